From an optimization exercise on the open Yosys and OpenROAD flow, aimed at small area and few clock cycles; shortcuts taken in it are not production practice.
RTL that was checked went through simulation tests only; none was proved equivalent to the original.
Runs are listed by start time; runs that overlapped did not see each other's results, and the first one shown may already differ from the original design.
Not every run is shown, and edits may drop behaviour that the tests do not exercise.
Only the layout flow was run in runs 3 and 4; the RTL was not checked for function there.

==> design.v <==
`timescale 1ns/1ps
module cmd_decode (
    input  logic                          clk,
    input  logic                          i_rst_n,
    input  logic                          i_cmd_req,
    input  logic [1:0]                    i_cmd_op,
    input  logic [2-1:0]     i_cmd_lane,
    input  logic [(9*8)-1:0]   i_cmd_data,
    output logic                          o_cmd_ack,
    output logic                          o_wr_kernel,    
    output logic                          o_wr_window,    
    output logic [2-1:0]     o_sel_lane,     
    output logic [(9*2)-1:0]   o_kernel,
    output logic [(9*8)-1:0]   o_window,
    output logic                          o_run,          
    output logic [16-1:0]   o_scale,
    input  logic                          i_busy
);
    localparam logic [1:0] S_IDLE = 2'd0;   
    localparam logic [1:0] S_HOLD = 2'd1;   
    localparam logic [1:0] S_ACK  = 2'd2;   
    logic [1:0] state;
    logic       take;                       
    assign take = (state == S_IDLE) && i_cmd_req;
    always_ff @(posedge clk) begin
        if (!i_rst_n) begin
            state       <= S_IDLE;
            o_cmd_ack   <= 1'b0;
            o_wr_kernel <= 1'b0;
            o_wr_window <= 1'b0;
            o_run       <= 1'b0;
            o_scale     <= 16'(1);   
        end else begin
            o_wr_kernel <= 1'b0;   
            o_wr_window <= 1'b0;
            o_run       <= 1'b0;
            case (state)
                S_IDLE: begin
                    if (i_cmd_req) begin
                        case (i_cmd_op)
                            0: begin
                                o_wr_kernel <= 1'b1;
                                o_cmd_ack   <= 1'b1;
                                state       <= S_ACK;
                            end
                            1: begin
                                o_wr_window <= 1'b1;
                                o_cmd_ack   <= 1'b1;
                                state       <= S_ACK;
                            end
                            2: begin
                                o_scale   <= i_cmd_data[16-1:0];
                                o_cmd_ack <= 1'b1;
                                state     <= S_ACK;
                            end
                            default: begin   
                                if (!i_busy) begin
                                    o_run     <= 1'b1;
                                    o_cmd_ack <= 1'b1;
                                    state     <= S_ACK;
                                end else begin
                                    state <= S_HOLD;   
                                end
                            end
                        endcase
                    end
                end
                S_HOLD: begin
                    if (!i_busy) begin   
                        o_run     <= 1'b1;
                        o_cmd_ack <= 1'b1;
                        state     <= S_ACK;
                    end
                end
                S_ACK: begin
                    if (!i_cmd_req) begin
                        o_cmd_ack <= 1'b0;
                        state     <= S_IDLE;
                    end
                end
                default: state <= S_IDLE;
            endcase
        end
    end
    always_ff @(posedge clk) begin
        if (take) begin
            o_sel_lane <= i_cmd_lane;
            o_kernel   <= i_cmd_data[(9*2)-1:0];   
            o_window   <= i_cmd_data;
        end
    end
endmodule
`timescale 1ns/1ps
module tern_lane #(
    parameter logic [2-1:0] LANE_ID = '0
)(
    input  logic                                clk,
    input  logic                                i_rst_n,
    input  logic                                i_wr_kernel,
    input  logic                                i_wr_window,
    input  logic [2-1:0]           i_sel_lane,
    input  logic [(9*2)-1:0]         i_kernel,
    input  logic [(9*8)-1:0]         i_window,
    input  logic                                i_run,
    output logic signed [(8+4)-1:0] o_sum,
    output logic                                o_sum_valid
);
    logic [(9*2)-1:0]           kernel_q;
    logic [(9*8)-1:0]           window_q;
    logic signed [(8+4)-1:0] sum_d;
    logic                                  hit;      
    assign hit = (i_sel_lane == LANE_ID);
    always_ff @(posedge clk) begin
        if (!i_rst_n) begin
            kernel_q <= '0;
            window_q <= '0;
        end else begin
            if (i_wr_kernel && hit)
                kernel_q <= i_kernel;
            if (i_wr_window && hit)
                window_q <= i_window;
        end
    end
    always_comb begin
        sum_d = '0;
        for (int t = 0; t < 9; t++) begin
            case (kernel_q[2*t +: 2])
                2'b01:  sum_d = sum_d + $signed(window_q[8*t +: 8]);
                2'b11: sum_d = sum_d - $signed(window_q[8*t +: 8]);
                default:         sum_d = sum_d;   
            endcase
        end
    end
    always_ff @(posedge clk) begin
        if (!i_rst_n)
            o_sum_valid <= 1'b0;
        else
            o_sum_valid <= i_run;   
    end
    always_ff @(posedge clk) begin
        if (i_run)
            o_sum <= sum_d;   
    end
endmodule
`timescale 1ns/1ps
module chan_accum (
    input  logic                                        clk,
    input  logic                                        i_rst_n,
    input  logic [4*(8+4)-1:0]      i_lane_sum,    
    input  logic                                        i_sum_valid,
    input  logic signed [16-1:0]          i_scale,
    output logic                                        o_busy,
    output logic                                        o_res_req,
    input  logic                                        i_res_ack,
    output logic [32-1:0]                o_res_data
);
    localparam int PAIRS = 4 / 2;
    localparam int LW    = (8+4);
    localparam logic [1:0] R_IDLE = 2'd0;   
    localparam logic [1:0] R_REQ  = 2'd1;   
    localparam logic [1:0] R_DROP = 2'd2;   
    logic signed [LW:0]                      pair_sum [PAIRS];   
    logic signed [((8+4)+2)-1:0]   tree_sum;           
    logic signed [((8+4)+2)-1:0]   chan_sum_q;
    logic signed [16-1:0]      scale_q;      
    logic                                    stage1_vld;
    logic                                    busy_q;
    logic [1:0]                              res_state;
    always_comb begin
        for (int i = 0; i < PAIRS; i++)
            pair_sum[i] = $signed(i_lane_sum[LW*(2*i) +: LW]) + $signed(i_lane_sum[LW*(2*i+1) +: LW]);
    end
    always_comb begin
        tree_sum = '0;
        for (int i = 0; i < PAIRS; i++)
            tree_sum = tree_sum + pair_sum[i];
    end
    always_ff @(posedge clk) begin
        if (i_sum_valid) begin
            chan_sum_q <= tree_sum;
            scale_q    <= i_scale;   
        end
    end
    always_ff @(posedge clk) begin
        if (stage1_vld)
            o_res_data <= chan_sum_q * scale_q;   
    end
    always_ff @(posedge clk) begin
        if (!i_rst_n) begin
            stage1_vld <= 1'b0;
            busy_q     <= 1'b0;
            o_res_req  <= 1'b0;
            res_state  <= R_IDLE;
        end else begin
            stage1_vld <= i_sum_valid;
            if (i_sum_valid)
                busy_q <= 1'b1;
            case (res_state)
                R_IDLE: begin
                    if (stage1_vld) begin
                        o_res_req <= 1'b1;   
                        res_state <= R_REQ;
                    end
                end
                R_REQ: begin
                    if (i_res_ack) begin
                        o_res_req <= 1'b0;
                        res_state <= R_DROP;
                    end
                end
                R_DROP: begin
                    if (!i_res_ack) begin   
                        busy_q    <= 1'b0;
                        res_state <= R_IDLE;
                    end
                end
                default: res_state <= R_IDLE;
            endcase
        end
    end
    assign o_busy = busy_q | i_sum_valid;
endmodule
`timescale 1ns/1ps
module dla_top (
    input  logic                            clk,
    input  logic                            i_rst_n,
    input  logic                            i_cmd_req,
    input  logic [1:0]                      i_cmd_op,
    input  logic [2-1:0]       i_cmd_lane,
    input  logic [(9*8)-1:0]     i_cmd_data,
    output logic                            o_cmd_ack,
    output logic                            o_res_req,
    input  logic                            i_res_ack,
    output logic [32-1:0]    o_res_data
);
    logic                              wr_kernel;
    logic                              wr_window;
    logic [2-1:0]         sel_lane;
    logic [(9*2)-1:0]       kernel;
    logic [(9*8)-1:0]       window;
    logic                              run;
    logic [16-1:0]              scale;
    logic                                     busy;
    logic [4*(8+4)-1:0]   lane_sum;     
    logic [4-1:0]                       lane_valid;   
    cmd_decode instruction_decoder (
        .clk         (clk),
        .i_rst_n     (i_rst_n),
        .i_cmd_req   (i_cmd_req),
        .i_cmd_op    (i_cmd_op),
        .i_cmd_lane  (i_cmd_lane),
        .i_cmd_data  (i_cmd_data),
        .o_cmd_ack   (o_cmd_ack),
        .o_wr_kernel (wr_kernel),
        .o_wr_window (wr_window),
        .o_sel_lane  (sel_lane),
        .o_kernel    (kernel),
        .o_window    (window),
        .o_run       (run),
        .o_scale     (scale),
        .i_busy      (busy)
    );
    for (genvar g = 0; g < 4; g++) begin : g_lane
        tern_lane #(
            .LANE_ID (g)
        ) ternary_lane (
            .clk         (clk),
            .i_rst_n     (i_rst_n),
            .i_wr_kernel (wr_kernel),
            .i_wr_window (wr_window),
            .i_sel_lane  (sel_lane),
            .i_kernel    (kernel),
            .i_window    (window),
            .i_run       (run),
            .o_sum       (lane_sum[(8+4)*g +: (8+4)]),
            .o_sum_valid (lane_valid[g])
        );
    end
    chan_accum channel_adder_tree (
        .clk         (clk),
        .i_rst_n     (i_rst_n),
        .i_lane_sum  (lane_sum),
        .i_sum_valid (lane_valid[0]),   
        .i_scale     (scale),
        .o_busy      (busy),
        .o_res_req   (o_res_req),
        .i_res_ack   (i_res_ack),
        .o_res_data  (o_res_data)
    );
endmodule
==> run.sh <==
#!/bin/bash
# synth_recipe.tcl (not shown) runs the flow's synth.tcl, then flattens the netlist and writes it again
# the make line also repeats each setting of config.mk as NAME=value (left out here)
make -C /OpenROAD-flow-scripts/flow DESIGN_CONFIG=/design/flow/config.mk WORK_HOME=/design/flow/orfs CLKGATE_MAP_FILE= SYNTH_SCRIPT=/design/flow/synth_recipe.tcl finish
==> config.mk <==
export PLATFORM = sky130hd
export DESIGN_NAME = dla_top
export DESIGN_NICKNAME = dla_top
export VERILOG_FILES = /design/flow/design.v
export SDC_FILE = /design/flow/constraint.sdc
export NUM_CORES = 4
export LEC_CHECK = 0
export CAP_MARGIN = 20
export CORE_MARGIN = 2
export CORE_UTILIZATION = 40
export SLEW_MARGIN = 20
==> constraint.sdc <==
create_clock -name core_clock -period 12.0 [get_ports {clk}]
set_input_delay 2.4000 -clock core_clock [delete_from_list [all_inputs] [get_ports {clk}]]
set_output_delay 2.4000 -clock core_clock [all_outputs]
set_load 0.01 [all_outputs]
==> impl_metrics.py, run 1 <==
metrics = {
    "synth": {
        "synth_ff_type": "dfxtp_1",
        "synthArstFlopShare": 0,
        "yosysWarnings": 7,
        "synthDistinctLibCells": 95,
        "synth_cells": 6663,
        "synth_nets": 7487,
        "syn_area_mm2": 0.0543,
        "seq_area_frac_synth": 0.244,
        "syn-mean-instance-area_um2": 8.15,
        "synth_seq_cells": 570,
        "synth_edf_count": 182,
    },
    "grt": {
        "grt-ovfl-total": 0,
        "grt_pass1_vias": 44600,
        "grt_max_degree": 120,
        "grt_pass1_wl_um": 253000,
        "antenna_found_initial": 7,
        "track_usage": 0.235,
    },
    "route": {
        "drt_wl_total_um": 165000,
        "drc": 0,
        "viasPerCell": 5.49,
        "vias": 46300,
        "ant_nets": 0,
        "drt-wirelength-per-cell_um": 19.5,
        "drtIter0Drc": 3389,
        "drt-pass1-iter-count": 5,
    },
    "placement": {
        "hpwlAfterDp_um": 127000,
        "port_buffers": 113,
        "routabilityCongestion": 0.924,
        "post-place-ws_ps": 48.9,
    },
    "setup_path": {
        "crit_fanout": 8,
        "rr_startpoint": "g_lane[1].ternary_lane.window_q[2]",
        "r2r_end": "g_lane[1].ternary_lane.o_sum[11]",
        "r2r_setup_slack_ps": 630,
        "cp.arrival_ps": 11810,
        "r2r_cells": 52,
        "crit_path_start_kind": "register",
        "cp_slowest_cell": "or4_1",
        "worstPathRequired_ps": 12440,
        "crit_top_cell": "ha_1",
        "critPathKind": "register to register",
        "max_stage_delay_ps": 530,
        "end_kind": "register",
    },
    "sta": {
        "tightest_slew_ps": 1250,
        "relSlewSlack": 0.166,
        "fin_worst_skew_ps": 38.2,
        "finalCriticalPeriod_ps": 11370,
        "drv_slew": 0,
        "fmax_ghz": 0.0879,
        "finalCritPeriodShare": 0.948,
        "setup_viol": 0,
        "timing.final.ws_setup_ps": 626,
        "finalHoldViolCount": 0,
        "tns_ps": 0,
    },
    "clocking": {
        "cts_tree": "built",
        "cts_buffers": 72,
        "clk_latency_ps": 690,
        "cts_hold_buf": 0,
        "path_clk_slew_ps": 60,
        "cts_buffer_depth": 3,
        "cts_num_sinks": 570,
        "root_buffer": "clkbuf_16",
        "htreeDepth": 3,
    },
    "final_layout": {
        "syn2layout_area_growth_pct": 10.1,
        "multi_input_area_mm2": 0.0384,
        "drive_gt1_frac": 0.0636,
        "fill_cells": 13400,
        "seqCellArea_mm2": 0.0132,
        "nets": 7414,
    },
    "floorplanning": {
        "dieHeight_um": 372,
        "rows": 135,
        "die_w_um": 372,
        "io-pin-count": 114,
        "start_util": 0.402,
        "die-area_mm2": 0.139,
        "core_mm2": 0.135,
    },
    "min_path": {
        "hold_path_class": "register to register",
        "holdPathStages": 0,
        "hold_path.startpoint": "instruction_decoder.o_scale[6]",
        "min_to": "channel_adder_tree.scale_q[6]",
    },
    "outcome": {
        "status": "timing/DRC/antenna clean",
    },
    "job": {
        "drv_cap": 0,
    },
}
cell usage after synthesis (10+ instances only):
library cell     n  area [µm²]
nand2_1       1274        4780
a21oi_1        755        3780
inv_1          487        1830
ha_1           468        5860
dfxtp_1        388        7770
nor2_1         316        1190
xnor2_1        296        2590
fa_1           276        5530
clkbuf_1       270        1010
xor2_1         235        2060
o21ai_0        195         976
edfxtp_1       182        5470
and2_1         166        1040
nor3_1         134         671
mux2_2         133        1500
a21o_1         114         856
o31ai_1        108         811
nand2b_1        73         457
mux2i_1         72         721
nor2b_1         62         388
o21a_1          57         428
nand3_1         52         260
a31oi_1         42         263
nor4_1          41         257
o21bai_1        37         278
or3_1           37         231
o211ai_1        24         180
a21boi_0        23         173
buf_4           20         150
a211oi_1        19         143
nor3b_1         19         143
and3_1          18         113
a31o_2          16         140
nand3b_1        16         120
or2_2           15        93.8
nand4_1         13        81.3
o31a_1          13         114
a311oi_1        11        96.3
a2111oi_0       10        87.6
a41oi_1         10        87.6
buf_1           10        37.5
nor4b_1         10        87.6
cells in the final DEF (no fill, tap or decap), types with 107 or more instances in the layout:
cell type / n
a21o_1: 114
a21oi_1: 744
and2_1: 163
clkdlybuf4s50_1: 113
dfxtp_1: 382
edfxtp_1: 182
fa_1: 273
ha_1: 458
inv_1: 486
mux2_2: 133
nand2_1: 1271
nor2_1: 314
nor3_1: 133
o21ai_0: 184
o31ai_1: 107
xnor2_1: 293
xor2_1: 235
worst max-delay path by stage:
stage | startpoint | to | slack [ps] | cells past startpoint
2_1_floorplan | g_lane[3].ternary_lane.kernel_q[2] | g_lane[3].ternary_lane.o_sum[11] | 810 | 54
3_3_place_gp | g_lane[2].ternary_lane.window_q[0] | g_lane[2].ternary_lane.o_sum[11] | 240 | 55
3_5_place_dp | g_lane[3].ternary_lane.window_q[0] | g_lane[3].ternary_lane.o_sum[11] | 50 | 55
4_1_cts | g_lane[3].ternary_lane.window_q[0] | g_lane[3].ternary_lane.o_sum[11] | 20 | 55
5_1_grt | g_lane[3].ternary_lane.window_q[0] | g_lane[3].ternary_lane.o_sum[11] | -60 | 55
6_report | g_lane[1].ternary_lane.window_q[2] | g_lane[1].ternary_lane.o_sum[11] | 630 | 52
cells by family after synthesis:
family | Yosys count | share of synthesized area
AO/OA/AOI/OAI | 1524 | 0.171
XOR/XNOR | 539 | 0.0890
adder cells (fa/ha/maj) | 749 | 0.211
buffers and inverters | 794 | 0.0564
flip-flops | 570 | 0.244
multiplexers | 208 | 0.0418
AND/OR/NAND/NOR | 2279 | 0.188
layer usage:
metal	vias to the layer above	GRT usage	wire [µm]
met5	-	0	11
met4	2	0.0867	6310
met3	285	0.0332	9550
met2	1170	0.389	76100
met1	22300	0.310	72700
li1	22600	-	-
timing repair:
| item | CTS | global route |
|---|---|---|
| setup buffers | 0 | 6 |
| endpoints found under the setup margin | 0 | 4 |
| gates resized for setup | 0 | 89 |
sequential cells by signal (all words and copies together) (netlist names), 2 cells and up:
signal	cells
g_lane.ternary_lane.window_q	288
g_lane.ternary_lane.o_sum	48
g_lane.ternary_lane.kernel_q	72
channel_adder_tree.o_res_data	30
channel_adder_tree.scale_q	16
instruction_decoder.state	2
channel_adder_tree.chan_sum_q	14
instruction_decoder.o_sel_lane	2
instruction_decoder.o_scale	16
channel_adder_tree.res_state	2
instruction_decoder.o_window	72
critical path: cells and delay by family (launching register included):
family	cells	cell delay, ps
xor gates and xnor gates	9	1450
adders and majority gates	8	2590
DFF	1	350
and+or+nand+nor	13	2800
buffers and inverters	1	80
muxes	3	850
AOI/OAI and AO/OA	18	3020
area by class of cell:
type	count	share of cell area
flip-flops and latches	570	0.222
repair buffers	155	0.0243
clock buffers	99	0.0357
inverters	492	0.0310
multi-input cells	5299	0.643
clock inverters	33	0.00724
diodes	3	0.000126
well taps	1781	0.0373
per-stage QoR:
| stage | utilization | hold slack, ps | std cells | area [µm²] |
|---|---|---|---|---|
| after global placement | 0.420 | 412 | 8291 | 56700 |
| after detailed placement | 0.420 | 417 | 8291 | 56700 |
| after global routing | 0.442 | 446 | 8431 | 59800 |
| final | 0.442 | 430 | 8432 | 59800 |
| after CTS | 0.439 | 431 | 8423 | 59300 |
| after floorplan | - | 408 | 6663 | 54300 |
Testbench counts, summed over its fixed seeds: cycles 24,500.
Power of run 1 is not shown: the default activity estimate is doubtful for this run.
==> run 2: changes to the inputs <==
==> design.v (replaced) <==
`timescale 1ns/1ps
module cmd_decode (
    input  logic                          clk,
    input  logic                          i_rst_n,
    input  logic                          i_cmd_req,
    input  logic [1:0]                    i_cmd_op,
    input  logic [15:0]                   i_scale_data,
    output logic                          o_cmd_ack,
    output logic                          o_wr_kernel,    
    output logic                          o_wr_window,    
    output logic                          o_run,          
    output logic [16-1:0]   o_scale,
    input  logic                          i_run_ok        
);
    logic take;
    logic wrote_q;   
    assign take        = i_rst_n && i_cmd_req && !o_cmd_ack &&
                         (i_cmd_op != 2'(3) || (i_run_ok && !wrote_q));
    assign o_wr_kernel = take && (i_cmd_op == 2'(0));
    assign o_wr_window = take && (i_cmd_op == 2'(1));
    assign o_run       = take && (i_cmd_op == 2'(3));
    always_ff @(posedge clk) begin
        if (!i_rst_n) begin
            o_cmd_ack <= 1'b0;
            wrote_q   <= 1'b1;   
            o_scale   <= 16'(1);   
        end else begin
            if (o_cmd_ack)
                o_cmd_ack <= i_cmd_req;   
            else
                o_cmd_ack <= take;
            wrote_q <= o_wr_kernel || o_wr_window;
            if (take && i_cmd_op == 2'(2))
                o_scale <= i_scale_data;
        end
    end
endmodule
`timescale 1ns/1ps
module tern_lane (
    input  logic                                clk,
    input  logic                                i_rst_n,
    input  logic                                i_wr_kernel,
    input  logic                                i_wr_window,
    input  logic [2-1:0]           i_sel_lane,
    input  logic [(9*8)-1:0]         i_data,       
    output logic signed [(8+4)-1:0] o_sum        
);
    localparam int KB = (9*2);
    localparam int WB = (9*8);
    localparam int FW = 8;
    localparam int NT = 9;
    localparam int SW = (8+4);
    localparam logic [SW-1:0] OFS = (1 << SW) - NT * (1 << (FW-1));
    logic [KB-1:0] kern_q [4];
    logic [WB-1:0] win_q  [4];
    logic [3:0]    wvld_q;       
    logic [1:0]    rot_q;        
    logic [1:0]    dst;          
    logic [KB-1:0] kern_d;
    assign dst = i_sel_lane + rot_q + 2'd1;
    always_comb begin
        kern_d = i_data[KB-1:0];
        for (int t = 0; t < NT; t++)
            kern_d[2*t] = i_data[2*t] & i_rst_n;
    end
    always_ff @(posedge clk) begin
        if (!i_rst_n)
            rot_q <= 2'd0;
        else
            rot_q <= rot_q + 2'd1;
    end
    for (genvar s = 0; s < 4; s++) begin : g_slot
        localparam int P = (s + 3) % 4;   
        localparam bit INV = (s % 2) == 1;
        logic hit_k, hit_w;
        assign hit_k = !i_rst_n || (i_wr_kernel && dst == 2'(s));
        assign hit_w = i_wr_window && dst == 2'(s);
        always_ff @(posedge clk) begin
            kern_q[s] <= ~(hit_k ? (INV ? kern_d : ~kern_d) : kern_q[P]);
            win_q[s]  <= ~(hit_w ? (INV ? i_data : ~i_data) : win_q[P]);
            wvld_q[s] <= i_rst_n && (hit_w || wvld_q[P]);
        end
    end
    logic [FW-1:0] u   [NT];
    logic [NT-1:0] cin;
    always_comb begin
        logic          z, n;
        logic [FW-1:0] y;
        for (int t = 0; t < NT; t++) begin
            z      = kern_q[0][2*t] & wvld_q[0];
            n      = kern_q[0][2*t+1];
            y      = (win_q[0][FW*t +: FW] ^ {FW{n}}) & {FW{z}};
            u[t]   = {~y[FW-1], y[FW-2:0]};
            cin[t] = z & n;
        end
    end
    always_comb begin
        o_sum = OFS;
        for (int t = 0; t < NT; t++)
            o_sum = o_sum + {{(SW-FW){1'b0}}, u[t]} + {{(SW-1){1'b0}}, cin[t]};
    end
endmodule
`timescale 1ns/1ps
module chan_accum (
    input  logic                                   clk,
    input  logic                                   i_rst_n,
    input  logic signed [(8+4)-1:0]  i_lane_sum,   
    input  logic                                   i_run,
    input  logic signed [16-1:0]     i_scale,
    output logic                                   o_run_ok,
    output logic                                   o_res_req,
    input  logic                                   i_res_ack,
    output logic [32-1:0]           o_res_data
);
    localparam int CW = ((8+4)+2);   
    localparam int SC = 16;      
    localparam int PW = CW + 3;                
    logic signed [(8+4)-1:0] hist_q;   
    logic signed [CW-1:0]                  acc_q;    
    logic [1:0]                            cnt_q;    
    logic [2:0]                            mcnt_q;   
    logic                                  bm1_q;    
    logic                                  pend_q;   
    logic                                  drop_q;   
    logic                                  acc_last;
    logic                                  mul_last;
    assign acc_last = (cnt_q == 2'd1);
    assign mul_last = (mcnt_q == 3'd1);
    always_ff @(posedge clk)
        hist_q <= i_lane_sum;
    localparam int LW = (8+4);
    logic signed [CW-1:0] acc_base;   
    logic signed [CW-1:0] lane_ext;
    assign acc_base = i_run ? {{(CW-LW){hist_q[LW-1]}}, hist_q} : acc_q;
    assign lane_ext = {{(CW-LW){i_lane_sum[LW-1]}}, i_lane_sum};
    always_ff @(posedge clk) begin
        if (i_run || cnt_q != 2'd0)
            acc_q <= acc_base + lane_ext;
    end
    logic [SC-1:0]        lo;
    logic signed [SC-1:0] hi;
    logic [2:0]           dg0, dg1;
    logic [PW-1:0]        pp0, pp1;
    logic                 n0, n1;
    logic signed [PW-1:0] step_sum;
    assign lo  = o_res_data[SC-1:0];
    assign hi  = o_res_data[32-1:SC];
    assign dg0 = {lo[1], lo[0], bm1_q};
    assign dg1 = {lo[3], lo[2], lo[1]};
    logic [PW-1:0] m1, m2;   
    assign m1 = {{(PW-CW){acc_q[CW-1]}}, acc_q};
    assign m2 = {m1[PW-2:0], 1'b0};
    logic [PW-1:0] mag0, mag1;
    assign mag0 = (dg0[0] ^ dg0[1]) ? m1 : (dg0[2] ^ dg0[1]) ? m2 : '0;
    assign mag1 = (dg1[0] ^ dg1[1]) ? m1 : (dg1[2] ^ dg1[1]) ? m2 : '0;
    assign n0  = dg0[2];
    assign n1  = dg1[2];
    assign pp0 = mag0 ^ {PW{n0}};
    assign pp1 = mag1 ^ {PW{n1}};
    logic [PW-1:0] hi_ext;
    assign hi_ext   = {hi[SC-1], hi};
    assign step_sum = hi_ext + pp0 + {{(PW-1){1'b0}}, n0} + {pp1[PW-3:0], 2'b00} + {{(PW-3){1'b0}}, n1, 2'b00};
    always_ff @(posedge clk) begin
        if (i_run) begin
            o_res_data <= {{(32-SC){1'b0}}, i_scale};
            bm1_q      <= 1'b0;
        end else if (mcnt_q != 3'd0) begin
            o_res_data <= {{(32-PW-12){step_sum[PW-1]}}, step_sum, lo[SC-1:4]};
            bm1_q      <= lo[3];
        end
    end
    always_ff @(posedge clk) begin
        if (!i_rst_n) begin
            cnt_q     <= 2'd0;
            mcnt_q    <= 3'd0;
            pend_q    <= 1'b0;
            drop_q    <= 1'b0;
            o_res_req <= 1'b0;
        end else begin
            if (i_run)
                cnt_q <= 2'd2;
            else if (cnt_q != 2'd0)
                cnt_q <= cnt_q - 2'd1;
            if (acc_last)
                mcnt_q <= 3'd4;
            else if (mcnt_q != 3'd0)
                mcnt_q <= mcnt_q - 3'd1;
            if (o_res_req) begin
                if (i_res_ack) begin
                    o_res_req <= 1'b0;
                    drop_q    <= 1'b1;
                end
            end else if (drop_q) begin
                if (!i_res_ack)
                    drop_q <= 1'b0;
            end else if (mul_last || pend_q) begin
                o_res_req <= 1'b1;
                pend_q    <= 1'b0;
            end
            if (mul_last && (o_res_req || drop_q))
                pend_q <= 1'b1;
        end
    end
    assign o_run_ok = (cnt_q == 2'd0) && (mcnt_q == 3'd0) && !pend_q &&
                      (!o_res_req || i_res_ack);
endmodule
`timescale 1ns/1ps
module dla_top (
    input  logic                            clk,
    input  logic                            i_rst_n,
    input  logic                            i_cmd_req,
    input  logic [1:0]                      i_cmd_op,
    input  logic [2-1:0]       i_cmd_lane,
    input  logic [(9*8)-1:0]     i_cmd_data,
    output logic                            o_cmd_ack,
    output logic                            o_res_req,
    input  logic                            i_res_ack,
    output logic [32-1:0]    o_res_data
);
    logic                                     wr_kernel;
    logic                                     wr_window;
    logic                                     run;
    logic                                     run_ok;
    logic [16-1:0]              scale;
    logic signed [(8+4)-1:0]    lane_sum;
    cmd_decode instruction_decoder (
        .clk          (clk),
        .i_rst_n      (i_rst_n),
        .i_cmd_req    (i_cmd_req),
        .i_cmd_op     (i_cmd_op),
        .i_scale_data (i_cmd_data[16-1:0]),
        .o_cmd_ack    (o_cmd_ack),
        .o_wr_kernel  (wr_kernel),
        .o_wr_window  (wr_window),
        .o_run        (run),
        .o_scale      (scale),
        .i_run_ok     (run_ok)
    );
    tern_lane ternary_lanes (
        .clk         (clk),
        .i_rst_n     (i_rst_n),
        .i_wr_kernel (wr_kernel),
        .i_wr_window (wr_window),
        .i_sel_lane  (i_cmd_lane),
        .i_data      (i_cmd_data),
        .o_sum       (lane_sum)
    );
    chan_accum channel_adder_tree (
        .clk        (clk),
        .i_rst_n    (i_rst_n),
        .i_lane_sum (lane_sum),
        .i_run      (run),
        .i_scale    (scale),
        .o_run_ok   (run_ok),
        .o_res_req  (o_res_req),
        .i_res_ack  (i_res_ack),
        .o_res_data (o_res_data)
    );
endmodule
--- a/config.mk
+++ b/config.mk
@@ -6,4 +6,5 @@
 export NUM_CORES = 4
 export LEC_CHECK = 0
+export ABC_AREA = 1
 export CAP_MARGIN = 20
 export CORE_MARGIN = 2
==> impl_metrics.py, run 2 <==
metrics = {
    "outcome": {
        "status": "timing/DRC/antenna clean",
    },
    "setup_path": {
        "r2r_setup_slack_ps": 5160,
        "crit_fanout": 14,
        "crit_path_start_kind": "register",
        "r2r_end": "channel_adder_tree.acc_q[13]",
        "worstPathRequired_ps": 12340,
        "critPathKind": "register to register",
        "rr_startpoint": "ternary_lanes.wvld_q[0]",
        "cp.arrival_ps": 7180,
        "end_kind": "register",
        "r2r_cells": 27,
    },
    "route": {
        "drtIter0Drc": 1000,
        "drt_wl_total_um": 50500,
        "ant_nets": 0,
        "vias": 15300,
        "drc": 0,
        "drt-pass1-iter-count": 5,
        "viasPerCell": 4.91,
        "drt-wirelength-per-cell_um": 16.2,
    },
    "grt": {
        "grt_max_degree": 105,
        "grt_pass1_wl_um": 80400,
        "grt-ovfl-total": 0,
        "grt_pass1_vias": 14900,
        "antenna_found_initial": 0,
        "track_usage": 0.198,
    },
    "sta": {
        "timing.final.ws_setup_ps": 5160,
        "drv_slew": 0,
        "finalCritPeriodShare": 0.570,
        "setup_viol": 0,
        "fin_worst_skew_ps": 15.5,
        "relSlewSlack": 0.318,
        "tns_ps": 0,
        "rsz0062_at_grt": "no",
        "finalHoldViolCount": 0,
        "finalCriticalPeriod_ps": 6840,
        "fmax_ghz": 0.146,
        "tightest_slew_ps": 1020,
    },
    "synth": {
        "synthArstFlopShare": 0,
        "synth_top_area_frac": 0.418,
        "seq_area_frac_synth": 0.463,
        "synth_area_leader_cell": "dfxtp_1",
        "synthDistinctLibCells": 47,
        "yosysWarnings": 6,
        "syn-mean-instance-area_um2": 8.50,
        "synth_edf_count": 30,
        "yosys-top-cells-area": "dfxtp_1 42%, a21oi_1 8.8%, fa_1 7.7%",
        "synth_most_common_cell": "dfxtp_1",
        "synth_top_cells_by_count": "418 x dfxtp_1, 378 x nand2_1, 350 x a21oi_1",
        "syn_area_mm2": 0.0200,
        "synth_seq_cells": 448,
        "synth_nets": 2579,
        "synth_cells": 2354,
        "synth_ff_type": "dfxtp_1",
    },
    "placement": {
        "hpwlAfterDp_um": 36900,
        "routabilityCongestion": 0.878,
        "port_buffers": 113,
        "post-place-ws_ps": 5110,
    },
    "min_path": {
        "hold_path_class": "register to register",
        "min_to": "ternary_lanes.win_q[3][64]",
        "hold_path.startpoint": "ternary_lanes.win_q[2][64]",
        "holdPathStages": 1,
    },
    "clocking": {
        "path_clk_slew_ps": 60,
        "cts_resized": 0,
        "post_cts_buffers": 0,
        "htreeDepth": 2,
        "root_buffer": "clkbuf_16",
        "cts_buffer_depth": 3,
        "cts_buffers": 47,
        "clk_latency_ps": 580,
        "cts_num_sinks": 448,
        "cts_tree": "built",
        "cts_hold_buf": 0,
    },
    "floorplanning": {
        "rows": 81,
        "die-area_mm2": 0.0518,
        "die_w_um": 228,
        "core_mm2": 0.0492,
        "dieHeight_um": 228,
        "start_util": 0.407,
        "io-pin-count": 114,
    },
    "final_layout": {
        "final_util": 0.470,
        "num_antenna_cells": 0,
        "syn2layout_area_growth_pct": 15.5,
        "largest_reg_flops": 288,
        "layout_common_cells": "418 x dfxtp_1, 378 x nand2_1, 350 x a21oi_1",
        "final_common_cell": "dfxtp_1",
        "largest_register": "ternary_lanes.win_q",
        "nets": 2641,
        "largestRegisters": "ternary_lanes.win_q x288, ternary_lanes.kern_q x72, channel_adder_tree.o_res_data x29",
        "drive_gt1_frac": 0.0445,
    },
    "job": {
        "drv_cap": 0,
    },
}
## run 2: logic make-up (layout without fill, tap and decap cells)
logic type,after synthesis,count (layout),share of synthesized area
AO/OA/AOI/OAI,594,594,0.154
XOR/XNOR,60,60,0.0276
adder cells (fa/ha/maj),145,145,0.120
buffers and inverters,351,449,0.0742
flip-flops,448,448,0.463
multiplexers,38,38,0.0190
AND/OR/NAND/NOR,718,718,0.142
## run 2: critical path, cell delays in order, from the launching register on
cell and delay, ps:
dfxtp_1 620, nand2_1 330, a21oi_1 190, o21ai_0 170, fa_1 640, fa_1 460, fa_1 530, fa_1 430
fa_1 490, inv_1 40, ha_1 220, fa_1 500, a21oi_1 250, nor2_1 60, nor2_1 120, xnor2_1 180
ha_1 320, a21oi_1 140, a21boi_0 240, nand3_1 160, nand2_1 80, inv_1 30, nand3_1 60, nand2_1 80
nand2_1 80, nand2_1 50, nand2_1 50, nand2_1 50
## run 2: worst max path at each step
stage / from / to / slack (ps) / cells after the start
CTS: ternary_lanes.wvld_q[0] / channel_adder_tree.acc_q[13] / 5110 / 27
global route: ternary_lanes.wvld_q[0] / channel_adder_tree.acc_q[13] / 4700 / 27
global placement: ternary_lanes.wvld_q[0] / channel_adder_tree.acc_q[13] / 5160 / 29
detailed placement: ternary_lanes.wvld_q[0] / channel_adder_tree.acc_q[13] / 5110 / 27
finish: ternary_lanes.wvld_q[0] / channel_adder_tree.acc_q[13] / 5160 / 27
floorplan: ternary_lanes.wvld_q[0] / channel_adder_tree.acc_q[13] / 5830 / 30
## run 2: metrics by stage
stage / std cells / instance area [µm²] / hold WS, ps
detailed placement: 3031 / 21500 / 389
global placement: 3031 / 21500 / 385
finish: 3116 / 23100 / 392
CTS: 3116 / 23100 / 397
global route: 3116 / 23100 / 407
floorplan: 2354 / 20000 / 383
## run 2: layer usage
metal | global-route usage | routed length [µm]
met1 | 0.256 | 22700
met2 | 0.339 | 24400
met3 | 0.0306 | 1920
met4 | 0.0654 | 1400
met5 | 0 | 0
## run 2: layout make-up
class | count | area (µm²)
Multi-Input combinational cell | 1555 | 9300
Clock inverter | 15 | 160
Fill cell | 4736 | 26000
Sequential cell | 448 | 9270
Inverter | 241 | 906
Tap cell | 664 | 831
Clock buffer | 70 | 1440
Timing Repair Buffer | 123 | 1210
Testbench counts for the RTL of run 2, summed over its fixed seeds: cycles 24,647.
Power of run 2 is not shown: the default activity estimate is doubtful for this run.
==> run 3: changes to the inputs <==
--- a/design.v
+++ b/design.v
@@ -11,10 +11,13 @@
     output logic                          o_run,          
     output logic [16-1:0]   o_scale,
-    input  logic                          i_run_ok        
+    input  logic                          i_run_ok,       
+    input  logic                          i_scale_ok      
 );
     logic take;
     logic wrote_q;   
     assign take        = i_rst_n && i_cmd_req && !o_cmd_ack &&
-                         (i_cmd_op != 2'(3) || (i_run_ok && !wrote_q));
+                         (i_cmd_op[1] == 1'b0 ||
+                          (i_cmd_op == 2'(2) && i_scale_ok) ||
+                          (i_cmd_op == 2'(3) && i_run_ok && !wrote_q));
     assign o_wr_kernel = take && (i_cmd_op == 2'(0));
     assign o_wr_window = take && (i_cmd_op == 2'(1));
@@ -109,4 +112,5 @@
     input  logic signed [16-1:0]     i_scale,
     output logic                                   o_run_ok,
+    output logic                                   o_scale_ok,
     output logic                                   o_res_req,
     input  logic                                   i_res_ack,
@@ -116,15 +120,22 @@
     localparam int SC = 16;      
     localparam int PW = CW + 3;                
+    localparam int QW = PW + SC - 4;           
     logic signed [(8+4)-1:0] hist_q;   
     logic signed [CW-1:0]                  acc_q;    
     logic [1:0]                            cnt_q;    
     logic [2:0]                            mcnt_q;   
+    logic [QW-1:0]                         prod_q;   
     logic                                  bm1_q;    
+    logic                                  tset_q;   
     logic                                  pend_q;   
     logic                                  drop_q;   
     logic                                  acc_last;
     logic                                  mul_last;
+    logic                                  reg_free;    
+    logic                                  mul_start;
     assign acc_last = (cnt_q == 2'd1);
     assign mul_last = (mcnt_q == 3'd1);
+    assign reg_free  = (mcnt_q == 3'd0) && !pend_q && (!o_res_req || i_res_ack);
+    assign mul_start = (acc_last || tset_q) && reg_free;
     always_ff @(posedge clk)
         hist_q <= i_lane_sum;
@@ -144,6 +155,6 @@
     logic                 n0, n1;
     logic signed [PW-1:0] step_sum;
-    assign lo  = o_res_data[SC-1:0];
-    assign hi  = o_res_data[32-1:SC];
+    assign lo  = prod_q[SC-1:0];
+    assign hi  = {{(32-QW){prod_q[QW-1]}}, prod_q[QW-1:SC]};
     assign dg0 = {lo[1], lo[0], bm1_q};
     assign dg1 = {lo[3], lo[2], lo[1]};
@@ -162,9 +173,9 @@
     assign step_sum = hi_ext + pp0 + {{(PW-1){1'b0}}, n0} + {pp1[PW-3:0], 2'b00} + {{(PW-3){1'b0}}, n1, 2'b00};
     always_ff @(posedge clk) begin
-        if (i_run) begin
-            o_res_data <= {{(32-SC){1'b0}}, i_scale};
+        if (mul_start) begin
+            prod_q     <= {{(QW-SC){1'b0}}, i_scale};
             bm1_q      <= 1'b0;
         end else if (mcnt_q != 3'd0) begin
-            o_res_data <= {{(32-PW-12){step_sum[PW-1]}}, step_sum, lo[SC-1:4]};
+            prod_q     <= {step_sum, lo[SC-1:4]};
             bm1_q      <= lo[3];
         end
@@ -174,4 +185,5 @@
             cnt_q     <= 2'd0;
             mcnt_q    <= 3'd0;
+            tset_q    <= 1'b0;
             pend_q    <= 1'b0;
             drop_q    <= 1'b0;
@@ -182,5 +194,6 @@
             else if (cnt_q != 2'd0)
                 cnt_q <= cnt_q - 2'd1;
-            if (acc_last)
+            tset_q <= (acc_last || tset_q) && !reg_free;
+            if (mul_start)
                 mcnt_q <= 3'd4;
             else if (mcnt_q != 3'd0)
@@ -202,6 +215,7 @@
         end
     end
-    assign o_run_ok = (cnt_q == 2'd0) && (mcnt_q == 3'd0) && !pend_q &&
-                      (!o_res_req || i_res_ack);
+    assign o_run_ok   = (cnt_q == 2'd0) && !tset_q && (mcnt_q <= 3'd1);
+    assign o_scale_ok = (cnt_q != 2'd2) && !((acc_last || tset_q) && !reg_free);
+    assign o_res_data = {{(32-QW){prod_q[QW-1]}}, prod_q};
 endmodule
 `timescale 1ns/1ps
@@ -222,4 +236,5 @@
     logic                                     run;
     logic                                     run_ok;
+    logic                                     scale_ok;
     logic [16-1:0]              scale;
     logic signed [(8+4)-1:0]    lane_sum;
@@ -235,5 +250,6 @@
         .o_run        (run),
         .o_scale      (scale),
-        .i_run_ok     (run_ok)
+        .i_run_ok     (run_ok),
+        .i_scale_ok   (scale_ok)
     );
     tern_lane ternary_lanes (
@@ -253,4 +269,5 @@
         .i_scale    (scale),
         .o_run_ok   (run_ok),
+        .o_scale_ok (scale_ok),
         .o_res_req  (o_res_req),
         .i_res_ack  (i_res_ack),
--- a/config.mk
+++ b/config.mk
@@ -10,3 +10,4 @@
 export CORE_MARGIN = 2
 export CORE_UTILIZATION = 40
+export CTS_BUF_LIST = sky130_fd_sc_hd__clkbuf_4 sky130_fd_sc_hd__clkbuf_8
 export SLEW_MARGIN = 20
==> impl_metrics.py, run 3 <==
metrics = {
    "outcome": {
        "status": "timing/DRC/antenna clean",
    },
    "route": {
        "drc": 0,
        "vias": 15200,
        "ant_nets": 0,
        "drt_wl_total_um": 49200,
        "viasPerCell": 4.81,
        "drtIter0Drc": 986,
        "drt-wirelength-per-cell_um": 15.6,
        "drt-pass1-iter-count": 7,
    },
    "grt": {
        "grt_pass1_vias": 14700,
        "grt-ovfl-total": 0,
        "grt_max_degree": 94,
        "antenna_found_initial": 1,
        "grt_pass1_wl_um": 78400,
        "track_usage": 0.188,
    },
    "clocking": {
        "cts_hold_buf": 0,
        "cts_buffer_depth": 3,
        "root_buffer": "clkbuf_8",
        "cts_resized": 0,
        "cts_buffers": 78,
        "path_clk_slew_ps": 60,
        "post_cts_buffers": 0,
        "htreeDepth": 3,
        "cts_tree": "built",
        "clk_latency_ps": 640,
        "cts_num_sinks": 449,
    },
    "final_layout": {
        "drive_gt1_frac": 0.0882,
        "nets": 2648,
        "largest_reg_flops": 288,
        "largest_register": "ternary_lanes.win_q",
        "final_cells": 3157,
        "layout_common_cells": "419 x dfxtp_1, 360 x a21oi_1, 308 x nor2_1",
        "final_util": 0.467,
        "largestRegisters": "ternary_lanes.win_q x288, ternary_lanes.kern_q x72, channel_adder_tree.prod_q x29",
        "final_common_cell": "dfxtp_1",
        "syn2layout_area_growth_pct": 15.6,
    },
    "sta": {
        "fin_worst_skew_ps": 23.3,
        "finalCritPeriodShare": 0.561,
        "fmax_ghz": 0.149,
        "rsz0062_at_grt": "no",
        "tightest_slew_ps": 1060,
        "relSlewSlack": 0.294,
        "drv_slew": 0,
        "setup_viol": 0,
        "finalHoldViolCount": 0,
        "tns_ps": 0,
        "finalCriticalPeriod_ps": 6730,
    },
    "setup_path": {
        "worstPathRequired_ps": 12390,
        "crit_fanout": 13,
        "r2r_cells": 27,
        "critPathKind": "register to register",
        "r2r_setup_slack_ps": 5270,
        "end_kind": "register",
        "cp.arrival_ps": 7120,
        "crit_path_start_kind": "register",
    },
    "synth": {
        "synth_edf_count": 30,
        "synth_most_common_cell": "dfxtp_1",
        "synthDistinctLibCells": 46,
        "synth_area_leader_cell": "dfxtp_1",
        "seq_area_frac_synth": 0.460,
        "synth_cells": 2335,
        "yosys-top-cells-area": "dfxtp_1 42%, a21oi_1 8.9%, fa_1 7.6%",
        "syn_area_mm2": 0.0202,
        "syn-mean-instance-area_um2": 8.65,
        "synth_top_area_frac": 0.415,
        "synthArstFlopShare": 0,
        "synth_top_cells_by_count": "419 x dfxtp_1, 360 x a21oi_1, 308 x nor2_1",
        "yosysWarnings": 6,
        "synth_ff_type": "dfxtp_1",
        "synth_seq_cells": 449,
        "synth_nets": 2560,
    },
    "floorplanning": {
        "core_mm2": 0.0500,
        "io-pin-count": 114,
        "start_util": 0.404,
        "rows": 82,
        "die_w_um": 229,
        "die-area_mm2": 0.0523,
        "dieHeight_um": 229,
    },
    "min_path": {
        "hold_path_class": "register to register",
        "holdPathStages": 1,
    },
    "job": {
        "drv_cap": 0,
    },
    "placement": {
        "hpwlAfterDp_um": 35400,
        "place_inst": 3015,
        "port_buffers": 113,
        "routabilityCongestion": 0.896,
    },
}
run 3: area by class of cell:
class | instances | area [µm²]
tap | 672 | 841
timing repair buffer | 122 | 1200
multi-input combinational | 1525 | 9390
clock inverter | 17 | 124
inverter | 247 | 927
clock buffer | 124 | 1570
fill | 4812 | 26600
antenna | 1 | 2.50
sequential | 449 | 9290
run 3: critical path, cell delays in order, from the launching register on:
cell and delay, ps:
dfxtp_1 640, nand2_1 320, a21oi_1 190, o21ai_0 160, fa_1 620, fa_1 440
fa_1 510, fa_1 430, fa_1 490, inv_1 40, ha_1 230, fa_1 520
a21oi_1 230, o211a_1 180, xor2_1 150, inv_1 80, ha_1 350, nand2_1 70
nor2_1 120, nand3_1 100, nand4_1 140, nand2_1 70, inv_1 60, nand3_1 70
nand2_1 110, nand2_1 70, nand3_1 70, nand2_1 50
run 3: worst paths after layout:
check	from	to
worst min-delay path	ternary_lanes.win_q[1][21]	ternary_lanes.win_q[2][21]
worst max register to register	ternary_lanes.wvld_q[0]	channel_adder_tree.acc_q[13]
worst max-delay path	ternary_lanes.wvld_q[0]	channel_adder_tree.acc_q[13]
worst min register to register	ternary_lanes.win_q[1][21]	ternary_lanes.win_q[2][21]
run 3: layer usage:
layer | global-route usage | vias to the layer above | part of all wire
met5 | 0 | - | 0
met4 | 0.0631 | 0 | 0.020
met3 | 0.0349 | 68 | 0.035
met2 | 0.314 | 255 | 0.48
met1 | 0.244 | 7071 | 0.46
li1 | - | 7786 | -
run 3: cell families (layout without fill, tap and decap cells):
logic type | count (synthesis) | in the layout | share of synthesized area
mux | 29 | 29 | 0.0144
simple gates | 657 | 657 | 0.132
other cells | 0 | 1 | 0
flops | 449 | 449 | 0.460
compound gates | 621 | 621 | 0.167
fa+ha+maj | 145 | 145 | 0.118
xor+xnor | 73 | 73 | 0.0317
buf+inv | 361 | 510 | 0.0770
run 3: metrics by stage:
| stage | area (µm²) | worst slack (ps) | hold WS, ps |
|---|---|---|---|
| after detailed placement | 21600 | 5300 | 389 |
| after floorplan | 20200 | 5880 | 383 |
| after global placement | 21600 | 5390 | 384 |
| after global routing | 23300 | 4650 | 402 |
| final | 23300 | 5270 | 396 |
| after CTS | 23300 | 5300 | 393 |
Power of run 3 is not shown: the default activity estimate is doubtful for this run.
==> run 4: changes to the inputs <==
--- a/config.mk
+++ b/config.mk
@@ -9,5 +9,7 @@
 export CAP_MARGIN = 20
 export CORE_MARGIN = 2
-export CORE_UTILIZATION = 40
-export CTS_BUF_LIST = sky130_fd_sc_hd__clkbuf_4 sky130_fd_sc_hd__clkbuf_8
+export CORE_UTILIZATION = 60
+export CTS_BUF_LIST = sky130_fd_sc_hd__clkbuf_16
+export CTS_CLUSTER_DIAMETER = 60
+export CTS_CLUSTER_SIZE = 30
 export SLEW_MARGIN = 20
==> impl_metrics.py, run 4 <==
metrics = {
    "synth": {
        "synth_edf_count": 30,
        "synth_cells": 2335,
        "yosysWarnings": 6,
        "synth_most_common_cell": "dfxtp_1",
        "synth_ff_type": "dfxtp_1",
        "synth_seq_cells": 449,
        "syn-mean-instance-area_um2": 8.65,
        "synth_nets": 2560,
        "synth_top_area_frac": 0.415,
        "seq_area_frac_synth": 0.460,
        "yosys-top-cells-area": "dfxtp_1 42%, a21oi_1 8.9%, fa_1 7.6%",
        "syn_area_mm2": 0.0202,
        "synthDistinctLibCells": 46,
        "synth_top_cells_by_count": "419 x dfxtp_1, 360 x a21oi_1, 308 x nor2_1",
        "synthArstFlopShare": 0,
        "synth_area_leader_cell": "dfxtp_1",
    },
    "final_layout": {
        "final_area_mm2": 0.0226,
        "largest_reg_flops": 288,
        "nets": 2602,
        "largestRegisters": "ternary_lanes.win_q x288, ternary_lanes.kern_q x72, channel_adder_tree.prod_q x29",
        "largest_register": "ternary_lanes.win_q",
        "final_common_cell": "dfxtp_1",
        "seqCellArea_mm2": 0.00929,
        "num_antenna_cells": 0,
        "drive_gt1_frac": 0.0575,
        "layout_common_cells": "419 x dfxtp_1, 360 x a21oi_1, 308 x nor2_1",
        "syn2layout_area_growth_pct": 11.7,
        "fill_cells": 2767,
        "multi_input_area_mm2": 0.00939,
    },
    "route": {
        "ant_nets": 0,
        "viasPerCell": 5.30,
        "drc": 0,
        "drt_wl_total_um": 45700,
        "vias": 15100,
        "drt-pass1-iter-count": 6,
        "drtIter0Drc": 904,
        "drt-wirelength-per-cell_um": 16.0,
    },
    "sta": {
        "fin_worst_skew_ps": 25.7,
        "finalCritPeriodShare": 0.553,
        "finalHoldViolCount": 0,
        "finalCriticalPeriod_ps": 6640,
        "worst_hold_slack_ps": 390,
        "setup_viol": 0,
        "rsz0062_at_grt": "no",
        "tns_ps": 0,
        "drv_slew": 0,
        "relSlewSlack": 0.357,
        "tightest_slew_ps": 964,
        "timing.final.ws_setup_ps": 5360,
        "fmax_ghz": 0.151,
    },
    "setup_path": {
        "r2r_cells": 27,
        "max_stage_delay_ps": 630,
        "cp.arrival_ps": 7000,
        "crit_path_start_kind": "register",
        "worstPathRequired_ps": 12360,
        "cp_slowest_cell": "dfxtp_1",
        "critPathKind": "register to register",
        "worstSetupPathDepth": 27,
        "end_kind": "register",
        "critPathBufInv": 3,
        "crit_fanout": 13,
        "path_delay_family": "adder cells",
    },
    "floorplanning": {
        "rows": 67,
        "die-area_mm2": 0.0351,
        "die_w_um": 187,
        "dieHeight_um": 187,
        "core_mm2": 0.0334,
        "start_util": 0.605,
        "io-pin-count": 114,
    },
    "clocking": {
        "cts_tree": "built",
        "cts_num_sinks": 449,
        "cts_resized": 0,
        "post_cts_buffers": 0,
        "root_buffer": "clkbuf_16",
        "path_clk_slew_ps": 90,
        "cts_hold_buf": 0,
        "cts_buffers": 31,
        "htreeDepth": 1,
        "clk_latency_ps": 600,
        "cts_buffer_depth": 3,
    },
    "grt": {
        "antenna_found_initial": 0,
        "grt_max_degree": 90,
        "grt_pass1_wl_um": 74800,
        "grt_pass1_vias": 14500,
        "track_usage": 0.263,
        "grt-ovfl-total": 0,
    },
    "placement": {
        "place_area_mm2": 0.0214,
        "port_buffers": 113,
        "hpwlAfterDp_um": 32900,
        "routabilityCongestion": 0.940,
        "post-place-ws_ps": 5410,
    },
    "min_path": {
        "hold_path_class": "register to register",
        "holdPathStages": 1,
    },
    "job": {
        "drv_cap": 0,
    },
    "outcome": {
        "status": "timing/DRC/antenna clean",
    },
}
[run 4: changes by cell type in the layout (fill, tap and decap cells not counted), moves of 3 or more]
cell and delta:
inv_16 +3, clkinv_8 +6, clkinv_2 -10, clkbuf_8 -102, inv_8 +4, clkbuf_16 +31, clkbuf_4 -22, clkinv_16 +4
[run 4: area by class of cell]
| type | instances | share of cell area |
|---|---|---|
| multi-input cells | 1525 | 0.417 |
| flip-flops and latches | 449 | 0.412 |
| repair buffers | 123 | 0.0535 |
| inverters | 247 | 0.0411 |
| clock buffers | 31 | 0.0344 |
| well taps | 448 | 0.0249 |
| clock inverters | 26 | 0.0178 |
[run 4: metrics by stage]
| step | cells | util |
|---|---|---|
| floorplan | 2335 | - |
| global placement | 2792 | 0.641 |
| detailed placement | 2792 | 0.641 |
| CTS | 2849 | 0.676 |
| global route | 2849 | 0.676 |
| finish | 2849 | 0.676 |
[run 4: path summary, 6_finish.rpt]
| kind | from | end | slack, ps |
|---|---|---|---|
| min reg2reg | ternary_lanes.win_q[2][6] | ternary_lanes.win_q[3][6] | 390 |
| max | ternary_lanes.wvld_q[0] | channel_adder_tree.acc_q[13] | 5360 |
| max reg2reg | ternary_lanes.wvld_q[0] | channel_adder_tree.acc_q[13] | 5360 |
| min | ternary_lanes.win_q[2][6] | ternary_lanes.win_q[3][6] | 390 |
[run 4: layer usage]
| layer | global-route usage | vias up | part of all wire |
|---|---|---|---|
| li1 | - | 7653 | - |
| met1 | 0.359 | 7008 | 0.46 |
| met2 | 0.442 | 356 | 0.46 |
| met3 | 0.0370 | 74 | 0.051 |
| met4 | 0.0694 | 0 | 0.027 |
| met5 | 0 | - | 0 |
[run 4: cell families (layout without fill, tap and decap cells)]
kind of cell	count (synthesis)	count (layout)	share of synthesized area
multiplexers	29	29	0.0144
AND/OR/NAND/NOR	657	657	0.132
XOR/XNOR	73	73	0.0317
flip-flops	449	449	0.460
adder cells (fa/ha/maj)	145	145	0.118
buffers and inverters	361	427	0.0770
AO/OA/AOI/OAI	621	621	0.167
Power of run 4 is not shown: the default activity estimate is doubtful for this run.
==> run 5: changes to the inputs <==
--- a/design.v
+++ b/design.v
@@ -75,11 +75,10 @@
     for (genvar s = 0; s < 4; s++) begin : g_slot
         localparam int P = (s + 3) % 4;   
-        localparam bit INV = (s % 2) == 1;
         logic hit_k, hit_w;
         assign hit_k = !i_rst_n || (i_wr_kernel && dst == 2'(s));
         assign hit_w = i_wr_window && dst == 2'(s);
         always_ff @(posedge clk) begin
-            kern_q[s] <= ~(hit_k ? (INV ? kern_d : ~kern_d) : kern_q[P]);
-            win_q[s]  <= ~(hit_w ? (INV ? i_data : ~i_data) : win_q[P]);
+            kern_q[s] <= hit_k ? kern_d : kern_q[P];
+            win_q[s]  <= hit_w ? i_data : win_q[P];
             wvld_q[s] <= i_rst_n && (hit_w || wvld_q[P]);
         end
@@ -145,7 +144,65 @@
     assign acc_base = i_run ? {{(CW-LW){hist_q[LW-1]}}, hist_q} : acc_q;
     assign lane_ext = {{(CW-LW){i_lane_sum[LW-1]}}, i_lane_sum};
+    logic [CW-1:0] acc_sum;
+    logic as_1;
+    logic as_2;
+    logic as_3;
+    logic as_4;
+    logic as_5;
+    logic as_6;
+    logic as_7;
+    logic as_8;
+    logic as_9;
+    logic as_10;
+    logic as_11;
+    logic as_12;
+    logic as_13;
+    logic as_14;
+    logic as_15;
+    logic as_16;
+    logic as_17;
+    logic as_18;
+    logic as_19;
+    logic as_20;
+    logic as_21;
+    logic as_22;
+    logic as_23;
+    logic as_24;
+    logic as_25;
+    logic as_26;
+    logic as_27;
+    logic as_28;
+    assign as_1 = acc_base[0] ^ lane_ext[0];
+    assign as_2 = acc_base[0] & lane_ext[0];
+    assign as_3 = acc_base[1] ^ lane_ext[1] ^ as_2;
+    assign as_4 = (acc_base[1] & lane_ext[1]) | (as_2 & (acc_base[1] ^ lane_ext[1]));
+    assign as_5 = acc_base[2] ^ lane_ext[2] ^ as_4;
+    assign as_6 = (acc_base[2] & lane_ext[2]) | (as_4 & (acc_base[2] ^ lane_ext[2]));
+    assign as_7 = acc_base[3] ^ lane_ext[3] ^ as_6;
+    assign as_8 = (acc_base[3] & lane_ext[3]) | (as_6 & (acc_base[3] ^ lane_ext[3]));
+    assign as_9 = acc_base[4] ^ lane_ext[4] ^ as_8;
+    assign as_10 = (acc_base[4] & lane_ext[4]) | (as_8 & (acc_base[4] ^ lane_ext[4]));
+    assign as_11 = acc_base[5] ^ lane_ext[5] ^ as_10;
+    assign as_12 = (acc_base[5] & lane_ext[5]) | (as_10 & (acc_base[5] ^ lane_ext[5]));
+    assign as_13 = acc_base[6] ^ lane_ext[6] ^ as_12;
+    assign as_14 = (acc_base[6] & lane_ext[6]) | (as_12 & (acc_base[6] ^ lane_ext[6]));
+    assign as_15 = acc_base[7] ^ lane_ext[7] ^ as_14;
+    assign as_16 = (acc_base[7] & lane_ext[7]) | (as_14 & (acc_base[7] ^ lane_ext[7]));
+    assign as_17 = acc_base[8] ^ lane_ext[8] ^ as_16;
+    assign as_18 = (acc_base[8] & lane_ext[8]) | (as_16 & (acc_base[8] ^ lane_ext[8]));
+    assign as_19 = acc_base[9] ^ lane_ext[9] ^ as_18;
+    assign as_20 = (acc_base[9] & lane_ext[9]) | (as_18 & (acc_base[9] ^ lane_ext[9]));
+    assign as_21 = acc_base[10] ^ lane_ext[10] ^ as_20;
+    assign as_22 = (acc_base[10] & lane_ext[10]) | (as_20 & (acc_base[10] ^ lane_ext[10]));
+    assign as_23 = acc_base[11] ^ lane_ext[11] ^ as_22;
+    assign as_24 = (acc_base[11] & lane_ext[11]) | (as_22 & (acc_base[11] ^ lane_ext[11]));
+    assign as_25 = acc_base[12] ^ lane_ext[12] ^ as_24;
+    assign as_26 = (acc_base[12] & lane_ext[12]) | (as_24 & (acc_base[12] ^ lane_ext[12]));
+    assign as_27 = acc_base[13] ^ lane_ext[13] ^ as_26;
+    assign as_28 = (acc_base[13] & lane_ext[13]) | (as_26 & (acc_base[13] ^ lane_ext[13]));
+    assign acc_sum = {as_27, as_25, as_23, as_21, as_19, as_17, as_15, as_13, as_11, as_9, as_7, as_5, as_3, as_1};
     always_ff @(posedge clk) begin
         if (i_run || cnt_q != 2'd0)
-            acc_q <= acc_base + lane_ext;
+            acc_q <= acc_sum;
     end
     logic [SC-1:0]        lo;
@@ -171,5 +228,133 @@
     logic [PW-1:0] hi_ext;
     assign hi_ext   = {hi[SC-1], hi};
-    assign step_sum = hi_ext + pp0 + {{(PW-1){1'b0}}, n0} + {pp1[PW-3:0], 2'b00} + {{(PW-3){1'b0}}, n1, 2'b00};
+    logic bs_1;
+    logic bs_2;
+    logic bs_3;
+    logic bs_4;
+    logic bs_5;
+    logic bs_6;
+    logic bs_7;
+    logic bs_8;
+    logic bs_9;
+    logic bs_10;
+    logic bs_11;
+    logic bs_12;
+    logic bs_13;
+    logic bs_14;
+    logic bs_15;
+    logic bs_16;
+    logic bs_17;
+    logic bs_18;
+    logic bs_19;
+    logic bs_20;
+    logic bs_21;
+    logic bs_22;
+    logic bs_23;
+    logic bs_24;
+    logic bs_25;
+    logic bs_26;
+    logic bs_27;
+    logic bs_28;
+    logic bs_29;
+    logic bs_30;
+    logic bs_31;
+    logic bs_32;
+    logic bs_33;
+    logic bs_34;
+    logic bs_35;
+    logic bs_36;
+    logic bs_37;
+    logic bs_38;
+    logic bs_39;
+    logic bs_40;
+    logic bs_41;
+    logic bs_42;
+    logic bs_43;
+    logic bs_44;
+    logic bs_45;
+    logic bs_46;
+    logic bs_47;
+    logic bs_48;
+    logic bs_49;
+    logic bs_50;
+    logic bs_51;
+    logic bs_52;
+    logic bs_53;
+    logic bs_54;
+    logic bs_55;
+    logic bs_56;
+    logic bs_57;
+    logic bs_58;
+    logic bs_59;
+    logic bs_60;
+    logic bs_61;
+    logic bs_62;
+    logic bs_63;
+    logic bs_64;
+    assign bs_1 = n0 ^ pp0[0] ^ hi_ext[0];
+    assign bs_2 = (n0 & pp0[0]) | (hi_ext[0] & (n0 ^ pp0[0]));
+    assign bs_3 = n1 ^ pp1[0] ^ pp0[2];
+    assign bs_4 = (n1 & pp1[0]) | (pp0[2] & (n1 ^ pp1[0]));
+    assign bs_5 = pp1[1] ^ pp0[3] ^ hi_ext[3];
+    assign bs_6 = (pp1[1] & pp0[3]) | (hi_ext[3] & (pp1[1] ^ pp0[3]));
+    assign bs_7 = pp1[2] ^ pp0[4] ^ hi_ext[4];
+    assign bs_8 = (pp1[2] & pp0[4]) | (hi_ext[4] & (pp1[2] ^ pp0[4]));
+    assign bs_9 = pp1[3] ^ pp0[5] ^ hi_ext[5];
+    assign bs_10 = (pp1[3] & pp0[5]) | (hi_ext[5] & (pp1[3] ^ pp0[5]));
+    assign bs_11 = pp1[4] ^ pp0[6] ^ hi_ext[6];
+    assign bs_12 = (pp1[4] & pp0[6]) | (hi_ext[6] & (pp1[4] ^ pp0[6]));
+    assign bs_13 = pp1[5] ^ pp0[7] ^ hi_ext[7];
+    assign bs_14 = (pp1[5] & pp0[7]) | (hi_ext[7] & (pp1[5] ^ pp0[7]));
+    assign bs_15 = pp1[6] ^ pp0[8] ^ hi_ext[8];
+    assign bs_16 = (pp1[6] & pp0[8]) | (hi_ext[8] & (pp1[6] ^ pp0[8]));
+    assign bs_17 = pp1[7] ^ pp0[9] ^ hi_ext[9];
+    assign bs_18 = (pp1[7] & pp0[9]) | (hi_ext[9] & (pp1[7] ^ pp0[9]));
+    assign bs_19 = pp1[8] ^ pp0[10] ^ hi_ext[10];
+    assign bs_20 = (pp1[8] & pp0[10]) | (hi_ext[10] & (pp1[8] ^ pp0[10]));
+    assign bs_21 = pp1[9] ^ pp0[11] ^ hi_ext[11];
+    assign bs_22 = (pp1[9] & pp0[11]) | (hi_ext[11] & (pp1[9] ^ pp0[11]));
+    assign bs_23 = pp1[10] ^ pp0[12] ^ hi_ext[12];
+    assign bs_24 = (pp1[10] & pp0[12]) | (hi_ext[12] & (pp1[10] ^ pp0[12]));
+    assign bs_25 = pp1[11] ^ pp0[13] ^ hi_ext[13];
+    assign bs_26 = (pp1[11] & pp0[13]) | (hi_ext[13] & (pp1[11] ^ pp0[13]));
+    assign bs_27 = pp1[12] ^ pp0[14] ^ hi_ext[14];
+    assign bs_28 = (pp1[12] & pp0[14]) | (hi_ext[14] & (pp1[12] ^ pp0[14]));
+    assign bs_29 = pp1[13] ^ pp0[15] ^ hi_ext[15];
+    assign bs_30 = (pp1[13] & pp0[15]) | (hi_ext[15] & (pp1[13] ^ pp0[15]));
+    assign bs_31 = pp1[14] ^ pp0[16] ^ hi_ext[16];
+    assign bs_32 = (pp1[14] & pp0[16]) | (hi_ext[16] & (pp1[14] ^ pp0[16]));
+    assign bs_33 = pp0[1] ^ hi_ext[1] ^ bs_2;
+    assign bs_34 = (pp0[1] & hi_ext[1]) | (bs_2 & (pp0[1] ^ hi_ext[1]));
+    assign bs_35 = hi_ext[2] ^ bs_3 ^ bs_34;
+    assign bs_36 = (hi_ext[2] & bs_3) | (bs_34 & (hi_ext[2] ^ bs_3));
+    assign bs_37 = bs_5 ^ bs_4 ^ bs_36;
+    assign bs_38 = (bs_5 & bs_4) | (bs_36 & (bs_5 ^ bs_4));
+    assign bs_39 = bs_7 ^ bs_6 ^ bs_38;
+    assign bs_40 = (bs_7 & bs_6) | (bs_38 & (bs_7 ^ bs_6));
+    assign bs_41 = bs_9 ^ bs_8 ^ bs_40;
+    assign bs_42 = (bs_9 & bs_8) | (bs_40 & (bs_9 ^ bs_8));
+    assign bs_43 = bs_11 ^ bs_10 ^ bs_42;
+    assign bs_44 = (bs_11 & bs_10) | (bs_42 & (bs_11 ^ bs_10));
+    assign bs_45 = bs_13 ^ bs_12 ^ bs_44;
+    assign bs_46 = (bs_13 & bs_12) | (bs_44 & (bs_13 ^ bs_12));
+    assign bs_47 = bs_15 ^ bs_14 ^ bs_46;
+    assign bs_48 = (bs_15 & bs_14) | (bs_46 & (bs_15 ^ bs_14));
+    assign bs_49 = bs_17 ^ bs_16 ^ bs_48;
+    assign bs_50 = (bs_17 & bs_16) | (bs_48 & (bs_17 ^ bs_16));
+    assign bs_51 = bs_19 ^ bs_18 ^ bs_50;
+    assign bs_52 = (bs_19 & bs_18) | (bs_50 & (bs_19 ^ bs_18));
+    assign bs_53 = bs_21 ^ bs_20 ^ bs_52;
+    assign bs_54 = (bs_21 & bs_20) | (bs_52 & (bs_21 ^ bs_20));
+    assign bs_55 = bs_23 ^ bs_22 ^ bs_54;
+    assign bs_56 = (bs_23 & bs_22) | (bs_54 & (bs_23 ^ bs_22));
+    assign bs_57 = bs_25 ^ bs_24 ^ bs_56;
+    assign bs_58 = (bs_25 & bs_24) | (bs_56 & (bs_25 ^ bs_24));
+    assign bs_59 = bs_27 ^ bs_26 ^ bs_58;
+    assign bs_60 = (bs_27 & bs_26) | (bs_58 & (bs_27 ^ bs_26));
+    assign bs_61 = bs_29 ^ bs_28 ^ bs_60;
+    assign bs_62 = (bs_29 & bs_28) | (bs_60 & (bs_29 ^ bs_28));
+    assign bs_63 = bs_31 ^ bs_30 ^ bs_62;
+    assign bs_64 = (bs_31 & bs_30) | (bs_62 & (bs_31 ^ bs_30));
+    assign step_sum = {bs_63, bs_61, bs_59, bs_57, bs_55, bs_53, bs_51, bs_49, bs_47, bs_45, bs_43, bs_41, bs_39, bs_37, bs_35, bs_33, bs_1};
     always_ff @(posedge clk) begin
         if (mul_start) begin
==> impl_metrics.py, run 5 <==
metrics = {
    "outcome": {
        "status": "timing/DRC/antenna clean",
    },
    "min_path": {
        "hold_path_class": "register to register",
        "holdPathStages": 2,
        "hold_path.startpoint": "ternary_lanes.win_q[1][14]",
        "min_to": "ternary_lanes.win_q[2][14]",
    },
    "sta": {
        "worst_hold_slack_ps": 427,
        "tns_ps": 0,
        "fin_worst_skew_ps": 28.7,
        "fmax_ghz": 0.0953,
        "drv_slew": 0,
        "relSlewSlack": 0.386,
        "finalCriticalPeriod_ps": 10490,
        "finalCritPeriodShare": 0.874,
        "finalHoldViolCount": 0,
        "setup_viol": 0,
        "rsz0062_at_grt": "no",
        "tightest_slew_ps": 919,
        "timing.final.ws_setup_ps": 1510,
    },
    "synth": {
        "synth_ff_type": "dfxtp_1",
        "yosysWarnings": 6,
        "synth_cells": 2218,
        "synthArstFlopShare": 0,
        "yosys-top-cells-area": "dfxtp_1 43%, o21ai_0 11%, fa_1 10%",
        "synth_edf_count": 30,
        "synthDistinctLibCells": 37,
        "synth_comb_area_leader": "simple AND/OR/NAND/NOR gates",
        "syn-mean-instance-area_um2": 8.73,
        "synth_seq_cells": 449,
        "synth_top_cells_by_count": "496 x nand2_1, 419 x dfxtp_1, 408 x o21ai_0",
        "synth_nets": 2426,
        "synth_xor_area_frac": 0.0321,
        "synthMuxAreaShare": 0,
        "syn_area_mm2": 0.0194,
        "synth_area_leader_cell": "dfxtp_1",
        "synth_top_area_frac": 0.433,
        "synth_most_common_cell": "nand2_1",
        "synth_compound_area_frac": 0.144,
        "seq_area_frac_synth": 0.480,
        "synth-simple-area-share": 0.145,
        "synth_fa_ha_area_frac": 0.122,
    },
    "setup_path": {
        "critPathKind": "register to register",
        "crit_fanout": 13,
        "r2r_end": "channel_adder_tree.acc_q[13]",
        "rr_startpoint": "ternary_lanes.wvld_q[0]",
        "end_kind": "register",
        "r2r_cells": 25,
        "r2r_setup_slack_ps": 1510,
        "crit_path_start_kind": "register",
        "worstPathRequired_ps": 12340,
        "cp.arrival_ps": 10830,
    },
    "route": {
        "viasPerCell": 5.32,
        "drt_wl_total_um": 43800,
        "drc": 0,
        "ant_nets": 0,
        "vias": 14200,
        "drt-wirelength-per-cell_um": 16.4,
        "drtIter0Drc": 1105,
        "drt-pass1-iter-count": 5,
    },
    "grt": {
        "grt-ovfl-total": 0,
        "track_usage": 0.264,
        "grt_pass1_vias": 13500,
        "grt_max_degree": 91,
        "grt_pass1_wl_um": 71000,
        "antenna_found_initial": 0,
    },
    "floorplanning": {
        "dieHeight_um": 184,
        "die-area_mm2": 0.0337,
        "io-pin-count": 114,
        "die_w_um": 184,
        "core_mm2": 0.0316,
        "rows": 65,
        "start_util": 0.612,
    },
    "clocking": {
        "cts_buffers": 30,
        "cts_buffer_depth": 3,
        "htreeDepth": 1,
        "cts_tree": "built",
        "root_buffer": "clkbuf_16",
        "cts_num_sinks": 449,
        "cts_hold_buf": 0,
        "path_clk_slew_ps": 90,
        "cts_resized": 0,
        "post_cts_buffers": 0,
        "clk_latency_ps": 600,
    },
    "final_layout": {
        "layout_common_cells": "496 x nand2_1, 419 x dfxtp_1, 408 x o21ai_0",
        "largest_reg_flops": 288,
        "syn2layout_area_growth_pct": 10.9,
        "num_antenna_cells": 0,
        "largestRegisters": "ternary_lanes.win_q x288, ternary_lanes.kern_q x72, channel_adder_tree.prod_q x29",
        "largest_register": "ternary_lanes.win_q",
        "nets": 2455,
        "fill_cells": 2615,
        "final_common_cell": "nand2_1",
        "drive_gt1_frac": 0.0361,
    },
    "placement": {
        "routabilityCongestion": 0.912,
        "port_buffers": 113,
        "post-place-ws_ps": 1290,
        "hpwlAfterDp_um": 31100,
    },
    "job": {
        "drv_cap": 0,
    },
}
## run 5: how the worst max path moves through the flow
stage                     cells after the start                      endpoint                     from  slack [ps]
after floorplan                              28  channel_adder_tree.acc_q[13]  ternary_lanes.wvld_q[0]        2060
after CTS                                    25  channel_adder_tree.acc_q[13]  ternary_lanes.wvld_q[0]        1420
after global routing                         25  channel_adder_tree.acc_q[13]  ternary_lanes.wvld_q[0]        1120
final                                        25  channel_adder_tree.acc_q[13]  ternary_lanes.wvld_q[0]        1510
after global placement                       24  channel_adder_tree.acc_q[13]              i_cmd_op[0]        1430
after detailed placement                     24  channel_adder_tree.acc_q[13]              i_cmd_op[0]        1290
## run 5: cells by family after synthesis
family	Yosys count
AO/OA/AOI/OAI	551
AND/OR/NAND/NOR	679
buffers and inverters	340
XOR/XNOR	71
adder cells (fa/ha/maj)	128
flip-flops	449
## run 5: routing by layer
metal | vias up | share of wire | track usage
met5 | - | 0 | 0
met4 | 0 | 0.022 | 0.0582
met3 | 45 | 0.045 | 0.0234
met2 | 334 | 0.46 | 0.443
met1 | 6640 | 0.47 | 0.374
li1 | 7191 | - | -
## run 5: area by class of cell
cell class	count	area, µm²	area share
Tap cell	402	503	0.0234
Sequential cell	449	9290	0.432
Multi-Input combinational cell	1429	8590	0.400
Inverter	215	807	0.0376
Clock inverter	26	344	0.0160
Timing Repair Buffer	122	1200	0.0557
Clock buffer	30	751	0.0349
## run 5: critical path, cell delays in order, from the launching register on
cell,delay (ps)
dfxtp_1,700
nand2_1,330
a21oi_1,190
o21ai_0,140
fa_1,620
fa_1,440
fa_1,460
fa_1,490
inv_1,50
fa_1,440
ha_1,230
fa_1,530
fa_1,430
fa_1,470
fa_1,460
fa_1,470
fa_1,460
fa_1,480
fa_1,460
fa_1,450
fa_1,460
fa_1,480
fa_1,460
fa_1,450
nand2_1,80
nand2_1,40
## run 5: per-stage QoR
stage                     instance area [µm²]   util  cells
after floorplan                         19400      -   2218
after global routing                    21500  0.679   2673
after detailed placement                20400  0.644   2617
after CTS                               21500  0.679   2673
after global placement                  20400  0.644   2617
final                                   21500  0.679   2673
Testbench counts for the RTL of run 5, summed over its fixed seeds: cycles 24,524.
Power of run 5 is not shown: the default activity estimate is doubtful for this run.
==> run 6: changes to the inputs <==
--- a/config.mk
+++ b/config.mk
@@ -9,7 +9,7 @@
 export CAP_MARGIN = 20
 export CORE_MARGIN = 2
-export CORE_UTILIZATION = 60
+export CORE_UTILIZATION = 70
 export CTS_BUF_LIST = sky130_fd_sc_hd__clkbuf_16
 export CTS_CLUSTER_DIAMETER = 60
-export CTS_CLUSTER_SIZE = 30
+export CTS_CLUSTER_SIZE = 40
 export SLEW_MARGIN = 20
==> impl_metrics.py, run 6 <==
metrics = {
    "outcome": {
        "status": "timing/DRC/antenna clean",
    },
    "sta": {
        "tns_ps": 0,
        "tightest_slew_ps": 947,
        "fmax_ghz": 0.0947,
        "finalHoldViolCount": 0,
        "fin_worst_skew_ps": 31.0,
        "setup_viol": 0,
        "rsz0062_at_grt": "no",
        "relSlewSlack": 0.367,
        "finalCritPeriodShare": 0.880,
        "drv_slew": 0,
        "finalCriticalPeriod_ps": 10560,
    },
    "route": {
        "drc": 0,
        "drt-pass1-iter-count": 5,
        "vias": 14600,
        "wl_met3_um": 2640,
        "ant_nets": 0,
        "drt_wl_total_um": 43000,
        "top_layer": "met4",
        "drtIter0Drc": 1135,
        "drt-wirelength-per-cell_um": 16.5,
        "dr_wl_met2_um": 19800,
        "viasPerCell": 5.58,
        "wl_met1_um": 18900,
    },
    "synth": {
        "seq_area_frac_synth": 0.480,
        "synth_top_area_frac": 0.433,
        "yosys-top-cells-area": "dfxtp_1 43%, o21ai_0 11%, fa_1 10%",
        "synth_ff_type": "dfxtp_1",
        "synth_nets": 2426,
        "syn-mean-instance-area_um2": 8.73,
        "synthDistinctLibCells": 37,
        "synth_top_cells_by_count": "496 x nand2_1, 419 x dfxtp_1, 408 x o21ai_0",
        "synth_seq_cells": 449,
        "syn_area_mm2": 0.0194,
        "yosysWarnings": 6,
        "synthArstFlopShare": 0,
        "synth_edf_count": 30,
        "synth_area_leader_cell": "dfxtp_1",
        "synth_cells": 2218,
        "synth_most_common_cell": "nand2_1",
    },
    "final_layout": {
        "num_antenna_cells": 0,
        "layout_common_cells": "496 x nand2_1, 419 x dfxtp_1, 408 x o21ai_0",
        "largestRegisters": "ternary_lanes.win_q x288, ternary_lanes.kern_q x72, channel_adder_tree.prod_q x29",
        "nets": 2453,
        "largest_register": "ternary_lanes.win_q",
        "largest_reg_flops": 288,
        "drive_gt1_frac": 0.0327,
        "final_common_cell": "nand2_1",
        "fill_cells": 1933,
        "seqCellArea_mm2": 0.00929,
        "syn2layout_area_growth_pct": 10.1,
        "multi_input_area_mm2": 0.00859,
    },
    "grt": {
        "antenna_found_initial": 0,
        "grt_pass1_vias": 13600,
        "grt-ovfl-total": 0,
        "track_usage": 0.302,
        "grt_pass1_wl_um": 69600,
        "grt_max_degree": 85,
    },
    "placement": {
        "port_buffers": 113,
        "routabilityCongestion": 0.985,
        "hpwlAfterDp_um": 30100,
    },
    "floorplanning": {
        "die_w_um": 170,
        "io-pin-count": 114,
        "core_mm2": 0.0270,
        "dieHeight_um": 170,
        "start_util": 0.717,
        "rows": 60,
        "die-area_mm2": 0.0290,
    },
    "min_path": {
        "holdPathStages": 2,
        "hold_path_class": "register to register",
    },
    "setup_path": {
        "crit_path_start_kind": "register",
        "rr_startpoint": "ternary_lanes.wvld_q[0]",
        "crit_fanout": 13,
        "r2r_cells": 25,
        "critPathKind": "register to register",
        "startpoint": "ternary_lanes.wvld_q[0]",
        "r2r_end": "channel_adder_tree.acc_q[13]",
        "end_kind": "register",
        "cp.arrival_ps": 10900,
        "r2r_setup_slack_ps": 1440,
        "critPathCapture": "channel_adder_tree.acc_q[13]",
        "worstPathRequired_ps": 12340,
    },
    "clocking": {
        "cts_buffers": 28,
        "cts_tree": "built",
        "cts_num_sinks": 449,
        "post_cts_buffers": 0,
        "cts_hold_buf": 0,
        "path_clk_slew_ps": 90,
        "cts_buffer_depth": 3,
        "clk_latency_ps": 590,
        "htreeDepth": 1,
        "cts_resized": 0,
        "root_buffer": "clkbuf_16",
    },
    "job": {
        "drv_cap": 0,
    },
}
[run 6: cell count changes in the layout (fill, tap and decap cells not counted), sizes merged]
cell    previous run  this run
clkbuf            30        28
clkinv            11        10
inv              229       227
[run 6: metal layers]
metal,global-route usage,up-vias
met5,0,-
met2,0.490,467
li1,-,7186
met1,0.412,6805
met4,0.113,0
met3,0.0463,97
[run 6: worst min-delay path by stage]
stage                                       to  slack (ps)                       start
global route        ternary_lanes.win_q[3][68]         440  ternary_lanes.win_q[2][68]
CTS                 ternary_lanes.win_q[2][33]         430  ternary_lanes.win_q[1][33]
global placement    ternary_lanes.win_q[2][12]         410  ternary_lanes.win_q[1][12]
floorplan           ternary_lanes.win_q[0][10]         410  ternary_lanes.win_q[3][10]
finish              ternary_lanes.win_q[2][33]         420  ternary_lanes.win_q[1][33]
detailed placement  ternary_lanes.win_q[3][21]         410  ternary_lanes.win_q[2][21]
[run 6: worst max-delay path, cell delays in order (launching register included)]
cell	delay, ps
dfxtp_1	690
nand2_1	320
a21oi_1	190
o21ai_0	150
fa_1	610
fa_1	430
fa_1	460
fa_1	490
inv_1	50
fa_1	430
ha_1	230
fa_1	540
fa_1	430
fa_1	470
fa_1	460
fa_1	480
fa_1	480
fa_1	460
fa_1	490
fa_1	480
fa_1	470
fa_1	480
fa_1	470
fa_1	450
nand2_1	80
nand2_1	40
[run 6: per-stage QoR]
stage / worst slack [ps] / instances / utilization / cell area [µm²] / hold slack, ps
6_report: 1440 / 2607 / 0.789 / 21300 / 423
5_1_grt: 1090 / 2607 / 0.789 / 21300 / 438
4_1_cts: 1460 / 2607 / 0.789 / 21300 / 427
3_5_place_dp: 1270 / 2556 / 0.752 / 20300 / 414
3_3_place_gp: 1450 / 2556 / 0.752 / 20300 / 407
2_1_floorplan: 2060 / 2218 / - / 19400 / 406
[run 6: logic make-up after synthesis]
family / count (synthesis) / share of synthesized area
AO/OA/AOI/OAI: 551 / 0.144
XOR/XNOR: 71 / 0.0321
adder cells (fa/ha/maj): 128 / 0.122
buffers and inverters: 340 / 0.0769
flip-flops: 449 / 0.480
AND/OR/NAND/NOR: 679 / 0.145
[run 6: area by class of cell]
cell class                 count  share of cell area
sequential                   449               0.436
clock inverter                23              0.0148
tap                          341              0.0200
inverter                     215              0.0378
timing repair buffer         122              0.0561
multi-input combinational   1429               0.403
clock buffer                  28              0.0329
Power of run 6 is not shown: the default activity estimate is doubtful for this run.

-- static timing again, ports no longer ideal --
The flow's constraints put no driver on any port. The routed layouts listed below were extracted and timed again, unchanged, in two steps. Step 1 sets driving cells, clkbuf_16 on the clock port and buf_2 on the other inputs (assumed; they add their load-dependent delay and slew). Step 2 times the ports against the registers' clock, not the clock port: input delays grow and output delays shrink by t, the midpoint of the rising clock arrivals with the driver on. a / b / c = ideal ports / drivers / drivers and shift; a / b = the first two.
| run | t, ns | slack for setup (ns) | hold slack, ns | worst setup path after step 2 | cell pins on the clock port's net |
|---|---|---|---|---|---|
| run 1 | 0.746 | 0.626 / 0.626 / 0.626 | 0.430 / 0.430 / 0.430 | register to register | 1 |
| run 2 | 0.635 | 5.165 / 5.165 / 5.165 | 0.392 / 0.392 / 0.392 | register to register | 1 |
| run 3 | 0.681 | 5.272 / 5.272 / 5.272 | 0.396 / 0.396 / 0.396 | register to register | 1 |
| run 4 | 0.641 | 5.358 / 5.358 / 5.358 | 0.390 / 0.390 / 0.390 | register to register | 1 |
| run 5 | 0.637 | 1.510 / 1.510 / 1.312 | 0.427 / 0.427 / 0.427 | input to register | 1 |
| run 6 | 0.625 | 1.437 / 1.437 / 1.172 | 0.423 / 0.423 / 0.423 | input to register | 1 |
After both steps every run listed still meets setup and hold. For run 6, which loses most, drivers alone change the setup slack by 0.000 ns; drivers and shift together by -0.265 ns.
